This design comes from an exercise in tuning for small area, a short achievable clock period and few clock cycles on the open sky130 flow, not from production work.
At most, simulation tests tie the RTL to the original design; equivalence was not proved.
The runs stand in the order in which they began. Some may have run side by side, so a run need not build on the results above it, and the first need not be the original design.
The series may have gaps, and a smaller design here may also do less where the tests do not look.
Function not checked in run 4: the RTL went through the layout flow alone.
No activity file was given, so power comes from the tool's default toggle rates.

[flow/config.mk]
export PLATFORM = sky130hd
export DESIGN_NAME = wr_gen_top
export DESIGN_NICKNAME = wr_gen_top
export VERILOG_FILES = /design/flow/design.v
export SDC_FILE = /design/flow/constraint.sdc
export NUM_CORES = 4
export LEC_CHECK = 0
export CAP_MARGIN = 20
export CORE_AREA = 5 5 495 495
export DIE_AREA = 0 0 500 500
export SLEW_MARGIN = 20
[flow/constraint.sdc]
create_clock -name core_clock -period 5.0 [get_ports {clk}]
set_input_delay 1.0000 -clock core_clock [delete_from_list [all_inputs] [get_ports {clk}]]
set_output_delay 1.0000 -clock core_clock [all_outputs]
set_load 0.01 [all_outputs]
[flow/design.v]
package wr_gen_cfg_pkg;
  typedef logic [2:0] cfg_addr_t;
  typedef logic [31:0] cfg_data_t;
  typedef logic [31:0] incr_t;
  typedef logic [64-1:0] byte_mask_t;
  typedef logic [2:0] psize_t;
  typedef logic [9-1:0] wcount_t;
endpackage
package wr_gen_data_pkg;
  typedef logic [52-1:0] addr_t;
  typedef logic [32-1:0] pattern_t;
  typedef logic [9-1:0] index_t;
  typedef logic [64*8-1:0] line_t;
  typedef enum logic [1:0] {
    IDLE  = 2'd0,
    RUN   = 2'd1,
    DRAIN = 2'd2,
    DONE  = 2'd3
  } seq_state_t;
endpackage
`timescale 1ns/10ps
module wr_gen_top
(
  input  logic                      clk,
  input  logic                      reset_n,
  input  logic                      i_cfg_wr,
  input  wr_gen_cfg_pkg::cfg_addr_t  i_cfg_addr,
  input  wr_gen_cfg_pkg::cfg_data_t  i_cfg_data,
  input  logic                      i_start,
  input  wr_gen_data_pkg::addr_t     i_base_addr,
  input  wr_gen_data_pkg::pattern_t  i_start_pattern,
  input  logic                      i_wr_ready,
  output logic                      o_busy,
  output logic                      o_wr_valid,
  output wr_gen_data_pkg::addr_t     o_wr_addr,
  output wr_gen_data_pkg::line_t     o_wr_data,
  output wr_gen_cfg_pkg::byte_mask_t o_wr_strb
);
  wr_gen_cfg_pkg::incr_t     incr;
  wr_gen_cfg_pkg::cfg_data_t mask_lo;
  wr_gen_cfg_pkg::cfg_data_t mask_hi;
  wr_gen_cfg_pkg::psize_t    psize;
  wr_gen_cfg_pkg::wcount_t   wcount;
  logic                      busy;
  logic                      valid;
  wr_gen_cfg_pkg::wcount_t   left;    
  wr_gen_data_pkg::addr_t    addr;
  logic [31:0]               lane;    
  logic ps1, ps2, ps4, psv;
  logic start_acc, accept, last;
  logic [31:0] lane_start;
  logic [31:0] lane_inc;
  logic [7:0]  b0n, b1n, b2n, b3n;
  logic [63:0] byte_mask;
  assign ps1 = (psize == 3'd1);
  assign ps2 = (psize == 3'd2);
  assign ps4 = (psize == 3'd4);
  assign psv = ps1 | ps2 | ps4;
  assign start_acc = i_start && !busy;
  assign accept    = valid && i_wr_ready;
  assign last      = (left == 9'd1);
  always_ff @(posedge clk)
  begin
    if (!reset_n)
    begin
      incr    <= '0;
      mask_lo <= '0;
      mask_hi <= '0;
      psize   <= '0;
      wcount  <= '0;
    end
    else if (i_cfg_wr && !busy)
    begin
      case (i_cfg_addr)
        3'd0:    incr    <= i_cfg_data;
        3'd1: mask_lo <= i_cfg_data;
        3'd2: mask_hi <= i_cfg_data;
        3'd3:   psize   <= i_cfg_data[2:0];
        3'd4:   wcount  <= i_cfg_data[9-1:0];
        default: ;
      endcase
    end
  end
  always_ff @(posedge clk)
  begin
    if (!reset_n)
    begin
      busy  <= 1'b0;
      valid <= 1'b0;
    end
    else if (start_acc)
    begin
      busy  <= 1'b1;
      valid <= (wcount != '0);
    end
    else
    begin
      busy  <= valid && !(accept && last);
      valid <= valid && !(accept && last);
    end
  end
  always_comb
  begin
    case (psize)
      3'd1:    lane_start = {4{i_start_pattern[7:0]}};
      3'd2:    lane_start = {2{i_start_pattern[15:0]}};
      3'd4:    lane_start = i_start_pattern;
      default: lane_start = '0;
    endcase
  end
  assign b0n = lane[7:0] + 8'd1;
  assign b1n = ps1 ? b0n : lane[15:8] + {7'd0, &lane[7:0]};
  assign b2n = ps4 ? lane[23:16] + {7'd0, &lane[15:0]} : b0n;
  assign b3n = ps4 ? lane[31:24] + {7'd0, &lane[23:0]} : b1n;
  assign lane_inc = {b3n, b2n, b1n, b0n};
  always_ff @(posedge clk)
  begin
    if (start_acc)
    begin
      addr <= i_base_addr;
      left <= wcount;
    end
    else if (accept)
    begin
      addr <= addr + {20'd0, incr};
      left <= left - 1'b1;
    end
  end
  always_ff @(posedge clk)
  begin
    if (start_acc)
      lane <= lane_start;
    else if (accept && psv)
      lane <= lane_inc;
  end
  assign byte_mask = {mask_hi, mask_lo};
  always_comb
  begin
    for (int i = 0; i < 64; i++)
      o_wr_data[8*i +: 8] = byte_mask[i] ? lane[8*(i%4) +: 8] : 8'h00;
  end
  assign o_busy     = busy;
  assign o_wr_valid = valid;
  assign o_wr_addr  = addr;
  assign o_wr_strb  = byte_mask;
endmodule
[flow/run.sh]
#!/bin/bash
# synth_recipe.tcl (not shown) runs the flow's synth.tcl, then flattens the netlist and writes it again
# the make line also repeats each setting of config.mk as NAME=value (left out here)
make -C /OpenROAD-flow-scripts/flow DESIGN_CONFIG=/design/flow/config.mk WORK_HOME=/design/flow/orfs CLKGATE_MAP_FILE= SYNTH_SCRIPT=/design/flow/synth_recipe.tcl finish
==> results of run 1 <==
-- path summary, 6_finish.rpt --
path / depth (start not counted) / to / slack, ps
setup / recovery: 3 / o_wr_data[188] / 1440
hold / removal: 2 / incr[23]$_SDFFE_PN0P_ / 480
setup reg to reg: 8 / addr[37]$_DFFE_PP_ / 1650
hold reg to reg: 2 / incr[23]$_SDFFE_PN0P_ / 480
-- registers in the layout, indices dropped and copies added (netlist names) --
register  flops
psize         3
incr         32
mask_lo      32
lane         32
valid         1
busy          1
mask_hi      32
addr         52
wcount        9
left          9
-- through the flow --
step	utilization	cells	area [um^2]	power, uW	setup WS [ps]
after floorplan	-	1849	14600	2540	900
final	0.114	5763	27100	5600	1440
after CTS	0.113	5743	27000	5730	1250
after global placement	0.109	5689	26000	3380	1630
after detailed placement	0.109	5689	26000	3400	1660
after global routing	0.113	5748	27100	5860	1280
-- cell type report --
cell class	instances	area share
clock inverter	13	0.00660
tap	3167	0.146
clock buffer	41	0.0316
sequential	203	0.184
multi-input combinational	1495	0.334
timing repair buffer	802	0.292
inverter	22	0.00305
antenna	20	0.00185
-- report_power, final --
group	total [uW]	internal [uW]	switching, uW
sequential	2050	1880	168
clock	2270	1360	917
combinational	1270	494	780
total	5600	3730	1860
-- worst max-delay path: cells and delay by family (launching register included) --
family | cells | cell delay [ps]
buffers and inverters | 2 | 910
DFF | 1 | 870
and+or+nand+nor | 1 | 170
-- Yosys cell counts, types with 3 or more instances --
master and n:
a32oi_1 3, or3_1 4, ha_1 41, o21bai_1 3
dfxtp_1 110, o31ai_1 14, xor2_1 21, a21o_1 14
nor3b_1 7, a211oi_1 10, o21a_1 6, nor3_1 10
a31oi_1 16, or4_1 9, nand3_1 31, clkbuf_1 119
buf_2 5, a221oi_1 10, nand2_1 274, and3_1 14
nand2b_1 9, inv_1 22, nand4_1 13, a22o_1 3
o21ai_1 5, a21boi_0 97, nor2b_1 20, o21ai_0 60
xnor2_1 38, edfxtp_1 93, nor2_1 96, a21oi_1 75
nor4_1 6, o211ai_1 3, a22oi_1 14, mux2i_1 14
o22ai_1 8, a211o_1 4, and2_1 518
-- cells by family after synthesis --
| group | Yosys count | synth area share |
|---|---|---|
| muxes | 14 | 0.00960 |
| DFF | 203 | 0.342 |
| and+or+nand+nor | 1024 | 0.376 |
| buffers and inverters | 151 | 0.0405 |
| AOI/OAI and AO/OA | 356 | 0.160 |
| adders and majority gates | 42 | 0.0365 |
| xor gates and xnor gates | 59 | 0.0354 |
-- per-layer routing --
| layer | vias up | track usage |
|---|---|---|
| li1 | 7670 | - |
| met1 | 7798 | 0.0907 |
| met2 | 830 | 0.179 |
| met3 | 217 | 0.0246 |
| met4 | 10 | 0.0341 |
| met5 | - | 0 |
-- layout by cell type (no fill, tap or decap), types with 13 or more instances in the layout --
| cell type | synthesis | final |
|---|---|---|
| ha_1 | 41 | 41 |
| edfxtp_1 | 93 | 93 |
| o31ai_1 | 14 | 14 |
| xnor2_1 | 38 | 38 |
| buf_4 | 1 | 49 |
| and3_1 | 14 | 14 |
| a31oi_1 | 16 | 16 |
| o21ai_0 | 60 | 59 |
| clkbuf_16 | 0 | 31 |
| diode_2 | 0 | 20 |
| xor2_1 | 21 | 21 |
| a21oi_1 | 75 | 75 |
| mux2i_1 | 14 | 14 |
| a21boi_0 | 97 | 97 |
| nor2_1 | 96 | 95 |
| a22oi_1 | 14 | 14 |
| clkdlybuf4s50_1 | 0 | 752 |
| a21o_1 | 14 | 14 |
| nand3_1 | 31 | 31 |
| nor2b_1 | 20 | 18 |
| and2_1 | 518 | 519 |
| nand2_1 | 274 | 273 |
| inv_1 | 22 | 22 |
| dfxtp_1 | 110 | 110 |
| nand4_1 | 13 | 13 |
==> summary.txt, run 1 <==
Status
  • Outcome: timing/DRC/antenna clean

Layout
  • Register Area: ~5000 um^2
  • Footprint of the multi-input gates: 9060 um^2
  • Area Overhead vs Synth: 85.6%
  • Share of layout cells above drive strength 1: 0.0435
  • Nets: between 2000 and 3000
  • Layout fillers: 27400

Timing
  • Worst Tran Pin Value: 997 ps
  • Fin crit period: 3560 ps
  • WHS: about 480 ps
  • Final Hold Fails: 0
  • RSZ-0062 raised after global routing: false
  • Period utilisation layout: 0.713
  • Slew HR: 0.335
  • Post-Route Setup TNS: 0 ps
  • Final slew viol count: 0
  • Max Clock Skew: roughly 35 ps
  • Final setup violation count: 0
  • Achievable frequency: roughly 280 MHz

Setup path
  • Worst Path Required: 4000 ps
  • Worst r2r src: addr[4]$_DFFE_PP_
  • Kind of end point of the critical path: primary output
  • CP startpoint: lane[28]$_DFFE_PP_
  • Biggest cell delay along the critical path: 870 ps
  • Slowest stage cell, crit path: edfxtp_1
  • Crit Path Max Fanout: 11
  • Crit Path Class: reg2out
  • WP data arrival: 2560 ps
  • Critical path, cell by cell: buf_4 > and2_1 > clkdlybuf4s50_1
  • Worst setup SP type: flop

Clock tree
  • Setup Buffers After CTS: 0
  • Clock latency (worst-skew pair): 630 ps
  • Post-CTS Resized: 0
  • Num CTS Buffers: 29
  • Clk slew on worst S/H paths: about 60 ps
  • CTS tree: done
  • Hold buffer count at cts: 0
  • H-tree depth: 1
  • CTS root buf: clkbuf_16
  • CTS Buffer Depth: 3
  • CTS Sinks: 203

GRT
  • First-pass GRT wire length: 154000 um
  • GRT overflow: 0
  • Initial antenna violation count: 69
  • Global Route Usage Sum: 0.0911
  • Vias in the first global route: 16000
  • Largest net degree at the start of global routing: 71

Placed design
  • Placer congestion estimate: 0.850
  • Post-detail-place hpwl: around 100000 um
  • IO Port Bufs: 753

Detailed routing
  • WL final: 121000 um
  • DRC: 0
  • Met2 Wirelength: ~65000 um
  • Detail Route Antenna Nets: 0
  • Vias post-DR: 16500
  • Max Used Layer: met5
  • WL/cell: approximately 21 um
  • Via density: 2.87
  • Drt first-iter violations: 1038
  • Initial DRT Pass Iterations: 5
  • WL met1: 41500 um
  • Met3 WL: 9480 um

Logic synthesis
  • Yosys top cell by area: and2_1
  • Cell variety after synth: 64
  • Post-synth EDFFs: 93
  • Post-Synthesis Cell Area: 14600 um^2
  • Yosys Warn Count: 1
  • Mean Syn Cell Area: 7.90 um^2
  • Gate Count Post-Synth: between 1500 and 2000
  • Primary FF master, synth: dfxtp_1
  • Synth Net Count: 2015
  • Largest cells by area after synthesis: and2_1, edfxtp_1, dfxtp_1
  • Top cell type's share of synthesized area: 0.222
  • Ys async rst share: 0
  • Post-synthesis register bit count: 203
  • Sequential share of the synthesized area: 0.342

Floorplan
  • Rows: 179
  • Die Wd: ~500 um
  • Ports: between 700 and 800
  • Initial core utilization: 0.0612
  • Core area: 239000 um^2
  • Total die area: 250000 um^2
  • Die H: roughly 500 um

Run
  • Max cap viols: 0

Min path
  • Hold Crit Start: incr[23]$_SDFFE_PN0P_
  • Hold Path Class: reg2reg

Pwr
  • Worst vdd ir: 0.230 mV
  • Pwr dens: 207 nW/um^2
  • Leakage: 0.00884 uW
Testbench counts, summed over its fixed seeds: cycles 15,876.
==> run 2: changes to the inputs <==
--- a/flow/design.v
+++ b/flow/design.v
@@ -38,6 +38,6 @@
 );
   wr_gen_cfg_pkg::incr_t     incr;
-  wr_gen_cfg_pkg::cfg_data_t mask_lo;
-  wr_gen_cfg_pkg::cfg_data_t mask_hi;
+  wr_gen_cfg_pkg::cfg_data_t mask_lo_n;
+  wr_gen_cfg_pkg::cfg_data_t mask_hi_n;
   wr_gen_cfg_pkg::psize_t    psize;
   wr_gen_cfg_pkg::wcount_t   wcount;
@@ -46,5 +46,6 @@
   wr_gen_cfg_pkg::wcount_t   left;    
   wr_gen_data_pkg::addr_t    addr;
-  logic [31:0]               lane;    
+  logic [31:0]               lane_n;  
+  logic [31:0]               lane;
   logic ps1, ps2, ps4, psv;
   logic start_acc, accept, last;
@@ -53,4 +54,5 @@
   logic [7:0]  b0n, b1n, b2n, b3n;
   logic [63:0] byte_mask;
+  logic [63:0] mask_n;
   assign ps1 = (psize == 3'd1);
   assign ps2 = (psize == 3'd2);
@@ -65,6 +67,6 @@
     begin
       incr    <= '0;
-      mask_lo <= '0;
-      mask_hi <= '0;
+      mask_lo_n <= '1;
+      mask_hi_n <= '1;
       psize   <= '0;
       wcount  <= '0;
@@ -74,6 +76,6 @@
       case (i_cfg_addr)
         3'd0:    incr    <= i_cfg_data;
-        3'd1: mask_lo <= i_cfg_data;
-        3'd2: mask_hi <= i_cfg_data;
+        3'd1: mask_lo_n <= ~i_cfg_data;
+        3'd2: mask_hi_n <= ~i_cfg_data;
         3'd3:   psize   <= i_cfg_data[2:0];
         3'd4:   wcount  <= i_cfg_data[9-1:0];
@@ -130,13 +132,15 @@
   begin
     if (start_acc)
-      lane <= lane_start;
+      lane_n <= ~lane_start;
     else if (accept && psv)
-      lane <= lane_inc;
+      lane_n <= ~lane_inc;
   end
-  assign byte_mask = {mask_hi, mask_lo};
+  assign lane      = ~lane_n;
+  assign mask_n    = {mask_hi_n, mask_lo_n};
+  assign byte_mask = ~mask_n;
   always_comb
   begin
     for (int i = 0; i < 64; i++)
-      o_wr_data[8*i +: 8] = byte_mask[i] ? lane[8*(i%4) +: 8] : 8'h00;
+      o_wr_data[8*i +: 8] = ~({8{mask_n[i]}} | lane_n[8*(i%4) +: 8]);
   end
   assign o_busy     = busy;
--- a/flow/config.mk
+++ b/flow/config.mk
@@ -7,5 +7,6 @@
 export LEC_CHECK = 0
 export CAP_MARGIN = 20
-export CORE_AREA = 5 5 495 495
-export DIE_AREA = 0 0 500 500
+export CORE_AREA = 5 5 195 195
+export DIE_AREA = 0 0 200 200
+export SETUP_SLACK_MARGIN = 2.8
 export SLEW_MARGIN = 20
==> summary.txt, run 2 <==
Logic synthesis
  • Leading cell type by number of instances after synthesis: nor2_1
  • Largest family of logic cells by synthesized area: simple AND/OR/NAND/NOR gates
  • Synth Net Count: a little over 2000
  • Cell variety after synth: 63
  • Adder-Cell Fraction of Synth Area: 0.0394
  • Primary FF master, synth: dfxtp_1
  • Simple-Gate Fraction of Synth Area: 0.289
  • Mean Syn Cell Area: between 7 and 8 um^2
  • Sequential share of the synthesized area: 0.369
  • Post-Synthesis Cell Area: approximately 14000 um^2
  • Largest cells by area after synthesis: edfxtp_1, nor2_1, dfxtp_1
  • Gate Count Post-Synth: 1912
  • Top cell type's share of synthesized area: 0.206
  • Post-synthesis register bit count: 203
  • Multiplexer area fraction after synthesis: 0.0111
  • Post-synthesis compound-gate area fraction: 0.173
  • Top cells by count, synth: nor2_1, nand2_1, clkbuf_1
  • Yosys top cell by area: edfxtp_1
  • Yosys Warn Count: 1
  • Ys async rst share: 0
  • Post-synth EDFFs: 93
  • Xor/xnor cell area share of the yosys netlist: 0.0395

Floorplan
  • Initial core utilization: 0.380
  • Die Wd: 200 um
  • Die H: 200 um
  • Rows: 69

Status
  • Outcome: aborted with a tool error
  • Error: [ERROR PPL-0024] Number of IO pins (754) exceeds maximum number of available positions (718). Increase the die perimeter from 800.00um to 1025.44um.
  • Failed at: 3_2_place_iop
==> run 2: cell types whose count changed after synthesis, moves of 9 or more <==
cell      delta
and2_1     -512
nor2_1     +501
o211ai_1    +66
a21boi_0    -65
inv_1       +63
nand2_1     -50
clkbuf_1    +47
buf_1       +27
a21oi_1     +16
nand3_1     -15
a211oi_1    -10
nand4_1      -9
==> run 2: cells by family after synthesis <==
| group | Yosys count |
|---|---|
| xor gates and xnor gates | 61 |
| DFF | 203 |
| and+or+nand+nor | 948 |
| AOI/OAI and AO/OA | 360 |
| adders and majority gates | 42 |
| muxes | 15 |
| buffers and inverters | 283 |
Testbench counts for the RTL of run 2, summed over its fixed seeds: cycles 15,876.
==> run 3: changes to the inputs <==
==> flow/flow/run.sh (new file) <==
#!/bin/bash
# The standard layout, with the port buffers made from the smallest
# plain buffer instead of the cell buffer_ports picks by itself
set -euo pipefail
export BUFFER_PORTS_ARGS="-buffer_cell sky130_fd_sc_hd__buf_1"
bash standard.sh > standard_sh.log 2>&1
==> flow/standard.sh (new file) <==
#!/bin/bash
# synth_recipe.tcl (not shown) runs the flow's synth.tcl, then flattens the netlist and writes it again
# the make line also repeats each setting of config.mk as NAME=value (left out here)
make -C /OpenROAD-flow-scripts/flow DESIGN_CONFIG=/design/flow/config.mk WORK_HOME=/design/flow/orfs CLKGATE_MAP_FILE= SYNTH_SCRIPT=/design/flow/synth_recipe.tcl "${@:-finish}"
--- a/flow/config.mk
+++ b/flow/config.mk
@@ -7,6 +7,5 @@
 export LEC_CHECK = 0
 export CAP_MARGIN = 20
-export CORE_AREA = 5 5 195 195
-export DIE_AREA = 0 0 200 200
-export SETUP_SLACK_MARGIN = 2.8
+export CORE_AREA = 5 5 260 260
+export DIE_AREA = 0 0 265 265
 export SLEW_MARGIN = 20
removed: flow/run.sh
==> summary.txt, run 3 <==
Logic synthesis
  • Top cell type's share of synthesized area: 0.206
  • Synth Net Count: 2078
  • Mean Syn Cell Area: approximately 7 um^2
  • Largest cells by area after synthesis: edfxtp_1, nor2_1, dfxtp_1
  • Yosys Warn Count: 1
  • Post-synth EDFFs: 93
  • Post-Synthesis Cell Area: 13500 um^2
  • Primary FF master, synth: dfxtp_1
  • Gate Count Post-Synth: approximately 1900
  • Yosys top cell by area: edfxtp_1
  • Top cells by count, synth: nor2_1, nand2_1, clkbuf_1
  • Leading cell type by number of instances after synthesis: nor2_1
  • Cell variety after synth: 63
  • Post-synthesis register bit count: 203
  • Ys async rst share: 0
  • Sequential share of the synthesized area: 0.369

GRT
  • First-pass GRT wire length: 111000 um
  • GRT overflow: 0
  • Global Route Usage Sum: 0.216
  • Initial antenna violation count: 9
  • Vias in the first global route: 14700
  • Largest net degree at the start of global routing: 65

Setup path
  • Crit Path Class: reg2reg
  • WP data arrival: between 3000 and 4000 ps
  • Worst Path Required: approximately 5300 ps
  • Kind of end point of the critical path: flop
  • Crit Path Max Fanout: 18
  • Worst setup SP type: flop

Pwr
  • Leakage: 0.00706 uW
  • Worst vdd ir: 0.234 mV
  • Pwr dens: approximately 300 nW/um^2

Floorplan
  • Rows: 93
  • Die H: around 270 um
  • Ports: roughly 750
  • Initial core utilization: 0.210
  • Core area: 64500 um^2
  • Die Wd: 265 um
  • Total die area: about 70000 um^2

Clock tree
  • CTS root buf: clkbuf_16
  • H-tree depth: 1
  • CTS tree: done
  • Setup Buffers After CTS: 0
  • CTS Buffer Depth: 3
  • Post-CTS Resized: 0
  • Num CTS Buffers: 27
  • Hold buffer count at cts: 0
  • CTS Sinks: 203
  • Clk slew on worst S/H paths: 60 ps
  • Clock latency (worst-skew pair): 570 ps

Status
  • Outcome: timing/DRC/antenna clean

Timing
  • Period utilisation layout: 0.665
  • RSZ-0062 raised after global routing: false
  • Post-Route Setup TNS: 0 ps
  • Fin crit period: 3330 ps
  • Slew HR: 0.171
  • Final Hold Fails: 0
  • Final slew viol count: 0
  • Max Clock Skew: 12.8 ps
  • Achievable frequency: 301 MHz
  • WHS: 469 ps
  • Final setup violation count: 0
  • Worst Tran Pin Value: approximately 1200 ps

Min path
  • Hold Path Class: reg2reg

Layout
  • Nets: 2685
  • Commonest cells after routing, fill and taps aside: buf_1, nor2_1, nand2_1, dfxtp_1, edfxtp_1
  • Layout fillers: 7211
  • Area Overhead vs Synth: 32.2%
  • Max reg flops: 52
  • Final core utilization: 0.277
  • Commonest non-fill, non-tap cell in the layout: buf_1
  • Largest register by flop count: addr
  • Share of layout cells above drive strength 1: 0.0339

Run
  • Max cap viols: 0

Placed design
  • Placer congestion estimate: 0.886
  • Post-detail-place hpwl: 63600 um
  • IO Port Bufs: 753

Detailed routing
  • Drt first-iter violations: roughly 1500
  • WL final: 82200 um
  • WL/cell: 24.2 um
  • DRC: 0
  • Detail Route Antenna Nets: 0
  • Initial DRT Pass Iterations: 6
  • Via density: 4.76
  • Vias post-DR: 16200
run 3: per-stage QoR:
step	cells	cell area (um^2)	setup WS, ps	power, uW
2_1_floorplan	1912	13500	1000	2630
6_report	3397	17900	1670	5280
3_5_place_dp	3345	16900	1740	3140
5_1_grt	3395	17900	1440	5510
4_1_cts	3395	17900	1710	5340
3_3_place_gp	3345	16900	1770	3130
run 3: kinds of logic after synthesis:
family | Yosys count | synth area share
buf+inv | 283 | 0.0788
simple gates | 948 | 0.289
mux | 15 | 0.0111
compound gates | 360 | 0.173
xor+xnor | 61 | 0.0395
fa+ha+maj | 42 | 0.0394
flops | 203 | 0.369
run 3: layout make-up:
type | instances | area (um^2) | share of cell area
timing repair buffer | 776 | 3020 | 0.169
sequential | 203 | 4990 | 0.279
tap | 855 | 1070 | 0.0598
inverter | 85 | 319 | 0.0178
antenna | 2 | 5.00 | 0.000280
clock inverter | 16 | 234 | 0.0131
clock buffer | 34 | 753 | 0.0421
multi-input combinational | 1426 | 7490 | 0.419
run 3: worst paths after layout:
| path | from | to | slack [ps] | cells past startpoint |
|---|---|---|---|---|
| min reg2reg | incr[13]$_SDFFE_PN0P_ | incr[13]$_SDFFE_PN0P_ | 470 | 2 |
| min | incr[13]$_SDFFE_PN0P_ | incr[13]$_SDFFE_PN0P_ | 470 | 2 |
| max reg2reg | addr[3]$_DFFE_PP_ | addr[51]$_DFFE_PP_ | 1670 | 9 |
| max | addr[3]$_DFFE_PP_ | addr[51]$_DFFE_PP_ | 1670 | 9 |
run 3: critical path, cell delays in order, from the launching register on:
cell and delay [ps]:
edfxtp_1 410, ha_1 370, and2_1 200, a221oi_1 400, a21o_1 210, a21oi_2 110
a21oi_1 380, o21a_1 610, nor4_1 120, o31a_1 270
run 3: per-layer routing:
| metal | routed length (um) | vias up | global-route usage |
|---|---|---|---|
| met5 | 46 | - | 0 |
| met4 | 1720 | 8 | 0.0393 |
| met3 | 8380 | 117 | 0.0750 |
| met2 | 38600 | 870 | 0.364 |
| met1 | 33500 | 7634 | 0.270 |
| li1 | - | 7529 | - |
run 3: power breakdown:
group / switching (uW) / internal, uW / leakage, uW
Combinational: 641 / 309 / 0.00480
Clock: 836 / 1330 / 0.000482
Sequential: 270 / 1890 / 0.00178
Total: 1750 / 3530 / 0.00706
==> run 4: changes to the inputs <==
--- a/flow/design.v
+++ b/flow/design.v
@@ -131,5 +131,7 @@
   always_ff @(posedge clk)
   begin
-    if (start_acc)
+    if (!reset_n)
+      lane_n <= '1;
+    else if (start_acc)
       lane_n <= ~lane_start;
     else if (accept && psv)
--- a/flow/config.mk
+++ b/flow/config.mk
@@ -9,3 +9,4 @@
 export CORE_AREA = 5 5 260 260
 export DIE_AREA = 0 0 265 265
+export SETUP_SLACK_MARGIN = 1.9
 export SLEW_MARGIN = 20
==> summary.txt, run 4 <==
Status
  • Outcome: timing/DRC/antenna clean

Layout
  • Layout fillers: 7192
  • Register Area: between 4000 and 5000 um^2
  • Commonest cells after routing, fill and taps aside: buf_1, nor2_1, nand2_1, dfxtp_1, inv_1
  • Commonest non-fill, non-tap cell in the layout: buf_1
  • Layout Cells excl Fill: ~3500
  • Max reg flops: 52
  • Final core utilization: 0.288
  • Area Overhead vs Synth: 35.9%
  • Footprint of the multi-input gates: 8150 um^2
  • Largest register by flop count: addr
  • Nets: 2773
  • Share of layout cells above drive strength 1: 0.0647

Logic synthesis
  • Post-synthesis register bit count: 203
  • Ys async rst share: 0
  • Post-Synthesis Cell Area: approximately 14000 um^2
  • Sequential share of the synthesized area: 0.342
  • Yosys top cell by area: dfxtp_1
  • Synth Net Count: around 2100
  • Post-synth EDFFs: 61
  • Cell variety after synth: 71
  • Primary FF master, synth: dfxtp_1
  • Leading cell type by number of instances after synthesis: nor2_1
  • Gate Count Post-Synth: 1978
  • Yosys Warn Count: 1
  • Largest cells by area after synthesis: dfxtp_1, nor2_1, edfxtp_1
  • Top cells by count, synth: nor2_1, nand2_1, clkbuf_1
  • Top cell type's share of synthesized area: 0.208
  • Mean Syn Cell Area: between 6 and 7 um^2

Setup path
  • Kind of end point of the critical path: flop
  • WP data arrival: 3440 ps
  • Critical path, cell by cell: ha_2 > inv_2 > fa_2 > nand2b_4 > a21oi_4 > o311ai_4 > a21o_1 > a2111oi_4 > buf_6 > buf_12 > nor3_4 > buf_12 > nor3_4 > xnor2_1 > o21ai_1
  • Worst setup SP type: flop
  • Worst path bufs/invs: 4
  • Crit Path Class: reg2reg
  • Biggest cell delay along the critical path: 360 ps
  • Worst Path Required: 5330 ps
  • Delay-heaviest family, CP: compound AO/OA/AOI/OAI gates
  • Slowest stage cell, crit path: edfxtp_1
  • Crit Path Max Fanout: 5

Timing
  • Final setup violation count: 0
  • Period utilisation layout: 0.622
  • Post-Route Setup TNS: 0 ps
  • Final Hold Fails: 0
  • Fin crit period: 3110 ps
  • Final slew viol count: 0
  • Achievable frequency: around 320 MHz
  • RSZ-0062 raised after global routing: true
  • Slew HR: 0.183
  • Worst Tran Pin Value: between 1000 and 1500 ps
  • Max Clock Skew: between 20 and 30 ps

Floorplan
  • Die H: 265 um
  • Total die area: between 70000 and 80000 um^2
  • Core area: between 60000 and 70000 um^2
  • Rows: 93
  • Ports: 754
  • Initial core utilization: 0.212
  • Die Wd: about 270 um

Pwr
  • Worst vdd ir: between 0.2 and 0.25 mV
  • Pwr dens: 274 nW/um^2
  • Leakage: between 0.007 and 0.008 uW
  • Total power: 5090 uW

Detailed routing
  • Via density: 4.86
  • Drt first-iter violations: 1681
  • DRC: 0
  • Detail Route Antenna Nets: 0
  • WL final: about 84000 um
  • WL/cell: around 24 um
  • Vias post-DR: 16900
  • Initial DRT Pass Iterations: 6

GRT
  • Largest net degree at the start of global routing: 77
  • Initial antenna violation count: 6
  • Global Route Usage Sum: 0.220
  • GRT overflow: 0
  • Vias in the first global route: around 16000
  • First-pass GRT wire length: 114000 um

Clock tree
  • CTS Sinks: 203
  • CTS root buf: clkbuf_16
  • CTS Buffer Depth: 3
  • CTS tree: done
  • Clock latency (worst-skew pair): 580 ps
  • Clk slew on worst S/H paths: 60 ps
  • Num CTS Buffers: 27
  • H-tree depth: 1

Placed design
  • Post-detail-place hpwl: 62700 um
  • Placer congestion estimate: 0.938
  • Dpl cells: 3413
  • IO Port Bufs: 753

Run
  • Max cap viols: 0

Min path
  • Hold Path Class: reg2reg
## run 4: cell types whose count changed after synthesis, moves of 11 or more
| cell | change |
|---|---|
| nand2_1 | +37 |
| dfxtp_1 | +32 |
| edfxtp_1 | -32 |
| o21ai_0 | -17 |
| a21oi_1 | -15 |
| o21ai_1 | +12 |
| o211ai_1 | +11 |
## run 4: worst paths after layout
path | startpoint | to | slack (ps) | cells past startpoint
worst min-delay path | incr[0]$_SDFFE_PN0P_ | incr[0]$_SDFFE_PN0P_ | 470 | 2
worst min register to register | incr[0]$_SDFFE_PN0P_ | incr[0]$_SDFFE_PN0P_ | 470 | 2
worst max-delay path | addr[0]$_DFFE_PP_ | addr[40]$_DFFE_PP_ | 1890 | 15
worst max register to register | addr[0]$_DFFE_PP_ | addr[40]$_DFFE_PP_ | 1890 | 15
## run 4: routing by layer
metal  GRT usage  routed length (um)  up-vias
li1            -                   -     7791
met1       0.278               33100     7913
met2       0.359               38100     1079
met3      0.0461                7920      146
met4       0.102                4660        2
met5           0                  12        -
## run 4: layout make-up
type                       instances  area share
multi-input combinational       1478       0.439
clock buffer                      39      0.0434
inverter                          89      0.0180
clock inverter                    10     0.00829
tap                              855      0.0576
antenna                            1    0.000135
sequential                       203       0.252
timing repair buffer             808       0.181
## run 4: worst register-to-register path: stages, from the launching register on
cell,delay [ps]
edfxtp_1,360
ha_2,200
inv_2,40
fa_2,350
nand2b_4,170
a21oi_4,190
o311ai_4,130
a21o_1,260
a2111oi_4,320
buf_6,180
buf_12,100
nor3_4,30
buf_12,180
nor3_4,130
xnor2_1,140
o21ai_1,80
## run 4: stage by stage
| stage | cell area [um^2] | setup WS, ps | hold WS, ps |
|---|---|---|---|
| after floorplan | 13700 | 1950 | 447 |
| after global placement | 17100 | 1520 | 455 |
| after CTS | 18400 | 1830 | 475 |
| final | 18600 | 1890 | 471 |
| after global routing | 18600 | 1730 | 494 |
| after detailed placement | 17100 | 1490 | 463 |
## run 4: kinds of logic after synthesis
| group | share of synthesized area |
|---|---|
| and+or+nand+nor | 0.301 |
| AOI/OAI and AO/OA | 0.174 |
| buffers and inverters | 0.0834 |
| DFF | 0.342 |
| xor gates and xnor gates | 0.0429 |
| adders and majority gates | 0.0390 |
| muxes | 0.0176 |
## run 4: timing repair
item | CTS | global route
setup buffers | 13 | 4
hold endpoints to repair | 0 | 0
hold buffers | 0 | 0
resized for setup | 39 | 31
cloned | 3 | 0
endpoints found under the setup margin | 50 | 48
pin swaps | 24 | 24
## run 4: report_power, final
part	internal [uW]	total, uW	switching [uW]
logic	292	911	619
registers	1830	2060	227
clock network	1280	2120	838
total	3400	5090	1680
==> run 5: changes to the inputs <==
--- a/flow/design.v
+++ b/flow/design.v
@@ -52,5 +52,6 @@
   logic [31:0] lane_start;
   logic [31:0] lane_inc;
-  logic [7:0]  b0n, b1n, b2n, b3n;
+  logic [3:0]  full;
+  logic [3:0]  cin;
   logic [63:0] byte_mask;
   logic [63:0] mask_n;
@@ -84,4 +85,13 @@
     end
   end
+  logic [51:0] addr_inc;
+  logic [32:0] lo_sum;
+  logic [19:0] hi_inc;
+  always_comb
+  begin
+    lo_sum = {1'b0, addr[31:0]} + {1'b0, incr};
+    hi_inc = addr[51:32] + 20'd1;
+    addr_inc = {lo_sum[32] ? hi_inc : addr[51:32], lo_sum[31:0]};
+  end
   always_ff @(posedge clk)
   begin
@@ -111,9 +121,16 @@
     endcase
   end
-  assign b0n = lane[7:0] + 8'd1;
-  assign b1n = ps1 ? b0n : lane[15:8] + {7'd0, &lane[7:0]};
-  assign b2n = ps4 ? lane[23:16] + {7'd0, &lane[15:0]} : b0n;
-  assign b3n = ps4 ? lane[31:24] + {7'd0, &lane[23:0]} : b1n;
-  assign lane_inc = {b3n, b2n, b1n, b0n};
+  always_comb
+  begin
+    for (int j = 0; j < 4; j++)
+      full[j] = &lane[8*j +: 8];
+    cin[0] = 1'b1;
+    cin[1] = ps1 | full[0];
+    cin[2] = ps4 ? (full[0] & full[1]) : 1'b1;
+    cin[3] = ps4 ? (full[0] & full[1] & full[2]) : (ps1 | full[2]);
+    for (int j = 0; j < 4; j++)
+      for (int k = 0; k < 8; k++)
+        lane_inc[8*j+k] = lane[8*j+k] ^ (cin[j] & (&(lane[8*j +: 8] | ~(8'hff >> (8 - k)))));
+  end
   always_ff @(posedge clk)
   begin
@@ -125,5 +142,5 @@
     else if (accept)
     begin
-      addr <= addr + {20'd0, incr};
+      addr <= addr_inc;
       left <= left - 1'b1;
     end
--- a/flow/config.mk
+++ b/flow/config.mk
@@ -8,5 +8,7 @@
 export CAP_MARGIN = 20
 export CORE_AREA = 5 5 260 260
+export CTS_CLUSTER_DIAMETER = 100
+export CTS_CLUSTER_SIZE = 20
 export DIE_AREA = 0 0 265 265
-export SETUP_SLACK_MARGIN = 1.9
+export SETUP_SLACK_MARGIN = 2.1
 export SLEW_MARGIN = 20
==> summary.txt, run 5 <==
Status
  • Outcome: timing/DRC/antenna clean

Layout
  • Nets: 2689
  • Commonest non-fill, non-tap cell in the layout: buf_1
  • Area Overhead vs Synth: 31.6%
  • Largest register by flop count: addr
  • Commonest cells after routing, fill and taps aside: buf_1, nor2_1, nand2_1, dfxtp_1, a21oi_1
  • Post-route cell area: ~17000 um^2
  • Final core utilization: 0.267
  • Share of layout cells above drive strength 1: 0.0454
  • Max reg flops: 52

Min path
  • Hold EP: incr[4]$_SDFFE_PN0P_
  • Hold Path Class: reg2reg
  • Hold Crit Start: incr[4]$_SDFFE_PN0P_
  • Worst Hold Depth: 2

Logic synthesis
  • Ys async rst share: 0
  • Post-Synthesis Cell Area: 13100 um^2
  • Synth Net Count: 2074
  • Largest cells by area after synthesis: dfxtp_1, nor2_1, edfxtp_1
  • Mean Syn Cell Area: 6.85 um^2
  • Top cells by count, synth: nor2_1, nand2_1, clkbuf_1
  • Multiplexer area fraction after synthesis: 0.00996
  • Xor/xnor cell area share of the yosys netlist: 0.0416
  • Cell variety after synth: 68
  • Post-synthesis register bit count: 203
  • Yosys top cell by area: dfxtp_1
  • Adder-Cell Fraction of Synth Area: 0.0408
  • Largest family of logic cells by synthesized area: simple AND/OR/NAND/NOR gates
  • Leading cell type by number of instances after synthesis: nor2_1
  • Post-synth EDFFs: approximately 60
  • Gate Count Post-Synth: 1908
  • Top cell type's share of synthesized area: 0.218
  • Yosys Warn Count: 1
  • Post-synthesis compound-gate area fraction: 0.166
  • Primary FF master, synth: dfxtp_1
  • Sequential share of the synthesized area: 0.358
  • Simple-Gate Fraction of Synth Area: 0.301

Placed design
  • Placer congestion estimate: 0.950
  • Post-detail-place hpwl: 65200 um
  • IO Port Bufs: 753
  • Dpl cell area: 16500 um^2

Detailed routing
  • WL final: 84600 um
  • Initial DRT Pass Iterations: 5
  • WL/cell: 25.0 um
  • Drt first-iter violations: between 1500 and 2000
  • Vias post-DR: between 15000 and 20000
  • Via density: between 4 and 5
  • Detail Route Antenna Nets: 0
  • DRC: 0

Setup path
  • Crit Path Max Fanout: 10
  • Reg2Reg Depth: 12
  • Reg-to-reg slack, setup: 1880 ps
  • WP data arrival: 3400 ps
  • Kind of end point of the critical path: flop
  • Worst setup SP type: flop
  • FF-to-FF End: addr[44]$_DFFE_PP_
  • Worst Path Required: around 5300 ps
  • Crit Path Class: reg2reg
  • Worst r2r src: addr[0]$_DFFE_PP_
  • CP startpoint: addr[0]$_DFFE_PP_

Floorplan
  • Die Wd: between 200 and 300 um
  • Core area: 64500 um^2
  • Die H: 265 um
  • Initial core utilization: 0.203
  • Ports: 754
  • Total die area: 70200 um^2
  • Rows: 93

Pwr
  • Worst vdd ir: 0.208 mV
  • Leakage: 0.00645 uW
  • Pwr dens: ~230 nW/um^2

Timing
  • Slew HR: 0.300
  • Final Hold Fails: 0
  • Period utilisation layout: 0.624
  • Achievable frequency: 320 MHz
  • Final setup violation count: 0
  • RSZ-0062 raised after global routing: true
  • Final slew viol count: 0
  • Post-Route Setup TNS: 0 ps
  • Fin crit period: 3120 ps
  • Max Clock Skew: approximately 28 ps
  • Worst Tran Pin Value: 1040 ps

Clock tree
  • CTS tree: done
  • H-tree depth: 1
  • CTS root buf: clkbuf_16
  • Clock latency (worst-skew pair): a little over 500 ps
  • Hold buffer count at cts: 0
  • CTS Buffer Depth: 3
  • Clk slew on worst S/H paths: 90 ps
  • Num CTS Buffers: 15
  • CTS Sinks: 203

GRT
  • GRT overflow: 0
  • First-pass GRT wire length: 114000 um
  • Initial antenna violation count: 17
  • Largest net degree at the start of global routing: 66
  • Global Route Usage Sum: 0.224
  • Vias in the first global route: 14800

Run
  • Max cap viols: 0
-- run 5: area by class of cell --
cell class	count	area, um^2
diodes	1	2.50
clock buffers	19	390
clock inverters	6	57.6
fillers	7238	47300
inverters	83	312
multi-input cells	1422	7480
flip-flops and latches	203	4690
well taps	855	1070
repair buffers	798	3190
-- run 5: worst max-delay path by stage --
| stage | to | slack (ps) |
|---|---|---|
| 2_1_floorplan | addr[32]$_DFFE_PP_ | 2110 |
| 5_1_grt | addr[32]$_DFFE_PP_ | 1840 |
| 4_1_cts | addr[39]$_DFFE_PP_ | 1920 |
| 3_5_place_dp | addr[51]$_DFFE_PP_ | 1670 |
| 3_3_place_gp | addr[47]$_DFFE_PP_ | 1770 |
| 6_report | addr[44]$_DFFE_PP_ | 1880 |
-- run 5: cell families (layout without fill, tap and decap cells) --
group | Yosys count | count (layout)
mux | 13 | 13
fa+ha+maj | 42 | 42
other cells | 0 | 1
flops | 203 | 203
buf+inv | 285 | 906
simple gates | 964 | 966
xor+xnor | 62 | 62
compound gates | 339 | 339
-- run 5: power by group --
part | total, uW | internal, uW | switching [uW]
clock network | 1260 | 576 | 684
logic | 747 | 230 | 516
registers | 1960 | 1800 | 153
-- run 5: critical path, stage by stage (launching register included) --
cell,delay [ps]
edfxtp_1,440
ha_4,190
fa_2,360
a211o_1,320
a2111oi_4,380
o221ai_2,210
nand3_2,130
a32o_2,250
o21bai_4,80
a21oi_2,170
buf_4,140
nor2_4,40
buf_12,190
-- run 5: timing repair --
item / in CTS / in global routing
setup buffers: 9 / 4
pin swaps: 11 / 6
setup endpoints to repair: 109 / 43
hold endpoints to repair: 0 / 0
cloned: 1 / 1
resized for setup: 18 / 17
-- run 5: through the flow --
stage	hold slack, ps	setup slack [ps]	std cells	power, uW
floorplan	440	2110	1908	2340
global placement	453	1770	3346	2720
detailed placement	457	1670	3346	2720
CTS	470	1920	3381	4010
global route	483	1840	3386	4140
finish	469	1880	3387	3960
-- run 5: per-layer routing --
metal | global-route usage | wire length (um) | up-vias
li1 | - | - | 7465
met1 | 0.286 | 34900 | 7531
met2 | 0.349 | 36800 | 989
met3 | 0.0942 | 10500 | 132
met4 | 0.0580 | 2380 | 20
met5 | 0 | 133 | -
Testbench counts for the RTL of run 5, summed over its fixed seeds: cycles 15,876.
==> run 6: changes to the inputs <==
--- a/flow/design.v
+++ b/flow/design.v
@@ -86,11 +86,20 @@
   end
   logic [51:0] addr_inc;
-  logic [32:0] lo_sum;
+  logic        c16;         
+  logic        c16_next;
+  logic [16:0] lo_sum;
+  logic [17:0] la_sum;
+  logic [16:0] mid_sum;
+  logic [16:0] st_sum;
   logic [19:0] hi_inc;
   always_comb
   begin
-    lo_sum = {1'b0, addr[31:0]} + {1'b0, incr};
-    hi_inc = addr[51:32] + 20'd1;
-    addr_inc = {lo_sum[32] ? hi_inc : addr[51:32], lo_sum[31:0]};
+    lo_sum  = {1'b0, addr[15:0]} + {1'b0, incr[15:0]};
+    mid_sum = {1'b0, addr[31:16]} + {1'b0, incr[31:16]} + {16'd0, c16};
+    hi_inc  = addr[51:32] + 20'd1;
+    addr_inc = {mid_sum[16] ? hi_inc : addr[51:32], mid_sum[15:0], lo_sum[15:0]};
+    la_sum   = {2'b0, addr[15:0]} + {1'b0, incr[15:0], 1'b0};
+    c16_next = c16 ? la_sum[17] : (la_sum[17] | la_sum[16]);
+    st_sum   = {1'b0, i_base_addr[15:0]} + {1'b0, incr[15:0]};
   end
   always_ff @(posedge clk)
@@ -138,4 +147,5 @@
     begin
       addr <= i_base_addr;
+      c16  <= st_sum[16];
       left <= wcount;
     end
@@ -143,4 +153,5 @@
     begin
       addr <= addr_inc;
+      c16  <= c16_next;
       left <= left - 1'b1;
     end
--- a/flow/config.mk
+++ b/flow/config.mk
@@ -11,4 +11,4 @@
 export CTS_CLUSTER_SIZE = 20
 export DIE_AREA = 0 0 265 265
-export SETUP_SLACK_MARGIN = 2.1
+export SETUP_SLACK_MARGIN = 2.3
 export SLEW_MARGIN = 20
==> summary.txt, run 6 <==
Floorplan
  • Core area: 64500 um^2
  • Ports: ~750
  • Die H: between 200 and 300 um
  • Die Wd: 265 um
  • Total die area: around 70000 um^2
  • Rows: 93
  • Initial core utilization: 0.210

Pwr
  • Sequential share of power: 0.452
  • Internal: around 2900 uW
  • Switch share: 0.347
  • Worst vdd ir: 0.171 mV
  • Leakage: 0.00676 uW
  • Logic gate share of total power: 0.177
  • Pwr dens: 245 nW/um^2
  • Clock Power Share: 0.371
  • Total power: 4390 uW
  • P_sw: approximately 1500 uW

Detailed routing
  • Vias post-DR: 16200
  • Drt first-iter violations: ~1300
  • WL/cell: 24.2 um
  • Detail Route Antenna Nets: 0
  • WL final: ~83000 um
  • Initial DRT Pass Iterations: 8
  • Via density: 4.75
  • DRC: 0

Logic synthesis
  • Gate Count Post-Synth: around 1900
  • Leading cell type by number of instances after synthesis: nor2_1
  • Post-synth EDFFs: 62
  • Yosys Warn Count: 1
  • Largest cells by area after synthesis: dfxtp_1, nor2_1, edfxtp_1
  • Post-Synthesis Cell Area: 13600 um^2
  • Top cells by count, synth: nor2_1, nand2_1, clkbuf_1
  • Ys async rst share: 0
  • Post-synthesis register bit count: 204
  • Mean Syn Cell Area: 7.06 um^2
  • Top cell type's share of synthesized area: 0.210
  • Cell variety after synth: 66
  • Yosys top cell by area: dfxtp_1
  • Sequential share of the synthesized area: 0.347
  • Synth Net Count: 2117
  • Primary FF master, synth: dfxtp_1

Run
  • Max cap viols: 0

Clock tree
  • Clock latency (worst-skew pair): 540 ps
  • Hold buffer count at cts: 0
  • Num CTS Buffers: 19
  • Clk slew on worst S/H paths: 90 ps
  • CTS tree: done
  • CTS Buffer Depth: 3
  • CTS Sinks: 204
  • H-tree depth: 1
  • CTS root buf: clkbuf_16

GRT
  • Vias in the first global route: around 15000
  • Largest net degree at the start of global routing: 86
  • GRT overflow: 0
  • First-pass GRT wire length: 112000 um
  • Global Route Usage Sum: 0.218
  • Initial antenna violation count: 7

Timing
  • Post-Route Setup TNS: 0 ps
  • Final slew viol count: 0
  • Fin crit period: 2800 ps
  • Period utilisation layout: 0.559
  • WHS: 473 ps
  • Slew HR: 0.386
  • Worst Tran Pin Value: 917 ps
  • Achievable frequency: about 360 MHz
  • Final Hold Fails: 0
  • Final setup violation count: 0
  • Max Clock Skew: 30.5 ps
  • RSZ-0062 raised after global routing: true

Layout
  • Commonest cells after routing, fill and taps aside: buf_1, nor2_1, nand2_1, dfxtp_1, inv_1
  • Footprint of the multi-input gates: 7890 um^2
  • Largest register by flop count: addr
  • Post-route cell area: 17900 um^2
  • Area Overhead vs Synth: 32.1%
  • Max reg flops: 52
  • Register Area: 4740 um^2
  • Share of layout cells above drive strength 1: 0.0523
  • Layout Cells excl Fill: roughly 3400
  • Nets: 2742
  • Layout fillers: slightly above 7000
  • Commonest non-fill, non-tap cell in the layout: buf_1

Setup path
  • Kind of end point of the critical path: flop
  • Crit Path Max Fanout: 10
  • Worst setup SP type: flop
  • WP data arrival: 3110 ps
  • Crit Path Class: reg2reg
  • Worst Path Required: 5310 ps

Placed design
  • Placer congestion estimate: 0.882
  • Dpl cells: 3369
  • Dpl cell area: 17000 um^2
  • IO Port Bufs: 753
  • Post-detail-place hpwl: between 60000 and 70000 um

Status
  • Outcome: timing/DRC/antenna clean

Min path
  • Hold Path Class: reg2reg
## run 6: cell types whose count changed in the layout (fill, tap and decap cells not counted), moves of 6 or more
cell      change
o21ai_0       +8
nor2b_1      +15
dfxtp_2      +17
ha_1         +28
inv_1        +10
nor2_1       -32
xnor2_1       -8
nor3_1        -6
xor2_1        +8
dfxtp_1      -17
a21boi_0     +31
a21oi_1      -39
## run 6: timing repair
action,in CTS,in global routing
gates cloned,3,0
gates resized for setup,32,10
setup buffers,6,3
setup endpoints to repair,219,96
endpoints found under the hold margin,0,0
pin swaps,8,2
## run 6: power by group through the flow
| stage | sequential (uW) | combinational, uW | clock, uW |
|---|---|---|---|
| finish | 1980 | 776 | 1630 |
| CTS | 1980 | 778 | 1690 |
| floorplan | 1940 | 450 | 0 |
| detailed placement | 2020 | 763 | 0 |
| global placement | 2020 | 758 | 0 |
| global route | 2000 | 856 | 1730 |
## run 6: critical path, cell delays in order, from the launching register on
cell and delay [ps]:
edfxtp_1 470, fa_2 400, inv_2 80, fa_2 220
nor2b_2 70, o31ai_4 240, a21oi_2 100, a311o_1 380
a31oi_4 220, buf_12 150, o21ai_4 60, buf_12 180
## run 6: cells by family after synthesis
group | share of synthesized area
AO/OA/AOI/OAI | 0.170
multiplexers | 0.00959
flip-flops | 0.347
XOR/XNOR | 0.0400
AND/OR/NAND/NOR | 0.284
adder cells (fa/ha/maj) | 0.0671
buffers and inverters | 0.0819
## run 6: metal layers
layer	share of wire	wire length, um	global-route usage
met2	0.48	39300	0.370
met5	0.00067	55	0
met4	0.021	1750	0.0488
met1	0.42	34700	0.284
met3	0.083	6900	0.0489
## run 6: final cells by class
type	count	area share
clock inverters	11	0.00935
well taps	855	0.0597
clock buffers	23	0.0274
flip-flops and latches	204	0.264
inverters	94	0.0198
repair buffers	798	0.179
multi-input cells	1430	0.440
diodes	3	0.000419
## run 6: stage by stage
step	utilization	setup slack [ps]
floorplan	-	2340
global placement	0.264	1860
detailed placement	0.264	1790
CTS	0.277	2230
global route	0.278	2090
finish	0.278	2200
## run 6: path summary, 6_finish.rpt
kind | depth (start not counted) | slack, ps | to | from
worst max-delay path | 11 | 2200 | addr[34]$_DFFE_PP_ | c16$_DFFE_PP_
worst min-delay path | 2 | 470 | incr[31]$_SDFFE_PN0P_ | incr[31]$_SDFFE_PN0P_
worst max register to register | 11 | 2200 | addr[34]$_DFFE_PP_ | c16$_DFFE_PP_
worst min register to register | 2 | 470 | incr[31]$_SDFFE_PN0P_ | incr[31]$_SDFFE_PN0P_
Testbench counts for the RTL of run 6, summed over its fixed seeds: cycles 15,876.
==> run 7: changes to the inputs <==
--- a/flow/config.mk
+++ b/flow/config.mk
@@ -11,4 +11,4 @@
 export CTS_CLUSTER_SIZE = 20
 export DIE_AREA = 0 0 265 265
-export SETUP_SLACK_MARGIN = 2.3
+export SETUP_SLACK_MARGIN = 2.75
 export SLEW_MARGIN = 20
==> summary.txt, run 7 <==
Setup path
  • Kind of end point of the critical path: flop
  • Worst setup SP type: flop
  • Reg2Reg Depth: 10
  • Crit path to: addr[43]$_DFFE_PP_
  • FF-to-FF End: addr[43]$_DFFE_PP_
  • WP data arrival: 2900 ps
  • Worst r2r src: addr[16]$_DFFE_PP_
  • Reg-to-reg slack, setup: between 2000 and 2500 ps
  • Crit Path Class: reg2reg
  • CP startpoint: addr[16]$_DFFE_PP_
  • Worst Path Required: 5260 ps
  • Crit Path Max Fanout: 5

Floorplan
  • Core area: 64500 um^2
  • Ports: between 700 and 800
  • Die Wd: roughly 270 um
  • Total die area: 70200 um^2
  • Rows: 93
  • Die H: 265 um
  • Initial core utilization: 0.210

Clock tree
  • Clk slew on worst S/H paths: around 90 ps
  • Num CTS Buffers: 17
  • CTS root buf: clkbuf_16
  • CTS Buffer Depth: 3
  • Hold buffer count at cts: 0
  • H-tree depth: 1
  • CTS Sinks: 204
  • CTS tree: done
  • Clock latency (worst-skew pair): 540 ps

Detailed routing
  • Detail Route Antenna Nets: 0
  • Max Used Layer: met5
  • Initial DRT Pass Iterations: 7
  • WL final: 113000 um
  • Met2 Wirelength: 47800 um
  • Vias post-DR: 19700
  • WL met1: 44100 um
  • Via density: 5.36
  • Met3 WL: 13600 um
  • DRC: 0
  • WL/cell: 30.6 um
  • Drt first-iter violations: 2108

Timing
  • Max Clock Skew: 25.0 ps
  • Post-Route Setup TNS: 0 ps
  • RSZ-0062 raised after global routing: true
  • Fin crit period: 2640 ps
  • Period utilisation layout: 0.528
  • Final setup violation count: 0
  • Final Hold Fails: 0
  • Achievable frequency: about 380 MHz
  • Worst Tran Pin Value: 972 ps
  • Final slew viol count: 0
  • Slew HR: 0.352

Logic synthesis
  • Leading cell type by number of instances after synthesis: nor2_1
  • Synth Net Count: about 2100
  • Largest cells by area after synthesis: dfxtp_1, nor2_1, edfxtp_1
  • Yosys Warn Count: 1
  • Post-synth EDFFs: 62
  • Ys async rst share: 0
  • Sequential share of the synthesized area: 0.347
  • Yosys top cell by area: dfxtp_1
  • Cell variety after synth: 66
  • Gate Count Post-Synth: 1922
  • Primary FF master, synth: dfxtp_1
  • Post-synthesis register bit count: 204
  • Top cells by count, synth: nor2_1, nand2_1, clkbuf_1
  • Top cell type's share of synthesized area: 0.210
  • Post-Synthesis Cell Area: 13600 um^2
  • Mean Syn Cell Area: 7.06 um^2

Layout
  • Area Overhead vs Synth: 116%
  • Layout fillers: about 5600
  • Nets: 3011
  • Max reg flops: 52
  • Commonest non-fill, non-tap cell in the layout: buf_6
  • Final core utilization: 0.454
  • Commonest cells after routing, fill and taps aside: buf_6, nor2_4, nand2_1, buf_1, buf_2
  • Largest register by flop count: addr
  • Share of layout cells above drive strength 1: 0.552

GRT
  • Largest net degree at the start of global routing: 90
  • Global Route Usage Sum: 0.258
  • GRT overflow: 0
  • First-pass GRT wire length: 131000 um
  • Vias in the first global route: between 15000 and 20000
  • Initial antenna violation count: 3

Min path
  • Hold Path Class: reg2reg

Pwr
  • Worst vdd ir: 0.171 mV
  • Leakage: approximately 0.012 uW
  • Pwr dens: about 170 nW/um^2

Placed design
  • Post-detail-place hpwl: roughly 63000 um
  • Placer congestion estimate: 0.912
  • IO Port Bufs: 753

Run
  • Max cap viols: 0

Status
  • Outcome: timing/DRC/antenna clean
-- run 7: worst min path at each step --
stage	start	to	slack, ps	cells past startpoint
after floorplan	incr[24]$_SDFFE_PN0P_	incr[24]$_SDFFE_PN0P_	450	2
after global placement	incr[31]$_SDFFE_PN0P_	incr[31]$_SDFFE_PN0P_	470	2
after detailed placement	incr[31]$_SDFFE_PN0P_	incr[31]$_SDFFE_PN0P_	470	2
after CTS	incr[31]$_SDFFE_PN0P_	incr[31]$_SDFFE_PN0P_	480	2
after global routing	incr[31]$_SDFFE_PN0P_	incr[31]$_SDFFE_PN0P_	490	2
final	incr[31]$_SDFFE_PN0P_	incr[31]$_SDFFE_PN0P_	480	2
-- run 7: final cells by class --
type	instances	area, um^2	area share
multi-input cells	1432	11300	0.387
repair buffers	1067	10800	0.369
flip-flops and latches	204	5070	0.173
well taps	855	1070	0.0366
clock buffers	22	475	0.0163
inverters	94	385	0.0132
clock inverters	8	134	0.00458
diodes	2	5.00	0.000171
-- run 7: through the flow --
stage | instance area (um^2) | worst slack [ps] | total power (uW) | cells | hold WS (ps)
4_1_cts | 22300 | 2380 | 4600 | 3561 | 481
3_5_place_dp | 17100 | 1980 | 2780 | 3364 | 468
5_1_grt | 29300 | 2290 | 5020 | 3682 | 492
6_report | 29300 | 2360 | 4840 | 3684 | 483
3_3_place_gp | 17100 | 1930 | 2770 | 3363 | 466
2_1_floorplan | 13700 | 2370 | 2400 | 1922 | 447
-- run 7: critical path, cell delays in order, from the launching register on --
cell	delay, ps
edfxtp_1	420
fa_2	420
inv_2	70
fa_2	220
nor2b_4	50
o31ai_4	210
a21oi_2	100
a311o_1	410
a31oi_4	210
buf_12	160
o21ai_4	90
-- run 7: report_power, final --
| part | internal (uW) | leakage (uW) | switching, uW | total (uW) |
|---|---|---|---|---|
| clock network | 791 | 0.000300 | 772 | 1560 |
| registers | 1790 | 0.00175 | 166 | 1960 |
| logic | 528 | 0.00978 | 793 | 1320 |
| total | 3110 | 0.0118 | 1730 | 4840 |
-- run 7: timing repair --
action | 4_1_cts | 5_1_grt
setup endpoints to repair | 646 | 661
pin swaps | 47 | 70
setup buffers | 134 | 105
gates cloned | 33 | 16
gates resized for setup | 1026 | 1346
-- run 7: per-layer routing --
layer  GRT usage  vias up
met1       0.352     9338
met2       0.390     1683
met4      0.0948        4
met5           0        -
met3      0.0700      528
li1            -     8187
-- run 7: kinds of logic (layout without fill, tap and decap cells) --
group | count (synthesis) | count (layout) | synth area share
AND/OR/NAND/NOR | 933 | 934 | 0.284
adder cells (fa/ha/maj) | 71 | 71 | 0.0671
XOR/XNOR | 62 | 62 | 0.0400
other | 0 | 2 | 0
multiplexers | 13 | 13 | 0.00959
buffers and inverters | 291 | 1191 | 0.0819
flip-flops | 204 | 204 | 0.347
AO/OA/AOI/OAI | 348 | 352 | 0.170
==> run 8: changes to the inputs <==
--- a/flow/config.mk
+++ b/flow/config.mk
@@ -11,4 +11,4 @@
 export CTS_CLUSTER_SIZE = 20
 export DIE_AREA = 0 0 265 265
-export SETUP_SLACK_MARGIN = 2.75
+export SETUP_SLACK_MARGIN = 2.5
 export SLEW_MARGIN = 20
==> summary.txt, run 8 <==
Logic synthesis
  • Synth Net Count: 2117
  • Post-Synthesis Cell Area: 13600 um^2
  • Top cells by count, synth: nor2_1, nand2_1, clkbuf_1
  • Adder-Cell Fraction of Synth Area: 0.0671
  • Post-synthesis compound-gate area fraction: 0.170
  • Leading cell type by number of instances after synthesis: nor2_1
  • Cell variety after synth: between 60 and 70
  • Mean Syn Cell Area: a little over 7 um^2
  • Ys async rst share: 0
  • Xor/xnor cell area share of the yosys netlist: 0.0400
  • Gate Count Post-Synth: 1922
  • Post-synth EDFFs: 62
  • Yosys Warn Count: 1
  • Top cell type's share of synthesized area: 0.210
  • Multiplexer area fraction after synthesis: 0.00959
  • Primary FF master, synth: dfxtp_1
  • Largest cells by area after synthesis: dfxtp_1, nor2_1, edfxtp_1
  • Post-synthesis register bit count: between 200 and 250
  • Largest family of logic cells by synthesized area: simple AND/OR/NAND/NOR gates
  • Simple-Gate Fraction of Synth Area: 0.284
  • Yosys top cell by area: dfxtp_1
  • Sequential share of the synthesized area: 0.347

Run
  • Max cap viols: 0

Clock tree
  • CTS tree: done
  • Clock latency (worst-skew pair): between 500 and 600 ps
  • Num CTS Buffers: 17
  • CTS Sinks: 204
  • CTS root buf: clkbuf_16
  • Clk slew on worst S/H paths: 90 ps
  • H-tree depth: 1
  • Hold buffer count at cts: 0
  • CTS Buffer Depth: 3

Setup path
  • Worst setup SP type: flop
  • Critical path, cell by cell: fa_2 > inv_2 > fa_2 > nor2b_4 > o31ai_4 > a21oi_2 > a311o_1 > a31oi_4 > buf_12 > o21ai_4
  • Kind of end point of the critical path: flop
  • WP data arrival: a little under 3000 ps
  • Biggest cell delay along the critical path: about 460 ps
  • Worst Path Required: roughly 5300 ps
  • Crit Path Max Fanout: 5
  • Worst path bufs/invs: 2
  • Delay-heaviest family, CP: compound AO/OA/AOI/OAI gates
  • Crit Path Class: reg2reg
  • Slowest stage cell, crit path: edfxtp_1
  • CP most frequent cell: fa_2

Layout
  • Commonest non-fill, non-tap cell in the layout: buf_1
  • Max reg flops: 52
  • Footprint of the multi-input gates: between 8000 and 9000 um^2
  • Commonest cells after routing, fill and taps aside: buf_1, nor2_1, nand2_1, inv_1, dfxtp_1
  • Area Overhead vs Synth: 34.7%
  • Layout fillers: 7176
  • Final core utilization: 0.283
  • Share of layout cells above drive strength 1: 0.0739
  • Register Area: 4820 um^2
  • Nets: around 2700
  • Layout Cells excl Fill: 3415
  • Post-route cell area: 18300 um^2
  • Largest register by flop count: addr

Timing
  • Period utilisation layout: 0.539
  • Final Hold Fails: 0
  • Achievable frequency: approximately 370 MHz
  • Fin crit period: 2700 ps
  • Max Clock Skew: 19.9 ps
  • RSZ-0062 raised after global routing: true
  • Slew HR: 0.421
  • Post-Route Setup TNS: 0 ps
  • Worst Tran Pin Value: 868 ps
  • Final setup violation count: 0
  • WHS: 477 ps
  • Final slew viol count: 0

Detailed routing
  • Drt first-iter violations: 1327
  • WL final: about 80000 um
  • Vias post-DR: 16100
  • WL/cell: around 24 um
  • Via density: approximately 4.7
  • Initial DRT Pass Iterations: 5
  • DRC: 0
  • Detail Route Antenna Nets: 0

Pwr
  • Leakage: just under 0.007 uW
  • Pwr dens: 234 nW/um^2
  • Worst vdd ir: 0.192 mV

GRT
  • Largest net degree at the start of global routing: 84
  • First-pass GRT wire length: 110000 um
  • Initial antenna violation count: 8
  • GRT overflow: 0
  • Global Route Usage Sum: 0.212
  • Vias in the first global route: 14800

Placed design
  • Dpl cells: 3366
  • Post-detail-place hpwl: 62700 um
  • IO Port Bufs: 753
  • Placer congestion estimate: 0.852
  • Dpl cell area: 17100 um^2

Floorplan
  • Die H: 265 um
  • Ports: 754
  • Total die area: 70200 um^2
  • Die Wd: between 200 and 300 um
  • Initial core utilization: 0.210
  • Core area: 64500 um^2
  • Rows: 93

Min path
  • Hold Path Class: reg2reg

Status
  • Outcome: timing/DRC/antenna clean
==> run 8: cell counts after synthesis <==
No cell type changed its count.
==> run 8: kinds of logic after synthesis <==
| family | after synthesis |
|---|---|
| simple gates | 933 |
| compound gates | 348 |
| buf+inv | 291 |
| flops | 204 |
| fa+ha+maj | 71 |
| xor+xnor | 62 |
| mux | 13 |
==> run 8: stage by stage <==
step / total power (uW) / setup WS [ps]
floorplan: 2390 / 2370
global placement: 2770 / 1920
detailed placement: 2780 / 1920
CTS: 4330 / 2320
global route: 4490 / 2230
finish: 4270 / 2300
==> run 8: power by group <==
| part | internal (uW) | total (uW) | switching, uW | leakage, uW |
|---|---|---|---|---|
| clock network | 723 | 1490 | 771 | 0.000276 |
| registers | 1820 | 1980 | 157 | 0.00174 |
| logic | 270 | 797 | 527 | 0.00485 |
==> run 8: final cells by class <==
| type | instances | area share |
|---|---|---|
| diodes | 2 | 0.000274 |
| clock buffers | 21 | 0.0241 |
| clock inverters | 8 | 0.00719 |
| inverters | 94 | 0.0194 |
| multi-input cells | 1430 | 0.439 |
| flip-flops and latches | 204 | 0.264 |
| well taps | 855 | 0.0585 |
| repair buffers | 801 | 0.187 |
==> run 8: what timing repair did <==
action	in CTS	in global routing
pin swaps	15	19
setup endpoints to repair	551	228
cloned	3	0
gates resized for setup	101	63
setup buffers	8	7
==> run 8: worst paths after layout <==
check | endpoint | slack (ps) | start | cells past startpoint
hold / removal | incr[28]$_SDFFE_PN0P_ | 480 | incr[28]$_SDFFE_PN0P_ | 2
setup / recovery | addr[49]$_DFFE_PP_ | 2300 | c16$_DFFE_PP_ | 10
setup reg to reg | addr[49]$_DFFE_PP_ | 2300 | c16$_DFFE_PP_ | 10
hold reg to reg | incr[28]$_SDFFE_PN0P_ | 480 | incr[28]$_SDFFE_PN0P_ | 2
==> run 8: metal layers <==
layer / global-route usage / wire length, um
met1: 0.281 / 34500
met2: 0.345 / 36700
met3: 0.0423 / 6250
met4: 0.0715 / 2840
met5: 0 / 51
==> run 8: worst min-delay path, cell delays in order, from the launching register on <==
cell	delay (ps)
dfxtp_1	320
nand2_1	50
a21boi_0	60
==> run 9: changes to the inputs <==
--- a/flow/config.mk
+++ b/flow/config.mk
@@ -11,4 +11,4 @@
 export CTS_CLUSTER_SIZE = 20
 export DIE_AREA = 0 0 265 265
-export SETUP_SLACK_MARGIN = 2.5
+export SETUP_SLACK_MARGIN = 2.6
 export SLEW_MARGIN = 20
==> summary.txt, run 9 <==
Status
  • Outcome: timing/DRC/antenna clean

Detailed routing
  • Via density: 4.92
  • DRC: 0
  • WL met1: 39200 um
  • Met2 Wirelength: roughly 41000 um
  • Vias post-DR: 17100
  • Max Used Layer: met5
  • Met3 WL: between 8000 and 9000 um
  • WL/cell: 27.1 um
  • WL final: 94300 um
  • Drt first-iter violations: 1531
  • Detail Route Antenna Nets: 0
  • Initial DRT Pass Iterations: 6

Logic synthesis
  • Largest family of logic cells by synthesized area: simple AND/OR/NAND/NOR gates
  • Cell variety after synth: 66
  • Mean Syn Cell Area: between 7 and 8 um^2
  • Gate Count Post-Synth: 1922
  • Yosys top cell by area: dfxtp_1
  • Adder-Cell Fraction of Synth Area: 0.0671
  • Multiplexer area fraction after synthesis: 0.00959
  • Primary FF master, synth: dfxtp_1
  • Post-synthesis compound-gate area fraction: 0.170
  • Post-synthesis register bit count: 204
  • Xor/xnor cell area share of the yosys netlist: 0.0400
  • Post-Synthesis Cell Area: ~14000 um^2
  • Top cell type's share of synthesized area: 0.210
  • Sequential share of the synthesized area: 0.347
  • Largest cells by area after synthesis: dfxtp_1, nor2_1, edfxtp_1
  • Ys async rst share: 0
  • Yosys Warn Count: 1
  • Synth Net Count: 2117
  • Leading cell type by number of instances after synthesis: nor2_1
  • Post-synth EDFFs: 62
  • Simple-Gate Fraction of Synth Area: 0.284
  • Top cells by count, synth: nor2_1, nand2_1, clkbuf_1

Setup path
  • Worst setup SP type: flop
  • Critical path, cell by cell: fa_2 > inv_2 > fa_2 > nor2b_4 > o31ai_4 > a21oi_2 > a311o_1 > a31oi_4 > buf_12 > o21ai_4
  • Crit Path Max Fanout: 5
  • WP data arrival: between 2000 and 3000 ps
  • Biggest cell delay along the critical path: between 400 and 500 ps
  • Worst path bufs/invs: 2
  • Slowest stage cell, crit path: edfxtp_1
  • Crit Path Class: reg2reg
  • Delay-heaviest family, CP: compound AO/OA/AOI/OAI gates
  • Worst Path Required: 5270 ps
  • Kind of end point of the critical path: flop
  • CP most frequent cell: fa_2

Layout
  • Share of layout cells above drive strength 1: 0.288
  • Footprint of the multi-input gates: 8990 um^2
  • Commonest non-fill, non-tap cell in the layout: buf_1
  • Layout fillers: 6784
  • Commonest cells after routing, fill and taps aside: buf_1, nor2_1, nand2_1, clkbuf_2
  • Area Overhead vs Synth: 58.2%
  • Max reg flops: 52
  • Final core utilization: 0.333
  • Register Area: 4930 um^2
  • Largest register by flop count: addr
  • Nets: 2804

GRT
  • Initial antenna violation count: 12
  • Vias in the first global route: 15000
  • GRT overflow: 0
  • First-pass GRT wire length: 113000 um
  • Largest net degree at the start of global routing: 84
  • Global Route Usage Sum: 0.221

Floorplan
  • Rows: 93
  • Core area: 64500 um^2
  • Total die area: 70200 um^2
  • Ports: roughly 750
  • Die Wd: 265 um
  • Initial core utilization: 0.210
  • Die H: 265 um

Clock tree
  • Hold buffer count at cts: 0
  • H-tree depth: 1
  • Num CTS Buffers: 18
  • CTS Sinks: 204
  • CTS root buf: clkbuf_16
  • CTS tree: done
  • CTS Buffer Depth: 3
  • Clk slew on worst S/H paths: 90 ps
  • Clock latency (worst-skew pair): 530 ps

Timing
  • Achievable frequency: 375 MHz
  • Period utilisation layout: 0.534
  • Final slew viol count: 0
  • RSZ-0062 raised after global routing: true
  • Max Clock Skew: 24.7 ps
  • Post-Route Setup TNS: 0 ps
  • Final setup violation count: 0
  • Worst Tran Pin Value: just over 1000 ps
  • Final Hold Fails: 0
  • Fin crit period: 2670 ps
  • Slew HR: 0.316

Pwr
  • Total power: 4510 uW
  • Worst vdd ir: ~0.16 mV
  • Leakage: 0.00876 uW
  • Pwr dens: 210 nW/um^2

Run
  • Max cap viols: 0

Min path
  • Hold Path Class: reg2reg

Placed design
  • Post-detail-place hpwl: 63600 um
  • Placer congestion estimate: 0.900
  • IO Port Bufs: 753
## run 9: cell counts after synthesis
Identical to the previous run, type by type.
## run 9: cells by family (layout without fill, tap and decap cells)
kind of cell	count (synthesis)	count (layout)
AO/OA/AOI/OAI	348	351
XOR/XNOR	62	62
adder cells (fa/ha/maj)	71	71
buffers and inverters	291	983
flip-flops	204	204
multiplexers	13	13
other	0	5
AND/OR/NAND/NOR	933	934
## run 9: layout make-up
type,count,share of cell area
Inverter,94,0.0165
Sequential cell,204,0.230
Clock inverter,7,0.00513
Timing Repair Buffer,860,0.257
Tap cell,855,0.0498
Clock buffer,22,0.0227
Multi-Input combinational cell,1431,0.419
Antenna cell,5,0.000583
## run 9: worst min-delay path: stages (launching register included)
cell      delay [ps]
dfxtp_1          320
nand2_1           50
a21boi_0          60
## run 9: metrics by stage
stage / area [um^2] / setup slack [ps] / hold WS [ps] / instances
finish: 21500 / 2330 / 471 / 3478
global route: 21500 / 2200 / 500 / 3474
CTS: 18700 / 2340 / 475 / 3427
detailed placement: 17000 / 2020 / 463 / 3365
global placement: 17000 / 2070 / 457 / 3365
floorplan: 13600 / 2370 / 447 / 1922
## run 9: path summary, 6_finish.rpt
path                               from                     to  slack [ps]  cells after the start
hold reg to reg   incr[31]$_SDFFE_PN0P_  incr[31]$_SDFFE_PN0P_         470                      2
hold / removal    incr[31]$_SDFFE_PN0P_  incr[31]$_SDFFE_PN0P_         470                      2
setup / recovery          c16$_DFFE_PP_     addr[47]$_DFFE_PP_        2330                     10
setup reg to reg          c16$_DFFE_PP_     addr[47]$_DFFE_PP_        2330                     10
## run 9: timing repair
item	in CTS	in global routing
gates resized for setup	238	849
pin swaps	13	19
cloned	8	23
setup endpoints to repair	658	499
setup buffers	25	23
## run 9: routing by layer
| layer | GRT usage | vias to the layer above |
|---|---|---|
| met5 | 0 | - |
| met4 | 0.0829 | 4 |
| li1 | - | 7736 |
| met2 | 0.352 | 1006 |
| met1 | 0.280 | 8182 |
| met3 | 0.0696 | 181 |
## run 9: report_power, final
| part | switching (uW) | leakage [uW] | total, uW | internal [uW] |
|---|---|---|---|---|
| registers | 188 | 0.00174 | 2000 | 1810 |
| clock network | 798 | 0.000290 | 1540 | 743 |
| logic | 617 | 0.00673 | 973 | 355 |
| total | 1600 | 0.00876 | 4510 | 2910 |
==> run 10: changes to the inputs <==
--- a/flow/config.mk
+++ b/flow/config.mk
@@ -11,4 +11,4 @@
 export CTS_CLUSTER_SIZE = 20
 export DIE_AREA = 0 0 265 265
-export SETUP_SLACK_MARGIN = 2.6
+export SETUP_SLACK_MARGIN = 2.4
 export SLEW_MARGIN = 20
==> summary.txt, run 10 <==
Clock tree
  • CTS Sinks: 204
  • Num CTS Buffers: 16
  • CTS Buffer Depth: 3
  • CTS root buf: clkbuf_16
  • H-tree depth: 1
  • CTS tree: done
  • Clock latency (worst-skew pair): 530 ps
  • Hold buffer count at cts: 0
  • Clk slew on worst S/H paths: 100 ps

Placed design
  • Post-detail-place hpwl: 63000 um
  • IO Port Bufs: 753
  • Placer congestion estimate: 0.886

Pwr
  • Logic gate share of total power: 0.187
  • Clock Power Share: 0.331
  • Leakage: 0.00668 uW
  • Switch share: 0.339
  • Sequential share of power: 0.482
  • Pwr dens: 230 nW/um^2
  • P_sw: 1400 uW
  • Worst vdd ir: ~0.18 mV
  • Internal: 2720 uW
  • Total power: 4110 uW

Floorplan
  • Die Wd: around 270 um
  • Die H: 265 um
  • Ports: 754
  • Total die area: around 70000 um^2
  • Rows: 93
  • Core area: 64500 um^2
  • Initial core utilization: 0.210

Layout
  • Footprint of the multi-input gates: 7940 um^2
  • Share of layout cells above drive strength 1: 0.0573
  • Max reg flops: 52
  • Area Overhead vs Synth: 31.5%
  • Nets: roughly 2700
  • Commonest cells after routing, fill and taps aside: buf_1, nor2_1, nand2_1, dfxtp_1, inv_1
  • Largest register by flop count: addr
  • Register Area: 4760 um^2
  • Commonest non-fill, non-tap cell in the layout: buf_1
  • Layout fillers: 7139

Detailed routing
  • Via density: 4.71
  • Initial DRT Pass Iterations: 5
  • DRC: 0
  • WL final: a little under 80000 um
  • Detail Route Antenna Nets: 0
  • Vias post-DR: 16100
  • WL/cell: 23.3 um
  • Drt first-iter violations: 1643

Logic synthesis
  • Yosys Warn Count: 1
  • Post-synthesis register bit count: 204
  • Post-Synthesis Cell Area: 13600 um^2
  • Cell variety after synth: 66
  • Post-synth EDFFs: 62
  • Primary FF master, synth: dfxtp_1
  • Ys async rst share: 0
  • Leading cell type by number of instances after synthesis: nor2_1
  • Top cell type's share of synthesized area: 0.210
  • Gate Count Post-Synth: 1922
  • Largest cells by area after synthesis: dfxtp_1, nor2_1, edfxtp_1
  • Top cells by count, synth: nor2_1, nand2_1, clkbuf_1
  • Yosys top cell by area: dfxtp_1
  • Mean Syn Cell Area: 7.06 um^2
  • Sequential share of the synthesized area: 0.347
  • Synth Net Count: approximately 2100

GRT
  • First-pass GRT wire length: 109000 um
  • Initial antenna violation count: 8
  • Largest net degree at the start of global routing: 87
  • Vias in the first global route: 14700
  • GRT overflow: 0
  • Global Route Usage Sum: 0.208

Setup path
  • Delay-heaviest family, CP: compound AO/OA/AOI/OAI gates
  • CP most frequent cell: fa_2
  • Critical path, cell by cell: fa_2 > inv_2 > fa_2 > nor2b_4 > o31ai_4 > a21oi_2 > a311o_1 > a31oi_4 > buf_12 > o21ai_4
  • Worst Path Required: 5240 ps
  • Reg-to-reg slack, setup: 2210 ps
  • Biggest cell delay along the critical path: 480 ps
  • Crit Path Max Fanout: 5
  • WP data arrival: just over 3000 ps
  • Slowest stage cell, crit path: edfxtp_1
  • Worst setup SP type: flop
  • Worst path bufs/invs: 2
  • Crit Path Class: reg2reg
  • Kind of end point of the critical path: flop

Timing
  • Final Hold Fails: 0
  • Max Clock Skew: 32.0 ps
  • Fin crit period: 2790 ps
  • WHS: 487 ps
  • Slew HR: 0.389
  • RSZ-0062 raised after global routing: true
  • Worst Tran Pin Value: between 900 and 1000 ps
  • Post-Route Setup TNS: 0 ps
  • Final slew viol count: 0
  • Period utilisation layout: 0.557
  • Final setup violation count: 0
  • Achievable frequency: 359 MHz

Status
  • Outcome: timing/DRC/antenna clean

Min path
  • Hold Path Class: reg2reg

Run
  • Max cap viols: 0
[run 10: cell count changes in the layout (fill, tap and decap cells not counted), moves of 9 or more]
cell	delta
buf_4	-9
nor2_1	+163
nor2_2	-62
buf_6	-98
buf_12	-29
dfxtp_2	-16
nor2_4	-101
clkbuf_2	-108
buf_2	-97
dfxtp_1	+57
buf_1	+302
dfxtp_4	-41
clkbuf_16	-21
[run 10: per-layer routing]
metal | global-route usage | share of wire | vias up
li1 | - | - | 7579
met1 | 0.282 | 0.43 | 7500
met2 | 0.341 | 0.46 | 881
met3 | 0.0546 | 0.098 | 91
met4 | 0.0376 | 0.016 | 6
met5 | 0 | 0.00044 | -
[run 10: kinds of logic (layout without fill, tap and decap cells)]
kind of cell,after synthesis,after routing,synth area share
AOI/OAI and AO/OA,348,351,0.170
muxes,13,13,0.00959
other,0,7,0
and+or+nand+nor,933,933,0.284
DFF,204,204,0.347
buffers and inverters,291,915,0.0819
adders and majority gates,71,71,0.0671
xor gates and xnor gates,62,62,0.0400
[run 10: timing repair]
| item | 4_1_cts | 5_1_grt |
|---|---|---|
| endpoints found under the setup margin | 335 | 75 |
| cloned | 3 | 0 |
| setup buffers | 9 | 4 |
| resized for setup | 40 | 31 |
| pin swaps | 8 | 2 |
[run 10: stage by stage]
| stage | cells | worst slack, ps | utilization | instance area [um^2] |
|---|---|---|---|---|
| 2_1_floorplan | 1922 | 2370 | - | 13600 |
| 3_3_place_gp | 3361 | 1910 | 0.264 | 17000 |
| 3_5_place_dp | 3361 | 2020 | 0.264 | 17000 |
| 4_1_cts | 3400 | 2240 | 0.275 | 17700 |
| 5_1_grt | 3405 | 2150 | 0.277 | 17800 |
| 6_report | 3411 | 2210 | 0.277 | 17800 |
[run 10: cell type report]
type | instances | area share
Multi-Input combinational cell | 1430 | 0.445
Sequential cell | 204 | 0.267
Timing Repair Buffer | 794 | 0.179
Tap cell | 855 | 0.0600
Clock buffer | 21 | 0.0241
Inverter | 94 | 0.0198
Clock inverter | 6 | 0.00442
Antenna cell | 7 | 0.000982
[run 10: final timing paths]
check        depth (start not counted)                    end                  start
min                                  2  incr[29]$_SDFFE_PN0P_  incr[29]$_SDFFE_PN0P_
max                                 10     addr[50]$_DFFE_PP_          c16$_DFFE_PP_
max reg2reg                         10     addr[50]$_DFFE_PP_          c16$_DFFE_PP_
min reg2reg                          2  incr[29]$_SDFFE_PN0P_  incr[29]$_SDFFE_PN0P_
[run 10: power groups by stage]
stage / logic [uW] / clock network [uW] / registers (uW)
2_1_floorplan: 453 / 0 / 1940
3_3_place_gp: 746 / 0 / 2020
3_5_place_dp: 751 / 0 / 2020
4_1_cts: 769 / 1410 / 1980
5_1_grt: 850 / 1470 / 2000
6_report: 768 / 1360 / 1980
[run 10: worst min-delay path, delay by kind of cell (launching register included)]
family	cells	cell delay, ps
flops	1	330
simple gates	1	50
compound gates	1	60
==> run 11: changes to the inputs <==
--- a/flow/design.v
+++ b/flow/design.v
@@ -146,5 +146,4 @@
     if (start_acc)
     begin
-      addr <= i_base_addr;
       c16  <= st_sum[16];
       left <= wcount;
@@ -152,8 +151,16 @@
     else if (accept)
     begin
-      addr <= addr_inc;
       c16  <= c16_next;
       left <= left - 1'b1;
     end
+  end
+  always_ff @(posedge clk)
+  begin
+    if (!reset_n)
+      addr <= '0;
+    else if (start_acc)
+      addr <= i_base_addr;
+    else if (accept)
+      addr <= addr_inc;
   end
   always_ff @(posedge clk)
--- a/flow/config.mk
+++ b/flow/config.mk
@@ -11,4 +11,4 @@
 export CTS_CLUSTER_SIZE = 20
 export DIE_AREA = 0 0 265 265
-export SETUP_SLACK_MARGIN = 2.4
+export SETUP_SLACK_MARGIN = 2.5
 export SLEW_MARGIN = 20
==> summary.txt, run 11 <==
Timing
  • Post-Route Setup TNS: 0 ps
  • Worst Tran Pin Value: 947 ps
  • Final slew viol count: 0
  • Final setup violation count: 0
  • RSZ-0062 raised after global routing: true
  • Final Hold Fails: 0
  • Fin crit period: 2740 ps
  • WHS: 472 ps
  • Period utilisation layout: 0.548
  • Max Clock Skew: 29.9 ps
  • Slew HR: 0.369
  • Achievable frequency: approximately 370 MHz

Pwr
  • Pwr dens: 219 nW/um^2
  • Worst vdd ir: 0.167 mV
  • Leakage: 0.00720 uW

Clock tree
  • Clock latency (worst-skew pair): between 500 and 600 ps
  • CTS Buffer Depth: 3
  • CTS Sinks: approximately 200
  • CTS root buf: clkbuf_16
  • CTS tree: done
  • H-tree depth: 1
  • Clk slew on worst S/H paths: around 100 ps
  • Hold buffer count at cts: 0
  • Num CTS Buffers: 16

Logic synthesis
  • Post-Synthesis Cell Area: 13500 um^2
  • Largest cells by area after synthesis: dfxtp_1, nor2_1, ha_1
  • Top cells by count, synth: nor2_1, nand2_1, dfxtp_1
  • Post-synth EDFFs: 10
  • Cell variety after synth: 74
  • Mean Syn Cell Area: between 6 and 7 um^2
  • Post-synthesis register bit count: 204
  • Gate Count Post-Synth: 1995
  • Yosys top cell by area: dfxtp_1
  • Primary FF master, synth: dfxtp_1
  • Synth Net Count: 2190
  • Sequential share of the synthesized area: 0.310
  • Leading cell type by number of instances after synthesis: nor2_1
  • Ys async rst share: 0
  • Yosys Warn Count: 1
  • Top cell type's share of synthesized area: 0.288

Layout
  • Nets: 2804
  • Footprint of the multi-input gates: 8610 um^2
  • Commonest non-fill, non-tap cell in the layout: buf_1
  • Share of layout cells above drive strength 1: 0.0860
  • Area Overhead vs Synth: 35.1%
  • Commonest cells after routing, fill and taps aside: buf_1, nor2_1, nand2_1, dfxtp_1, a21oi_1
  • Register Area: around 4300 um^2
  • Layout fillers: a little over 7000
  • Largest register by flop count: addr
  • Max reg flops: 52

GRT
  • Largest net degree at the start of global routing: 65
  • Vias in the first global route: 15000
  • Global Route Usage Sum: 0.213
  • First-pass GRT wire length: approximately 110000 um
  • GRT overflow: 0
  • Initial antenna violation count: 22

Detailed routing
  • WL/cell: between 20 and 25 um
  • Detail Route Antenna Nets: 0
  • Initial DRT Pass Iterations: 6
  • Via density: 4.88
  • Vias post-DR: ~17000
  • DRC: 0
  • WL final: 82300 um
  • Drt first-iter violations: 1823

Placed design
  • Placer congestion estimate: about 0.86
  • Post-detail-place hpwl: 63600 um
  • IO Port Bufs: 753

Floorplan
  • Core area: 64500 um^2
  • Initial core utilization: 0.209
  • Ports: about 750
  • Rows: 93
  • Die H: between 200 and 300 um
  • Die Wd: 265 um
  • Total die area: 70200 um^2

Run
  • Max cap viols: 0

Status
  • Outcome: timing/DRC/antenna clean

Setup path
  • Critical path, cell by cell: fa_2 > inv_2 > fa_2 > nor2b_2 > o31a_1 > o2111ai_2 > o31a_1 > buf_12 > buf_4 > nor3b_4 > xnor2_1 > a21oi_1
  • Slowest stage cell, crit path: edfxtp_1
  • Biggest cell delay along the critical path: roughly 380 ps
  • Crit Path Class: reg2reg
  • Kind of end point of the critical path: flop
  • WP data arrival: 3140 ps
  • Worst Path Required: 5410 ps
  • Worst setup SP type: flop
  • Crit Path Max Fanout: 12

Min path
  • Hold Path Class: reg2reg
[run 11: cell count changes after synthesis, moves of 10 or more]
cell	previous run	this run
a21oi_1	62	120
dfxtp_1	142	194
edfxtp_1	62	10
a21boi_0	33	0
clkbuf_1	159	189
nand2_1	237	215
xnor2_1	28	48
xor2_1	34	14
nor2_1	575	591
nor3_1	11	25
a21o_1	10	23
a311oi_1	1	11
[run 11: final timing paths]
| check | startpoint | end | slack, ps | depth (start not counted) |
|---|---|---|---|---|
| max | c16$_DFFE_PP_ | addr[35]$_SDFFE_PN0P_ | 2260 | 12 |
| min | incr[31]$_SDFFE_PN0P_ | incr[31]$_SDFFE_PN0P_ | 470 | 2 |
| min reg2reg | incr[31]$_SDFFE_PN0P_ | incr[31]$_SDFFE_PN0P_ | 470 | 2 |
| max reg2reg | c16$_DFFE_PP_ | addr[35]$_SDFFE_PN0P_ | 2260 | 12 |
[run 11: where the power goes]
group | total, uW | internal (uW) | switching (uW)
logic | 718 | 241 | 477
registers | 1910 | 1720 | 186
clock network | 1350 | 646 | 707
[run 11: cell type report]
cell class                 count  area share
antenna                        6    0.000825
clock buffer                  19      0.0238
tap                          855      0.0588
clock inverter                 7     0.00412
multi-input combinational   1493       0.473
timing repair buffer         809       0.185
sequential                   204       0.237
inverter                      85      0.0178
[run 11: critical path, delay by kind of cell, from the launching register on]
kind / cells / cell delay [ps]
and+or+nand+nor: 2 / 350
adders and majority gates: 2 / 580
DFF: 1 / 380
xor gates and xnor gates: 1 / 150
buffers and inverters: 3 / 370
AOI/OAI and AO/OA: 4 / 810
[run 11: logic make-up after synthesis]
group	Yosys count	synth area share
AND/OR/NAND/NOR	935	0.288
AO/OA/AOI/OAI	408	0.198
buffers and inverters	300	0.0844
flip-flops	204	0.310
adder cells (fa/ha/maj)	72	0.0683
XOR/XNOR	62	0.0403
multiplexers	14	0.0104
[run 11: what timing repair did]
| item | 4_1_cts | 5_1_grt |
|---|---|---|
| endpoints found under the setup margin | 528 | 245 |
| gates cloned | 1 | 1 |
| gates resized for setup | 97 | 66 |
| pin swaps | 10 | 27 |
| setup buffers | 18 | 11 |
[run 11: per-layer routing]
layer | global-route usage | part of all wire
met2 | 0.335 | 0.44
met4 | 0.0319 | 0.015
met3 | 0.0975 | 0.13
met5 | 0 | 0.0021
met1 | 0.276 | 0.41
[run 11: through the flow]
stage,util,setup WS [ps],cell area (um^2),std cells,power (uW)
CTS,0.278,2300,17900,3460,4010
detailed placement,0.263,1790,17000,3415,2620
floorplan,-,2390,13700,1995,2270
global placement,0.263,1850,16900,3415,2620
global route,0.282,2170,18200,3473,4160
finish,0.282,2260,18200,3478,3980
Testbench counts for the RTL of run 11, summed over its fixed seeds: cycles 15,876.
==> run 12: changes to the inputs <==
--- a/flow/config.mk
+++ b/flow/config.mk
@@ -11,4 +11,4 @@
 export CTS_CLUSTER_SIZE = 20
 export DIE_AREA = 0 0 265 265
-export SETUP_SLACK_MARGIN = 2.5
+export SETUP_SLACK_MARGIN = 2.4
 export SLEW_MARGIN = 20
==> summary.txt, run 12 <==
Placed design
  • Dpl cells: 3411
  • IO Port Bufs: 753
  • Placer congestion estimate: 0.869
  • Post-detail-place hpwl: 62900 um

GRT
  • Vias in the first global route: 14800
  • First-pass GRT wire length: 110000 um
  • GRT overflow: 0
  • Largest net degree at the start of global routing: 70
  • Global Route Usage Sum: 0.208
  • Initial antenna violation count: 11

Floorplan
  • Core area: 64500 um^2
  • Initial core utilization: 0.209
  • Ports: 754
  • Total die area: 70200 um^2
  • Rows: 93
  • Die Wd: between 200 and 300 um
  • Die H: 265 um

Status
  • Outcome: timing/DRC/antenna clean

Setup path
  • Reg2Reg Depth: 12
  • FF-to-FF End: addr[49]$_SDFFE_PN0P_
  • Crit path to: addr[49]$_SDFFE_PN0P_
  • Worst Path Required: 5390 ps
  • Kind of end point of the critical path: flop
  • WP data arrival: 3050 ps
  • Worst setup SP type: flop
  • Worst r2r src: c16$_DFFE_PP_
  • Reg-to-reg slack, setup: ~2300 ps
  • Slowest stage cell, crit path: edfxtp_1
  • Crit Path Class: reg2reg
  • Critical path, cell by cell: fa_2 > inv_2 > fa_2 > nor2b_4 > o31a_1 > o2111ai_2 > o31a_4 > buf_6 > buf_6 > nor3b_4 > xnor2_1 > a21oi_1
  • Crit Path Max Fanout: 3
  • CP startpoint: c16$_DFFE_PP_
  • Biggest cell delay along the critical path: 390 ps

Logic synthesis
  • Primary FF master, synth: dfxtp_1
  • Yosys Warn Count: 1
  • Post-synth EDFFs: 10
  • Synth Net Count: 2190
  • Sequential share of the synthesized area: 0.310
  • Cell variety after synth: 74
  • Post-Synthesis Cell Area: 13500 um^2
  • Top cell type's share of synthesized area: 0.288
  • Leading cell type by number of instances after synthesis: nor2_1
  • Largest cells by area after synthesis: dfxtp_1, nor2_1, ha_1
  • Gate Count Post-Synth: 1995
  • Mean Syn Cell Area: 6.76 um^2
  • Post-synthesis register bit count: between 200 and 250
  • Top cells by count, synth: nor2_1, nand2_1, dfxtp_1
  • Ys async rst share: 0
  • Yosys top cell by area: dfxtp_1

Clock tree
  • Clk slew on worst S/H paths: approximately 90 ps
  • CTS tree: done
  • CTS root buf: clkbuf_16
  • Clock latency (worst-skew pair): about 510 ps
  • H-tree depth: 1
  • CTS Sinks: 204
  • CTS Buffer Depth: 3
  • Num CTS Buffers: 16

Pwr
  • Switch share: 0.335
  • Worst vdd ir: 0.237 mV
  • Internal: 2680 uW
  • Pwr dens: 225 nW/um^2
  • P_sw: approximately 1300 uW
  • Logic gate share of total power: 0.166
  • Clock Power Share: 0.356
  • Sequential share of power: 0.478
  • Leakage: 0.00709 uW

Timing
  • Post-Route Setup TNS: 0 ps
  • Worst Tran Pin Value: 955 ps
  • Fin crit period: 2670 ps
  • Max Clock Skew: about 21 ps
  • Achievable frequency: 375 MHz
  • Final Hold Fails: 0
  • Period utilisation layout: 0.534
  • Final setup violation count: 0
  • RSZ-0062 raised after global routing: true
  • Slew HR: 0.362
  • Final slew viol count: 0

Detailed routing
  • Met3 WL: 9330 um
  • WL/cell: between 20 and 25 um
  • Met2 Wirelength: 36200 um
  • Max Used Layer: met5
  • Detail Route Antenna Nets: 0
  • WL final: 79900 um
  • Initial DRT Pass Iterations: 5
  • Via density: 4.88
  • WL met1: approximately 33000 um
  • DRC: 0
  • Vias post-DR: ~17000
  • Drt first-iter violations: 1786

Layout
  • Layout Cells excl Fill: 3458
  • Commonest non-fill, non-tap cell in the layout: buf_1
  • Layout fillers: 7216
  • Area Overhead vs Synth: 32.9%
  • Nets: around 2800
  • Commonest cells after routing, fill and taps aside: buf_1, nor2_1, nand2_1, dfxtp_1, a21oi_1
  • Share of layout cells above drive strength 1: 0.0704
  • Largest register by flop count: addr
  • Max reg flops: 52

Run
  • Max cap viols: 0

Min path
  • Hold Path Class: reg2reg
run 12: worst min path at each step:
stage                               start                    end  depth (start not counted)
CTS                 incr[31]$_SDFFE_PN0P_  incr[31]$_SDFFE_PN0P_                          2
global route        incr[16]$_SDFFE_PN0P_  incr[16]$_SDFFE_PN0P_                          2
finish              incr[31]$_SDFFE_PN0P_  incr[31]$_SDFFE_PN0P_                          2
global placement    incr[29]$_SDFFE_PN0P_  incr[29]$_SDFFE_PN0P_                          2
detailed placement  incr[31]$_SDFFE_PN0P_  incr[31]$_SDFFE_PN0P_                          2
floorplan           incr[18]$_SDFFE_PN0P_  incr[18]$_SDFFE_PN0P_                          2
run 12: power groups by stage:
stage / Clock (uW) / Sequential, uW / Combinational (uW)
global route: 1530 / 1940 / 737
finish: 1430 / 1920 / 668
floorplan: 0 / 1830 / 438
global placement: 0 / 1960 / 651
CTS: 1480 / 1920 / 669
detailed placement: 0 / 1960 / 653
run 12: kinds of logic after synthesis:
logic type      after synthesis  synth area share
simple gates                935             0.288
compound gates              408             0.198
buf+inv                     300            0.0844
flops                       204             0.310
fa+ha+maj                    72            0.0683
xor+xnor                     62            0.0403
mux                          14            0.0104
run 12: layer usage:
layer | track usage | up-vias
met3 | 0.0766 | 70
met1 | 0.276 | 8066
met5 | 0 | -
met2 | 0.333 | 887
li1 | - | 7845
met4 | 0.0260 | 6
run 12: timing repair:
item | CTS | global route
resized for setup | 91 | 35
setup endpoints to repair | 425 | 89
gates cloned | 0 | 0
pin swaps | 43 | 29
setup buffers | 13 | 3
hold buffers | 0 | 0
run 12: worst max-delay path, delay by kind of cell (launching register included):
kind	cells	cell delay, ps
compound gates	4	810
fa+ha+maj	2	580
flops	1	390
simple gates	2	320
buf+inv	3	290
xor+xnor	1	150
run 12: cell type report:
type | count | area, um^2 | area share
Clock inverter | 7 | 90.1 | 0.00503
Tap cell | 855 | 1070 | 0.0597
Multi-Input combinational cell | 1491 | 8520 | 0.476
Clock buffer | 20 | 457 | 0.0255
Timing Repair Buffer | 792 | 3170 | 0.177
Antenna cell | 4 | 10.0 | 0.000559
Sequential cell | 204 | 4270 | 0.238
Inverter | 85 | 319 | 0.0178
run 12: per-stage QoR:
step           setup slack (ps)   util  hold slack (ps)  area (um^2)  power, uW
5_1_grt                    2220  0.278              496        17900       4210
4_1_cts                    2300  0.276              478        17800       4070
3_3_place_gp               1500  0.261              457        16800       2610
6_report                   2330  0.278              472        17900       4020
2_1_floorplan              2390      -              440        13600       2270
3_5_place_dp               1480  0.261              464        16800       2610
==> run 13: changes to the inputs <==
--- a/flow/config.mk
+++ b/flow/config.mk
@@ -11,4 +11,4 @@
 export CTS_CLUSTER_SIZE = 20
 export DIE_AREA = 0 0 265 265
-export SETUP_SLACK_MARGIN = 2.4
+export SETUP_SLACK_MARGIN = 2.3
 export SLEW_MARGIN = 20
==> summary.txt, run 13 <==
Status
  • Outcome: timing/DRC/antenna clean

Detailed routing
  • WL/cell: 23.4 um
  • Initial DRT Pass Iterations: 5
  • DRC: 0
  • Detail Route Antenna Nets: 0
  • WL final: 80700 um
  • Drt first-iter violations: around 1600
  • Vias post-DR: about 17000
  • Via density: 4.82

Logic synthesis
  • Yosys Warn Count: 1
  • Post-Synthesis Cell Area: 13500 um^2
  • Largest cells by area after synthesis: dfxtp_1, nor2_1, ha_1
  • Synth Net Count: 2190
  • Leading cell type by number of instances after synthesis: nor2_1
  • Cell variety after synth: 74
  • Primary FF master, synth: dfxtp_1
  • Top cell type's share of synthesized area: 0.288
  • Post-synth EDFFs: 10
  • Top cells by count, synth: nor2_1, nand2_1, dfxtp_1
  • Yosys top cell by area: dfxtp_1
  • Mean Syn Cell Area: approximately 6.8 um^2
  • Ys async rst share: 0
  • Sequential share of the synthesized area: 0.310
  • Post-synthesis register bit count: 204
  • Gate Count Post-Synth: 1995

Setup path
  • Crit path to: addr[41]$_SDFFE_PN0P_
  • WP data arrival: 3080 ps
  • Critical path, cell by cell: fa_2 > inv_2 > fa_2 > nor2b_4 > o31a_1 > o2111ai_4 > o31a_4 > buf_4 > nor4b_4 > xnor2_1 > a21oi_1
  • Worst Path Required: 5380 ps
  • Reg-to-reg slack, setup: 2300 ps
  • Biggest cell delay along the critical path: around 430 ps
  • Delay-heaviest family, CP: compound AO/OA/AOI/OAI gates
  • CP most frequent cell: fa_2
  • Worst r2r src: c16$_DFFE_PP_
  • Kind of end point of the critical path: flop
  • Crit Path Class: reg2reg
  • Reg2Reg Depth: 11
  • Worst path bufs/invs: 2
  • Slowest stage cell, crit path: o31a_4
  • Worst setup SP type: flop
  • FF-to-FF End: addr[41]$_SDFFE_PN0P_
  • Crit Path Max Fanout: 5
  • Path length in cells of the critical path: 11
  • CP startpoint: c16$_DFFE_PP_

Clock tree
  • H-tree depth: 1
  • Num CTS Buffers: 15
  • Clock latency (worst-skew pair): 500 ps
  • CTS Sinks: 204
  • CTS tree: done
  • CTS root buf: clkbuf_16
  • Clk slew on worst S/H paths: ~90 ps
  • CTS Buffer Depth: 3
  • Hold buffer count at cts: 0

Timing
  • Final setup violation count: 0
  • Worst Tran Pin Value: 802 ps
  • Post-Route Setup TNS: 0 ps
  • Slew HR: 0.465
  • Max Clock Skew: around 19 ps
  • Final slew viol count: 0
  • Period utilisation layout: 0.540
  • Final Hold Fails: 0
  • Achievable frequency: 370 MHz
  • Fin crit period: 2700 ps
  • RSZ-0062 raised after global routing: true

Layout
  • Share of layout cells above drive strength 1: 0.0525
  • Max reg flops: 52
  • Nets: 2780
  • Post-route cell area: 17600 um^2
  • Area Overhead vs Synth: 30.5%
  • Register Area: 4230 um^2
  • Layout fillers: 7209
  • Commonest non-fill, non-tap cell in the layout: buf_1
  • Commonest cells after routing, fill and taps aside: buf_1, nor2_1, nand2_1, dfxtp_1, a21oi_1
  • Largest register by flop count: addr
  • Footprint of the multi-input gates: 8420 um^2

GRT
  • Initial antenna violation count: 15
  • GRT overflow: 0
  • Global Route Usage Sum: 0.212
  • First-pass GRT wire length: 112000 um
  • Vias in the first global route: about 15000
  • Largest net degree at the start of global routing: just under 70

Floorplan
  • Rows: a little over 90
  • Core area: between 60000 and 70000 um^2
  • Die Wd: 265 um
  • Die H: 265 um
  • Initial core utilization: 0.209
  • Ports: 754
  • Total die area: 70200 um^2

Pwr
  • Leakage: 0.00682 uW
  • Total power: just under 4000 uW
  • Worst vdd ir: 0.164 mV
  • Pwr dens: 218 nW/um^2

Placed design
  • Placer congestion estimate: 0.909
  • Post-detail-place hpwl: between 60000 and 70000 um
  • Dpl cell area: 16800 um^2
  • IO Port Bufs: 753

Min path
  • Hold Path Class: reg2reg
  • Worst Hold Depth: 2
  • Hold Crit Start: incr[31]$_SDFFE_PN0P_

Run
  • Max cap viols: 0
[run 13: cell counts after synthesis]
No cell type changed its count.
[run 13: worst min-delay path by stage]
stage                                 end  slack [ps]
finish              incr[31]$_SDFFE_PN0P_         480
global route        incr[31]$_SDFFE_PN0P_         490
CTS                 incr[31]$_SDFFE_PN0P_         480
detailed placement  incr[31]$_SDFFE_PN0P_         460
global placement    incr[31]$_SDFFE_PN0P_         460
floorplan           incr[18]$_SDFFE_PN0P_         440
[run 13: routing by layer]
| metal | part of all wire | track usage | up-vias | wire length, um |
|---|---|---|---|---|
| met4 | 0.014 | 0.0320 | 12 | 1170 |
| met1 | 0.43 | 0.285 | 7833 | 34600 |
| met2 | 0.45 | 0.337 | 878 | 36000 |
| met5 | 0.00099 | 0 | - | 80 |
| met3 | 0.11 | 0.0714 | 78 | 8820 |
| li1 | - | - | 7855 | - |
[run 13: cell families (layout without fill, tap and decap cells)]
kind of cell / Yosys count / in the layout / synth area share
compound gates: 408 / 410 / 0.198
other cells: 0 / 8 / 0
mux: 14 / 14 / 0.0104
flops: 204 / 204 / 0.310
fa+ha+maj: 72 / 72 / 0.0683
xor+xnor: 62 / 62 / 0.0403
buf+inv: 300 / 894 / 0.0844
simple gates: 935 / 935 / 0.288
[run 13: final cells by class]
cell class / count / area share
clock buffer: 19 / 0.0222
inverter: 85 / 0.0183
tap: 855 / 0.0608
antenna: 8 / 0.00114
timing repair buffer: 786 / 0.176
sequential: 204 / 0.241
multi-input combinational: 1493 / 0.479
clock inverter: 4 / 0.00235
[run 13: what timing repair did]
item                                    CTS  global route
gates cloned                              2             0
setup buffers                             4             5
endpoints found under the setup margin  281            78
pin swaps                                 2            23
gates resized for setup                  47            41
[run 13: power by group]
part,total [uW],internal (uW),switching [uW]
Combinational,666,224,441
Clock,1250,572,678
Sequential,1920,1730,197
Total,3840,2520,1320
[run 13: worst register-to-register path, cell delays in order (launching register included)]
cell and delay (ps):
edfxtp_1 390, fa_2 250, inv_2 40, fa_2 360, nor2b_4 130, o31a_1 210
o2111ai_4 180, o31a_4 430, buf_4 160, nor4b_4 210, xnor2_1 140, a21oi_1 70
[run 13: metrics by stage]
stage | worst slack (ps) | std cells | util | hold WS [ps]
2_1_floorplan | 2300 | 1995 | - | 440
3_3_place_gp | 1890 | 3412 | 0.260 | 460
3_5_place_dp | 1880 | 3412 | 0.260 | 459
4_1_cts | 2310 | 3441 | 0.270 | 475
5_1_grt | 2160 | 3446 | 0.273 | 491
6_report | 2300 | 3454 | 0.273 | 478
==> run 14: changes to the inputs <==
--- a/flow/config.mk
+++ b/flow/config.mk
@@ -11,4 +11,4 @@
 export CTS_CLUSTER_SIZE = 20
 export DIE_AREA = 0 0 265 265
-export SETUP_SLACK_MARGIN = 2.3
+export SETUP_SLACK_MARGIN = 2.2
 export SLEW_MARGIN = 20
==> summary.txt, run 14 <==
Placed design
  • Post-detail-place hpwl: 62400 um
  • Placer congestion estimate: 0.888
  • Dpl cell area: 16800 um^2
  • IO Port Bufs: 753

Logic synthesis
  • Simple-Gate Fraction of Synth Area: 0.288
  • Gate Count Post-Synth: 1995
  • Yosys Warn Count: 1
  • Sequential share of the synthesized area: 0.310
  • Multiplexer area fraction after synthesis: 0.0104
  • Primary FF master, synth: dfxtp_1
  • Largest family of logic cells by synthesized area: simple AND/OR/NAND/NOR gates
  • Yosys top cell by area: dfxtp_1
  • Synth Net Count: 2190
  • Post-Synthesis Cell Area: between 10000 and 15000 um^2
  • Adder-Cell Fraction of Synth Area: 0.0683
  • Top cell type's share of synthesized area: 0.288
  • Top cells by count, synth: nor2_1, nand2_1, dfxtp_1
  • Mean Syn Cell Area: 6.76 um^2
  • Cell variety after synth: 74
  • Post-synthesis register bit count: 204
  • Post-synthesis compound-gate area fraction: 0.198
  • Xor/xnor cell area share of the yosys netlist: 0.0403
  • Post-synth EDFFs: 10
  • Ys async rst share: 0
  • Largest cells by area after synthesis: dfxtp_1, nor2_1, ha_1
  • Leading cell type by number of instances after synthesis: nor2_1

Setup path
  • CP startpoint: lane_n[23]$_SDFFE_PN1P_
  • WP data arrival: between 1500 and 2000 ps
  • Worst r2r src: c16$_DFFE_PP_
  • Crit Path Max Fanout: 13
  • Worst path bufs/invs: 2
  • Worst setup SP type: flop
  • Biggest cell delay along the critical path: between 600 and 700 ps
  • Crit Path Class: reg2out
  • Delay-heaviest family, CP: flip-flops
  • Critical path, cell by cell: buf_4 > nor2_1 > buf_1
  • Worst Path Required: 4000 ps
  • Slowest stage cell, crit path: dfxtp_1
  • Kind of end point of the critical path: primary output

GRT
  • Initial antenna violation count: 16
  • Global Route Usage Sum: 0.207
  • Vias in the first global route: 14900
  • GRT overflow: 0
  • First-pass GRT wire length: 110000 um
  • Largest net degree at the start of global routing: 126

Min path
  • Hold Path Class: reg2reg
  • Hold Crit Start: incr[22]$_SDFFE_PN0P_

Layout
  • Register Area: approximately 4200 um^2
  • Share of layout cells above drive strength 1: 0.0459
  • Largest register by flop count: addr
  • Layout fillers: 7218
  • Max reg flops: 52
  • Nets: 2783
  • Post-route cell area: 17600 um^2
  • Commonest non-fill, non-tap cell in the layout: buf_1
  • Commonest cells after routing, fill and taps aside: buf_1, nor2_1, nand2_1, dfxtp_1, a21oi_1
  • Area Overhead vs Synth: 30.7%
  • Footprint of the multi-input gates: 8360 um^2

Pwr
  • Pwr dens: 225 nW/um^2
  • Worst vdd ir: approximately 0.15 mV
  • Switch share: 0.340
  • P_sw: 1340 uW
  • Sequential share of power: 0.487
  • Clock Power Share: 0.347
  • Leakage: 0.00687 uW
  • Logic gate share of total power: 0.166
  • Internal: 2610 uW

Floorplan
  • Die Wd: 265 um
  • Core area: 64500 um^2
  • Initial core utilization: 0.209
  • Total die area: ~70000 um^2
  • Die H: ~270 um
  • Rows: 93
  • Ports: around 750

Clock tree
  • CTS Sinks: 204
  • H-tree depth: 1
  • Num CTS Buffers: 16
  • CTS Buffer Depth: 3
  • Hold buffer count at cts: 0
  • Clk slew on worst S/H paths: 90 ps
  • CTS tree: done
  • CTS root buf: clkbuf_16
  • Clock latency (worst-skew pair): 520 ps

Timing
  • RSZ-0062 raised after global routing: true
  • Max Clock Skew: 39.9 ps
  • Period utilisation layout: 0.549
  • Worst Tran Pin Value: around 930 ps
  • Final setup violation count: 0
  • Final slew viol count: 0
  • Achievable frequency: 364 MHz
  • Slew HR: 0.377
  • Fin crit period: 2750 ps
  • Post-Route Setup TNS: 0 ps
  • Final Hold Fails: 0

Run
  • Max cap viols: 0

Detailed routing
  • Vias post-DR: 16700
  • Via density: slightly below 5
  • DRC: 0
  • WL final: around 79000 um
  • Initial DRT Pass Iterations: 6
  • Drt first-iter violations: ~1800
  • Detail Route Antenna Nets: 0
  • WL/cell: 22.8 um

Status
  • Outcome: timing/DRC/antenna clean
run 14: cell count changes in the layout (fill, tap and decap cells not counted), sizes merged:
| cell | change |
|---|---|
| buf | +3 |
| inv | +1 |
| diode | +2 |
run 14: cell type report:
type,instances,area share
Tap cell,855,0.0607
Clock buffer,20,0.0254
Clock inverter,5,0.00369
Timing Repair Buffer,788,0.176
Antenna cell,10,0.00142
Inverter,85,0.0181
Multi-Input combinational cell,1493,0.475
Sequential cell,204,0.239
run 14: final timing paths:
path                           end  depth (start not counted)  slack (ps)
max                 o_wr_data[471]                          3        2250
min          incr[22]$_SDFFE_PN0P_                          2         470
max reg2reg  addr[50]$_SDFFE_PN0P_                         11        2280
min reg2reg  incr[22]$_SDFFE_PN0P_                          2         470
run 14: worst reg2reg max path, stage by stage, from the launching register on:
cell	delay, ps
edfxtp_1	380
fa_1	210
inv_1	60
fa_1	380
nor2b_2	160
o31a_1	210
o2111ai_4	200
o31a_4	400
buf_4	170
nor3_2	190
xnor2_1	140
a21oi_1	80
run 14: power groups by stage:
stage	registers [uW]	clock network, uW	logic, uW
CTS	1930	1410	650
global placement	1960	0	643
finish	1930	1370	656
global route	1940	1450	725
detailed placement	1960	0	644
floorplan	1830	0	434
run 14: repair_timing:
item                                    4_1_cts  5_1_grt
gates resized for setup                      31       25
setup buffers                                 2        9
endpoints found under the setup margin      155       86
pin swaps                                     4        4
cloned                                        2        0
run 14: kinds of logic after synthesis:
| logic type | count (synthesis) |
|---|---|
| compound gates | 408 |
| flops | 204 |
| xor+xnor | 62 |
| mux | 14 |
| fa+ha+maj | 72 |
| simple gates | 935 |
| buf+inv | 300 |
run 14: metrics by stage:
stage / setup WS (ps) / total power (uW) / hold slack (ps) / util / instances
detailed placement: 1510 / 2610 / 456 / 0.260 / 3412
finish: 2250 / 3950 / 473 / 0.273 / 3460
CTS: 2220 / 3990 / 468 / 0.270 / 3441
floorplan: 2220 / 2270 / 440 / - / 1995
global placement: 1560 / 2610 / 452 / 0.260 / 3412
global route: 2110 / 4120 / 486 / 0.273 / 3451
run 14: layer usage:
layer  routed length, um  part of all wire  track usage  vias to the layer above
li1                    -                 -            -                     7861
met1               33400              0.42        0.278                     7863
met5                  45           0.00057            0                        -
met2               34700              0.44        0.320                      916
met4                1450             0.018       0.0397                        8
met3                9420              0.12       0.0778                       85

==> port drivers added, routing unchanged <==
In the flow no input, the clock included, has a driving cell. The finished layouts below were timed again as built, in two steps.
Step 1 (the two cells are an assumption about what drives the block):
set clk [get_ports {clk}]
set_driving_cell -lib_cell sky130_fd_sc_hd__clkbuf_16 $clk
set_driving_cell -lib_cell sky130_fd_sc_hd__buf_2 [delete_from_list [all_inputs] $clk]
Step 2 moves the port delays by t, midway between the first and last clock arrival at a register: inputs arrive t later, outputs are due t later. That takes back most of the time a late clock gives input paths.
Three values: ideal ports, drivers, drivers and shift; two values: the first two.
| run | t (ns) | setup slack, ns | worst register clock-pin slew, ns |
|---|---|---|---|
| run 1 | 0.658 | 1.437 / 1.390 / 1.649 | 0.06 / 0.06 |
| run 3 | 0.618 | 1.673 / 1.673 / 1.673 | 0.07 / 0.07 |
| run 4 | 0.629 | 1.888 / 1.888 / 1.879 | 0.07 / 0.07 |
| run 5 | 0.554 | 1.879 / 1.879 / 1.879 | 0.10 / 0.10 |
| run 6 | 0.581 | 2.204 / 2.204 / 1.978 | 0.09 / 0.09 |
| run 7 | 0.579 | 2.359 / 2.359 / 2.108 | 0.10 / 0.10 |
| run 8 | 0.574 | 2.304 / 2.304 / 2.118 | 0.10 / 0.10 |
| run 9 | 0.574 | 2.332 / 2.332 / 2.022 | 0.09 / 0.09 |
| run 10 | 0.570 | 2.213 / 2.213 / 1.950 | 0.10 / 0.10 |
| run 11 | 0.556 | 2.262 / 2.262 / 1.866 | 0.10 / 0.10 |
| run 12 | 0.551 | 2.331 / 2.331 / 1.833 | 0.09 / 0.09 |
| run 13 | 0.544 | 2.299 / 2.299 / 2.044 | 0.10 / 0.10 |
| run 14 | 0.559 | 2.255 / 2.200 / 1.918 | 0.10 / 0.10 |
After both steps setup and hold are still met in every run listed. For run 12, which loses most, drivers alone change the setup slack by 0.000 ns; drivers and shift together by -0.498 ns.
